Source: an optimization exercise on an open RTL-to-GDS flow (aim: a short achievable clock period and few clock cycles per item). Production flows keep margins and buffers that such runs may drop.
Only simulation tests tie the RTL to the original design; equivalence was not proved.
Order is by start time. A run may have started before the one above it ended, and the first run may already hold edits.
Some runs may be left out. An edit can pass the tests and still lose a function that they never use.
No activity file was given, so power comes from the tool's default toggle rates.

==> design/flow/design.v <==
`timescale 1ns/1ps
package pipe_pkg;
	typedef logic [31:0] word_t;
	typedef logic [4:0]  reg_addr_t;
	typedef logic wbsel_t;
	typedef logic [2:0] fwd_sel_t;
	localparam fwd_sel_t fwd_rf      = 3'b000;
	localparam fwd_sel_t fwd_ex_alu  = 3'b010;
	localparam fwd_sel_t fwd_mem_alu = 3'b100;
	localparam fwd_sel_t fwd_wb_alu  = 3'b110;
	localparam fwd_sel_t fwd_wb_mem  = 3'b111;
	typedef enum logic [2:0] {
		op_add, op_sub, op_and, op_or, op_xor, op_addi, op_load, op_store
	} op_t;
	typedef struct packed {
		logic      valid;
		logic      regwr;
		wbsel_t    wbsel;
		reg_addr_t rd;
	} stage_ctl_t;
	typedef struct packed {
		op_t                op;
		reg_addr_t          rd;
		reg_addr_t          rs1;
		reg_addr_t          rs2;
		logic signed [15:0] imm;
	} issue_t;
endpackage
`timescale 1ns/1ps
module regfile (
	input  logic                clk,
	input  logic                rst,
	input  pipe_pkg::reg_addr_t rd_addr_a,
	input  pipe_pkg::reg_addr_t rd_addr_b,
	output pipe_pkg::word_t     rd_data_a,
	output pipe_pkg::word_t     rd_data_b,
	input  logic                wr_en,
	input  pipe_pkg::reg_addr_t wr_addr,
	input  pipe_pkg::word_t     wr_data
);
	pipe_pkg::word_t regs [0:31];
	assign rd_data_a = (rd_addr_a == 5'd0) ? 32'd0 : regs[rd_addr_a];
	assign rd_data_b = (rd_addr_b == 5'd0) ? 32'd0 : regs[rd_addr_b];
	always_ff @(posedge clk) begin
		if (rst) begin
			for (int i = 0; i < 32; i++) begin
				regs[i] <= 32'd0;
			end
		end else if (wr_en && (wr_addr != 5'd0)) begin
			regs[wr_addr] <= wr_data;
		end
	end
endmodule
`timescale 1ns/1ps
module hazard (
	input  pipe_pkg::reg_addr_t  id_rs1,
	input  pipe_pkg::reg_addr_t  id_rs2,
	input  pipe_pkg::stage_ctl_t ex_ctl,
	input  pipe_pkg::stage_ctl_t mem_ctl,
	input  pipe_pkg::stage_ctl_t wb_ctl,
	output pipe_pkg::fwd_sel_t   rs1val_cont,
	output pipe_pkg::fwd_sel_t   rs2val_cont,
	output logic                 stall
);
	logic ex_wr;
	logic mem_wr;
	logic wb_wr;
	logic rs1_wait;
	logic rs2_wait;
	assign ex_wr  = ex_ctl.valid && ex_ctl.regwr && (ex_ctl.rd != 5'd0);
	assign mem_wr = mem_ctl.valid && mem_ctl.regwr && (mem_ctl.rd != 5'd0);
	assign wb_wr  = wb_ctl.valid && wb_ctl.regwr && (wb_ctl.rd != 5'd0);
	always_comb begin
		rs1val_cont = pipe_pkg::fwd_rf;
		rs1_wait    = 1'b0;
		if (ex_wr && (ex_ctl.rd == id_rs1)) begin
			if (ex_ctl.wbsel)
				rs1_wait = 1'b1;
			else
				rs1val_cont = pipe_pkg::fwd_ex_alu;
		end else if (mem_wr && (mem_ctl.rd == id_rs1)) begin
			if (mem_ctl.wbsel)
				rs1_wait = 1'b1;
			else
				rs1val_cont = pipe_pkg::fwd_mem_alu;
		end else if (wb_wr && (wb_ctl.rd == id_rs1)) begin
			rs1val_cont = wb_ctl.wbsel ? pipe_pkg::fwd_wb_mem : pipe_pkg::fwd_wb_alu;
		end
	end
	always_comb begin
		rs2val_cont = pipe_pkg::fwd_rf;
		rs2_wait    = 1'b0;
		if (ex_wr && (ex_ctl.rd == id_rs2)) begin
			if (ex_ctl.wbsel)
				rs2_wait = 1'b1;
			else
				rs2val_cont = pipe_pkg::fwd_ex_alu;
		end else if (mem_wr && (mem_ctl.rd == id_rs2)) begin
			if (mem_ctl.wbsel)
				rs2_wait = 1'b1;
			else
				rs2val_cont = pipe_pkg::fwd_mem_alu;
		end else if (wb_wr && (wb_ctl.rd == id_rs2)) begin
			rs2val_cont = wb_ctl.wbsel ? pipe_pkg::fwd_wb_mem : pipe_pkg::fwd_wb_alu;
		end
	end
	assign stall = rs1_wait | rs2_wait;
endmodule
`timescale 1ns/1ps
module operand_mux (
	input  pipe_pkg::fwd_sel_t sel,
	input  pipe_pkg::word_t    rf_val,
	input  pipe_pkg::word_t    ex_alu,
	input  pipe_pkg::word_t    mem_alu,
	input  pipe_pkg::word_t    wb_alu,
	input  pipe_pkg::word_t    wb_mem,
	output pipe_pkg::word_t    operand
);
	always_comb begin
		case (sel)
			pipe_pkg::fwd_ex_alu:  operand = ex_alu;
			pipe_pkg::fwd_mem_alu: operand = mem_alu;
			pipe_pkg::fwd_wb_alu:  operand = wb_alu;
			pipe_pkg::fwd_wb_mem:  operand = wb_mem;
			default:               operand = rf_val;
		endcase
	end
endmodule
`timescale 1ns/1ps
module alu (
	input  pipe_pkg::op_t   op,
	input  pipe_pkg::word_t a,
	input  pipe_pkg::word_t b,
	input  pipe_pkg::word_t imm,
	output pipe_pkg::word_t result
);
	always_comb begin
		case (op)
			pipe_pkg::op_add: result = a + b;
			pipe_pkg::op_sub: result = a - b;
			pipe_pkg::op_and: result = a & b;
			pipe_pkg::op_or:  result = a | b;
			pipe_pkg::op_xor: result = a ^ b;
			pipe_pkg::op_addi,
			pipe_pkg::op_load,
			pipe_pkg::op_store: result = a + imm;
			default: result = 32'd0;
		endcase
	end
endmodule
`timescale 1ns/1ps
module data_mem #(
	parameter int MEM_DEPTH = 64
) (
	input  logic            clk,
	input  logic            rst,
	input  pipe_pkg::word_t addr,
	input  logic            wr_en,
	input  pipe_pkg::word_t wr_data,
	output pipe_pkg::word_t rd_data
);
	localparam int IDX_W = $clog2(MEM_DEPTH);
	pipe_pkg::word_t   mem [0:MEM_DEPTH-1];
	logic [IDX_W-1:0]  idx;
	assign idx = IDX_W'((addr >> 2) % MEM_DEPTH);
	always_ff @(posedge clk) begin
		if (rst) begin
			for (int i = 0; i < MEM_DEPTH; i++) begin
				mem[i] <= 32'd0;
			end
			rd_data <= 32'd0;
		end else begin
			rd_data <= mem[idx];
			if (wr_en)
				mem[idx] <= wr_data;
		end
	end
endmodule
`timescale 1ns/1ps
module pipe_core #(
	parameter int MEM_DEPTH = 64
) (
	input  logic                clk,
	input  logic                rst,
	input  logic                issue_valid,
	input  logic [2:0]          issue_op,
	input  logic [4:0]          issue_rd,
	input  logic [4:0]          issue_rs1,
	input  logic [4:0]          issue_rs2,
	input  logic [15:0]         issue_imm,
	output logic                stall,
	output logic                commit_valid,
	output pipe_pkg::reg_addr_t commit_rd,
	output pipe_pkg::word_t     commit_data
);
	pipe_pkg::issue_t     issue;
	logic       id_regwr;
	pipe_pkg::wbsel_t     id_wbsel;
	logic       id_uses_rs2;
	pipe_pkg::reg_addr_t  id_rs1;
	pipe_pkg::reg_addr_t  id_rs2;
	pipe_pkg::word_t      rf_a;
	pipe_pkg::word_t      rf_b;
	pipe_pkg::fwd_sel_t   rs1val_cont;
	pipe_pkg::fwd_sel_t   rs2val_cont;
	pipe_pkg::word_t      id_op_a;
	pipe_pkg::word_t      id_op_b;
	pipe_pkg::stage_ctl_t id_ctl;
	pipe_pkg::stage_ctl_t ex_ctl;
	pipe_pkg::op_t        ex_op;
	pipe_pkg::word_t      ex_a;
	pipe_pkg::word_t      ex_b;
	pipe_pkg::word_t      ex_imm;
	pipe_pkg::word_t      ex_alu_res;
	pipe_pkg::stage_ctl_t mem_ctl;
	logic       mem_store;
	pipe_pkg::word_t      mem_alu_res;
	pipe_pkg::word_t      mem_store_data;
	pipe_pkg::stage_ctl_t wb_ctl;
	pipe_pkg::word_t      wb_alu_res;
	pipe_pkg::word_t      wb_mem_data;
	pipe_pkg::word_t      wb_value;
	assign issue = {issue_op, issue_rd, issue_rs1, issue_rs2, issue_imm};
	always_comb begin
		id_regwr    = 1'b1;
		id_wbsel    = 1'b0;
		id_uses_rs2 = 1'b1;
		case (issue.op)
			pipe_pkg::op_addi: id_uses_rs2 = 1'b0;
			pipe_pkg::op_load: begin
				id_wbsel    = 1'b1;
				id_uses_rs2 = 1'b0;
			end
			pipe_pkg::op_store: id_regwr = 1'b0;
			default: id_regwr = 1'b1;
		endcase
	end
	assign id_rs1 = issue_valid ? issue.rs1 : '0;
	assign id_rs2 = (issue_valid && id_uses_rs2) ? issue.rs2 : '0;
	assign id_ctl = {issue_valid && !stall, id_regwr, id_wbsel, issue.rd};
	regfile regfile_i (
		.clk       (clk),
		.rst       (rst),
		.rd_addr_a (id_rs1),
		.rd_addr_b (id_rs2),
		.rd_data_a (rf_a),
		.rd_data_b (rf_b),
		.wr_en     (commit_valid),
		.wr_addr   (wb_ctl.rd),
		.wr_data   (wb_value)
	);
	hazard hazard_i (
		.id_rs1      (id_rs1),
		.id_rs2      (id_rs2),
		.ex_ctl      (ex_ctl),
		.mem_ctl     (mem_ctl),
		.wb_ctl      (wb_ctl),
		.rs1val_cont (rs1val_cont),
		.rs2val_cont (rs2val_cont),
		.stall       (stall)
	);
	operand_mux rs1_mux_i (
		.sel     (rs1val_cont),
		.rf_val  (rf_a),
		.ex_alu  (ex_alu_res),
		.mem_alu (mem_alu_res),
		.wb_alu  (wb_alu_res),
		.wb_mem  (wb_mem_data),
		.operand (id_op_a)
	);
	operand_mux rs2_mux_i (
		.sel     (rs2val_cont),
		.rf_val  (rf_b),
		.ex_alu  (ex_alu_res),
		.mem_alu (mem_alu_res),
		.wb_alu  (wb_alu_res),
		.wb_mem  (wb_mem_data),
		.operand (id_op_b)
	);
	alu alu_i (
		.op     (ex_op),
		.a      (ex_a),
		.b      (ex_b),
		.imm    (ex_imm),
		.result (ex_alu_res)
	);
	data_mem #(
		.MEM_DEPTH (MEM_DEPTH)
	) data_mem_i (
		.clk     (clk),
		.rst     (rst),
		.addr    (mem_alu_res),
		.wr_en   (mem_store),
		.wr_data (mem_store_data),
		.rd_data (wb_mem_data)
	);
	always_ff @(posedge clk) begin
		if (rst) begin
			ex_ctl    <= '0;
			mem_ctl   <= '0;
			wb_ctl    <= '0;
			mem_store <= 1'b0;
		end else begin
			ex_ctl    <= id_ctl;
			mem_ctl   <= ex_ctl;
			wb_ctl    <= mem_ctl;
			mem_store <= ex_ctl.valid && (ex_op == pipe_pkg::op_store);
		end
	end
	always_ff @(posedge clk) begin
		ex_op          <= issue.op;
		ex_a           <= id_op_a;
		ex_b           <= id_op_b;
		ex_imm         <= {{16{issue.imm[15]}}, issue.imm};
		mem_alu_res    <= ex_alu_res;
		mem_store_data <= ex_b;
		wb_alu_res     <= mem_alu_res;
	end
	assign wb_value     = wb_ctl.wbsel ? wb_mem_data : wb_alu_res;
	assign commit_valid = wb_ctl.valid && wb_ctl.regwr;
	assign commit_rd    = wb_ctl.rd;
	assign commit_data  = wb_value;
endmodule
==> design/flow/run.sh <==
#!/bin/bash
# synth_recipe.tcl (not shown) runs the flow's synth.tcl, then flattens the netlist and writes it again
# the make line also repeats each setting of config.mk as NAME=value (left out here)
make -C /OpenROAD-flow-scripts/flow DESIGN_CONFIG=/design/flow/config.mk WORK_HOME=/design/flow/orfs CLKGATE_MAP_FILE= SYNTH_SCRIPT=/design/flow/synth_recipe.tcl finish
==> design/flow/config.mk <==
export PLATFORM = sky130hd
export DESIGN_NAME = pipe_core
export DESIGN_NICKNAME = pipe_core
export VERILOG_FILES = /design/flow/design.v
export SDC_FILE = /design/flow/constraint.sdc
export NUM_CORES = 4
export LEC_CHECK = 0
export CAP_MARGIN = 20
export CORE_MARGIN = 2
export CORE_UTILIZATION = 30
export PLACE_DENSITY = 0.45
export SLEW_MARGIN = 20
==> design/flow/constraint.sdc <==
create_clock -name core_clock -period 5.3 [get_ports {clk}]
set_input_delay 1.0600 -clock core_clock [delete_from_list [all_inputs] [get_ports {clk}]]
set_output_delay 1.0600 -clock core_clock [all_outputs]
set_load 0.01 [all_outputs]
==> run summary, run 1 <==
- The run finished with no timing, DRC or antenna violations.
- The number of placed instances, taps included, is 19100.
- Synthesis handed over a netlist of 12500 instances.
- The placed wire-length estimate is 445 mm.
- The buffer cell driving the clock tree root is sky130_fd_sc_hd__clkbuf_16.
- The arrival time of the worst setup path is 3.94 ns.
- The growth of design area from synthesis to finish is 17.5%.
- For this run the aggregate overflow at the end of global routing stands at 0.
- Dividing the detail-routed via count by the number of cells gives 5.82.
- The die outline height is 718 um.
- The initial antenna violation count is 58.
- The post-layout instance count excluding filler cells is 19800.
- The max-capacitance violation count is 0.
- The commonest cells after synthesis are sky130_fd_sc_hd__edfxtp_1 (3072), sky130_fd_sc_hd__and2_1 (2055), sky130_fd_sc_hd__nor2_1 (1410).
- The largest single stage delay on the critical path is 0.62 ns.
- The global-route wire length before repair is 962 mm.
- With fillers left out, the area of the finished cells amounts to 180000 um2.
- On the final layout, the worst clock skew is 0.112 ns.
- For the worst setup path, the data required time is 4.24 ns.
- The floorplan has 262 rows.
- In this run, post-CTS hold repair placed 0 buffers.
- The most instantiated flip-flop cell in the synthesis netlist is sky130_fd_sc_hd__edfxtp_1.
- The number of top-level pins is 76.
- Together, buffers and inverters on the worst path number 3.
- The total via count after detailed routing is 115000.
- The number of slew-limit violations in the final report came to 0.
- The net total in the final layout is 12900.
- The final hold violation count is 0.
- The clock latency of the later-clocked register in the worst-skew pair is 1.04 ns.
- The shortest period the worst path allows is 5.00 ns.
- The number of gates resized after CTS is 0.
- The slowest stage of the critical path belongs to the cell sky130_fd_sc_hd__clkdlybuf4s50_1.
- The mean post-synth cell area is 12.2 um2.
- The total number of clock tree sinks is 3308.
- The number of clock buffers added by TritonCTS is 383.
- The setup check on the worst reg-to-reg path leaves a slack of 0.30 ns.
- By area the synthesized netlist is led by sky130_fd_sc_hd__edfxtp_1 (60%), sky130_fd_sc_hd__and2_1 (8.4%), sky130_fd_sc_hd__mux2i_1 (3.7%), sky130_fd_sc_hd__nor2_1 (3.5%), sky130_fd_sc_hd__dfxtp_1 (3.1%).
- The critical-path maximum fanout is 4.
- Dividing the detail-routed wire length by the instance count gives 35.7 um.
- The sequential share of the synthesized area is 63.4%.
- For the pin with the worst max-slew slack, the measured transition is 1.31 ns.
- After synthesis, the share of flip-flops with an asynchronous set or reset is 0%.
- The floorplan step defined a die boundary enclosing 516000 um2.
- In this run the standard cell core region covers 509000 um2.
- The fraction of the cycle the final worst path needs is 94.4%.
- In this run, the number of DRC markers left after iteration 0 of detailed routing was 17600.
- In this design, the critical path's most frequently occurring cell is sky130_fd_sc_hd__nand2_1.
- The critical path is of the input pin to output pin type.
- The number of warning messages in the yosys log is 6.
- Summing every instance area after synthesis gives 153000 um2.
- sky130_fd_sc_hd__edfxtp_1 is the most common cell in the netlist.
- The number of setup buffers added after CTS is 0.
- The cell taking the most area after synthesis is sky130_fd_sc_hd__edfxtp_1.
- The synthesized netlist contains 88 unique library cells.
- The clock transition at the registers of the reported paths is 0.06 ns.
- The H-tree was split into 5 levels.
- The maximum number of pins on one net before global-route repair is 104.
- TritonCTS built the clock tree.
- The post-route netlist has 14.6% of its cells at a drive strength greater than 1.
- The core utilization of the finished layout is 35.3%.
- STA classifies the critical path endpoint as an output pin.
- After detailed placement, the total cell area comes to 167000 um2.
- The via count of the first global-routing pass is 111000.
- The initial standard-cell utilization of the core is 30.1%.
- The total global routing track utilization is 26.5%.
- The cell family contributing the most delay on the critical path is buffers and inverters.
- The final estimated routing congestion in global placement is 0.943.
- The die boundary width is 718 um.
- The number of failing setup endpoints in the final timing report is 0.
- The number of nets with antenna violations after detailed routing is 0.
- STA classifies the critical path startpoint as an input pin.
- The worst-case clock buffer depth is 4.
- For this run, the detailed router's first-pass iteration total came to 8.
- In this run the static leakage power is 65.1 nW.
- Setup repair after global routing left no endpoint under its margin.
- After detailed routing, the number of remaining DRC violations is 0.
- Derived from the worst setup path, the maximum achievable clock frequency is 0.200 GHz.
- The share of synthesized area in the top cell type comes to 60.3%.
- The critical path goes through clkdlybuf4s50_1 > inv_2 > a2111oi_0 > o21ai_1 > a2111oi_2 > nand2_1 > nand2_1 > nand2_1 > nand2_1 > clkdlybuf4s50_1.
- Power spread over the standard cell area amounts to 394 nW/um2.
- The worst-case IR drop observed on VDD is 0.312 mV.
- The count of input and output buffers is 75.
- The synthesized design contains 3072 enable-type register cells.
- The type of the tightest min-delay check is flip-flop to flip-flop.
- The worst pin sits at a relative slew slack of 11.8%.
- The routed design has 709 mm of wire.
- The number of synthesized register bits is 3308.
[routing by layer]
metal	routed length (um)	track usage, %
met1	304000	37.9
met2	298000	38.4
met3	74400	6.02
met4	33300	10.7
met5	87	0
[cells by family after synthesis]
kind of cell | after synthesis | share of synthesized area [%]
fa+ha+maj | 104 | 0.855
flops | 3308 | 63.4
simple gates | 4342 | 14.7
buf+inv | 1423 | 3.56
compound gates | 2709 | 13.2
other cells | 1 | 0.00245
xor+xnor | 43 | 0.256
mux | 607 | 4.08
[per-stage QoR]
step / hold slack, ns / power [mW] / setup slack, ns / TNS [ns]
2_1_floorplan: 0.329 / 36.2 / 0.867 / 0
3_3_place_gp: 0.385 / 44.4 / -0.524 / -0.524
3_5_place_dp: 0.377 / 44.5 / 0.139 / 0
4_1_cts: 0.380 / 70.7 / 0.334 / 0
5_1_grt: 0.397 / 72.3 / 0.0808 / 0
6_report: 0.390 / 70.8 / 0.299 / 0
[report_power, final]
group / total [mW] / leakage (nW) / internal, mW / switching [mW]
logic: 13.4 / 25.5 / 3.50 / 9.91
clock network: 26.5 / 5.94 / 15.0 / 11.4
registers: 30.9 / 33.7 / 29.6 / 1.28
[flip-flops by register name (all words and copies together), names as in the netlist]
name                flops
mem_store               1
mem_store_data         32
regfile_i.regs       1024
ex_ctl                  8
data_mem_i.rd_data     32
ex_b                   32
ex_a                   32
data_mem_i.mem       2048
ex_imm                 16
wb_alu_res             32
mem_alu_res            32
ex_op                   3
wb_ctl                  8
mem_ctl                 8
[worst paths after layout]
| kind | start | to | cells past startpoint |
|---|---|---|---|
| hold reg to reg | ex_b[1] | mem_store_data[1] | 0 |
| setup / recovery | issue_rs2[4] | stall | 10 |
| setup reg to reg | ex_b[1] | ex_a[30] | 22 |
| hold / removal | ex_b[1] | mem_store_data[1] | 0 |
[layout make-up]
| type | instances | area [um2] |
|---|---|---|
| clock inverters | 188 | 1750 |
| diodes | 34 | 85.1 |
| repair buffers | 1081 | 9690 |
| well taps | 6732 | 8420 |
| fillers | 49500 | 329000 |
| inverters | 139 | 523 |
| clock buffers | 517 | 10500 |
| flip-flops and latches | 3308 | 97100 |
| multi-input cells | 7837 | 51900 |
[layout by cell type, fill, tap and decap left out, drive strengths merged, types with 45 or more instances in the layout]
| master | instances |
|---|---|
| o21ai | 257 |
| clkinv | 136 |
| ha | 103 |
| a21oi | 213 |
| inv | 155 |
| o22ai | 131 |
| nand3 | 77 |
| clkdlybuf4s50 | 68 |
| and2 | 2056 |
| edfxtp | 3072 |
| dfxtp | 236 |
| a221o | 63 |
| mux2i | 564 |
| a221oi | 433 |
| buf | 1011 |
| a2111oi | 68 |
| a22oi | 554 |
| a31oi | 297 |
| clkbuf | 519 |
| or2 | 66 |
| a211oi | 104 |
| nor2 | 1410 |
| a311oi | 70 |
| a22o | 268 |
| nor4 | 85 |
| a222oi | 45 |
| nand2 | 379 |
| nor3 | 105 |
Testbench counts, summed over its fixed seeds: cycles 4,611, items 4,000.
==> run 2, diff against run 1 <==
==> design/flow/design.v (replaced) <==
`timescale 1ns/1ps
package pipe_pkg;
	localparam int SLICES = 4;
	typedef logic [31:0] word_t;
	typedef logic [4:0]  reg_addr_t;
	typedef logic wbsel_t;
	typedef logic [2:0] fwd_sel_t;
	localparam fwd_sel_t fwd_rf      = 3'b000;
	localparam fwd_sel_t fwd_ex_alu  = 3'b010;
	localparam fwd_sel_t fwd_mem_alu = 3'b100;
	localparam fwd_sel_t fwd_wb_alu  = 3'b110;
	localparam fwd_sel_t fwd_wb_mem  = 3'b111;
	typedef enum logic [2:0] {
		op_add, op_sub, op_and, op_or, op_xor, op_addi, op_load, op_store
	} op_t;
	typedef struct packed {
		logic      valid;
		logic      regwr;
		wbsel_t    wbsel;
		reg_addr_t rd;
	} stage_ctl_t;
	typedef struct packed {
		op_t                op;
		reg_addr_t          rd;
		reg_addr_t          rs1;
		reg_addr_t          rs2;
		logic signed [15:0] imm;
	} issue_t;
endpackage
`timescale 1ns/1ps
module rf_slice #(
	parameter int B = 16
) (
	input  logic         clk,
	input  logic         clr,
	input  logic         we,
	input  logic [4:0]   wa,
	input  logic [B-1:0] wd,
	input  logic [31:1]  s1,
	input  logic [31:1]  s2,
	output logic [B-1:0] ra,
	output logic [B-1:0] rb
);
	logic [B-1:0] regs [1:31];
	always_comb begin
		ra = '0;
		rb = '0;
		for (int i = 1; i < 32; i++) begin
			ra = ra | (regs[i] & {B{s1[i]}});
			rb = rb | (regs[i] & {B{s2[i]}});
		end
	end
	always_ff @(posedge clk) begin
		if (clr) begin
			for (int i = 1; i < 32; i++)
				regs[i] <= '0;
		end else if (we) begin
			regs[wa] <= wd;
		end
	end
endmodule
`timescale 1ns/1ps
`timescale 1ns/1ps
`timescale 1ns/1ps
module ks_add #(
	parameter int N = 16
) (
	input  logic [N-1:0] a,
	input  logic [N-1:0] b,
	input  logic         cin,
	output logic [N-1:0] s,
	output logic         cout
);
	localparam int M = N + 1;
	localparam int L = $clog2(M);
	logic [M-1:0] ae;
	logic [M-1:0] be;
	logic [M-1:0] p;
	logic [M-1:0] g [0:L];
	logic [M-1:0] t [0:L];
	assign ae = {a, 1'b1};
	assign be = {b, cin};
	assign p  = ae ^ be;
	always_comb begin
		g[0] = ae & be;
		t[0] = ae | be;
		for (int l = 0; l < L; l++) begin
			for (int i = 0; i < M; i++) begin
				if (i >= (1 << l)) begin
					g[l+1][i] = g[l][i] | (t[l][i] & g[l][i - (1 << l)]);
					t[l+1][i] = t[l][i] & t[l][i - (1 << l)];
				end else begin
					g[l+1][i] = g[l][i];
					t[l+1][i] = t[l][i];
				end
			end
		end
	end
	assign s    = p[M-1:1] ^ g[L][M-2:0];
	assign cout = g[L][M-1];
endmodule
`timescale 1ns/1ps
module mem_slice #(
	parameter int B = 16,
	parameter int D = 64
) (
	input  logic                 clk,
	input  logic                 clr,
	input  logic                 we,
	input  logic [$clog2(D)-1:0] wa,
	input  logic [B-1:0]         wd,
	input  logic [D-1:0]         sel,
	output logic [B-1:0]         rd
);
	logic [B-1:0] mem [0:D-1];
	always_comb begin
		rd = '0;
		for (int i = 0; i < D; i++)
			rd = rd | (mem[i] & {B{sel[i]}});
	end
	always_ff @(posedge clk) begin
		if (clr) begin
			for (int i = 0; i < D; i++)
				mem[i] <= '0;
		end else if (we) begin
			mem[wa] <= wd;
		end
	end
endmodule
`timescale 1ns/1ps
module pipe_core #(
	parameter int MEM_DEPTH = 64
) (
	input  logic                clk,
	input  logic                rst,
	input  logic                issue_valid,
	input  logic [2:0]          issue_op,
	input  logic [4:0]          issue_rd,
	input  logic [4:0]          issue_rs1,
	input  logic [4:0]          issue_rs2,
	input  logic [15:0]         issue_imm,
	output logic                stall,
	output logic                commit_valid,
	output pipe_pkg::reg_addr_t commit_rd,
	output pipe_pkg::word_t     commit_data
);
	localparam int S = pipe_pkg::SLICES;
	localparam int B = 32 / S;
	localparam int P = S + 2;           
	localparam logic [2:0] OP_ADD   = 3'd0;
	localparam logic [2:0] OP_SUB   = 3'd1;
	localparam logic [2:0] OP_AND   = 3'd2;
	localparam logic [2:0] OP_OR    = 3'd3;
	localparam logic [2:0] OP_XOR   = 3'd4;
	localparam logic [2:0] OP_ADDI  = 3'd5;
	localparam logic [2:0] OP_LOAD  = 3'd6;
	localparam logic [2:0] OP_STORE = 3'd7;
	logic rst_q;
	always_ff @(posedge clk)
		rst_q <= rst;
	logic        acc;
	logic        hold;
	logic        skid_v;
	logic        stall_q;
	logic [2:0]  skid_op;
	logic [4:0]  skid_rd;
	logic [4:0]  skid_rs1;
	logic [4:0]  skid_rs2;
	logic [15:0] skid_imm;
	assign acc = issue_valid && !skid_v;
	logic        n_v;
	logic [2:0]  n_op;
	logic [4:0]  n_rd;
	logic [4:0]  n_rs1;
	logic [4:0]  n_rs2;
	logic [15:0] n_imm;
	always_comb begin
		if (skid_v) begin
			n_v   = 1'b1;
			n_op  = skid_op;
			n_rd  = skid_rd;
			n_rs1 = skid_rs1;
			n_rs2 = skid_rs2;
			n_imm = skid_imm;
		end else begin
			n_v   = acc;
			n_op  = issue_op;
			n_rd  = issue_rd;
			n_rs1 = issue_rs1;
			n_rs2 = issue_rs2;
			n_imm = issue_imm;
		end
	end
	logic        r_v;
	logic [2:0]  r_op;
	logic [4:0]  r_rd;
	logic [4:0]  r_rs1;
	logic [4:0]  r_rs2;
	logic [15:0] r_imm;
	logic [31:1] r_s1;       
	logic [31:1] r_s2;
	always_ff @(posedge clk) begin
		if (rst) begin
			skid_v  <= 1'b0;
			stall_q <= 1'b0;
			r_v     <= 1'b0;
		end else if (hold) begin
			if (acc)
				skid_v <= 1'b1;
			stall_q <= issue_valid || stall_q;
		end else begin
			skid_v  <= 1'b0;
			stall_q <= 1'b0;
			r_v     <= n_v;
		end
	end
	always_ff @(posedge clk) begin
		if (hold) begin
			if (acc) begin
				skid_op  <= issue_op;
				skid_rd  <= issue_rd;
				skid_rs1 <= issue_rs1;
				skid_rs2 <= issue_rs2;
				skid_imm <= issue_imm;
			end
		end else begin
			r_op  <= n_op;
			r_rd  <= n_rd;
			r_rs1 <= n_rs1;
			r_rs2 <= n_rs2;
			r_imm <= n_imm;
			for (int i = 1; i < 32; i++) begin
				r_s1[i] <= (n_rs1 == i[4:0]);
				r_s2[i] <= (n_rs2 == i[4:0]);
			end
		end
	end
	assign stall = stall_q;
	logic r_wr;
	assign r_wr = (r_op != OP_STORE) && (r_rd != 5'd0);
	logic        d_v;
	logic [2:0]  d_op;
	logic [4:0]  d_rd;
	logic [15:0] d_imm;
	logic [31:1] d_s1;
	logic [31:1] d_s2;
	logic        d_wr;
	logic        d_ld;
	logic        d_st;
	logic        d_use_imm;
	logic        d_xa;
	logic        d_xb;
	logic        d_fa;
	logic        d_fb;
	logic        d_f2a;
	logic        d_f2b;
	logic [P-1:0]       c_v;
	logic [P-1:0]       c_wr;
	logic [P-1:0]       c_cm;
	logic [P-1:0]       c_st;
	logic [P-1:0]       c_ld;
	logic [P-1:0][4:0]  c_rd;
	logic [P-1:0]       c_sub;
	logic [P-1:0]       c_ssum;
	logic [P-1:0]       c_sand;
	logic [P-1:0]       c_sor;
	logic [P-1:0]       c_sxor;
	logic [P-1:0]       c_xa;
	logic [P-1:0]       c_xb;
	logic [P-1:0]       c_xs;
	logic [P-1:0]       c_fa;
	logic [P-1:0]       c_fb;
	logic [P-1:0]       c_f2a;
	logic [P-1:0]       c_f2b;
	logic [P-1:0]       c_uimm;
	logic [P-1:0][15:0] c_imm;
	logic [P-1:0][5:0]  c_addr;    
	logic [P-1:0]       c_hit;     
	logic [P-1:0][31:1] c_s1;
	logic [P-1:0][31:1] c_s2;
	logic [S-1:0][MEM_DEPTH-1:0] c_msel;
	logic               hit0;
	logic [S-1:0][B-1:0] rf_a;       
	logic [S-1:0][B-1:0] rf_b;
	logic [S-1:0][B-1:0] d_ra;       
	logic [S-1:0][B-1:0] d_rb;
	logic [S-1:0][B-1:0] d_a;        
	logic [S-1:0][B-1:0] d_b;
	logic [S-1:0][B-1:0] res;        
	logic [S-1:0][B-1:0] sd;         
	logic [S-1:0]        cy;         
	logic [S-1:0][B-1:0] sums;       
	logic [S-1:0][B-1:0] w_res;      
	logic [S-1:0][B-1:0] rf_wd;      
	logic [S-1:0][B-1:0] w2_res;     
	logic [S-1:0][B-1:0] w_sd;       
	logic [S-1:0]        w_cy;       
	assign hold = d_v && d_ld && d_xa;
	logic go;
	assign go = d_v && !hold;
	always_ff @(posedge clk) begin
		if (rst)
			d_v <= 1'b0;
		else if (!hold)
			d_v <= r_v;
	end
	always_ff @(posedge clk) begin
		if (hold) begin
			d_xa  <= 1'b0;
			d_xb  <= 1'b0;
			d_fa  <= d_xa;
			d_fb  <= d_xb;
			d_f2a <= d_fa;
			d_f2b <= d_fb;
		end else begin
			d_op      <= r_op;
			d_rd      <= r_rd;
			d_imm     <= r_imm;
			d_s1      <= r_s1;
			d_s2      <= r_s2;
			d_wr      <= r_wr;
			d_ld      <= (r_op == OP_LOAD);
			d_st      <= (r_op == OP_STORE);
			d_use_imm <= (r_op == OP_ADDI) || (r_op == OP_LOAD) || (r_op == OP_STORE);
			d_xa      <= d_v && d_wr && (d_rd == r_rs1);
			d_xb      <= d_v && d_wr && (d_rd == r_rs2);
			d_fa      <= c_wr[0] && (c_rd[0] == r_rs1);
			d_fb      <= c_wr[0] && (c_rd[0] == r_rs2);
			d_f2a     <= c_wr[1] && (c_rd[1] == r_rs1);
			d_f2b     <= c_wr[1] && (c_rd[1] == r_rs2);
		end
	end
	logic [7:0] ad_w;
	logic [7:0] ad_w2;
	logic [7:0] ad_r;
	logic [5:0] d_addr;
	logic [MEM_DEPTH-1:0] d_msel;
	assign ad_w   = rf_wd[0][7:0] + d_imm[7:0];
	assign ad_w2  = w2_res[0][7:0] + d_imm[7:0];
	assign ad_r   = d_ra[0][7:0] + d_imm[7:0];
	assign d_addr = d_fa ? ad_w[7:2] : d_f2a ? ad_w2[7:2] : ad_r[7:2];
	always_comb begin
		for (int i = 0; i < MEM_DEPTH; i++)
			d_msel[i] = d_fa  ? (ad_w[7:2] == i[5:0]) :
			            d_f2a ? (ad_w2[7:2] == i[5:0]) : (ad_r[7:2] == i[5:0]);
	end
	always_ff @(posedge clk) begin
		if (rst) begin
			c_v  <= '0;
			c_wr <= '0;
			c_cm <= '0;
			c_st <= '0;
			c_ld <= '0;
		end else begin
			c_v[0]  <= go;
			c_wr[0] <= go && d_wr;
			c_cm[0] <= go && !d_st;
			c_st[0] <= go && d_st;
			c_ld[0] <= go && d_ld;
			for (int p = 1; p < P; p++) begin
				c_v[p]  <= c_v[p-1];
				c_wr[p] <= c_wr[p-1];
				c_cm[p] <= c_cm[p-1];
				c_st[p] <= c_st[p-1];
				c_ld[p] <= c_ld[p-1];
			end
		end
	end
	assign hit0 = c_ld[0] && c_st[1] && (c_addr[0] == c_addr[1]);
	always_ff @(posedge clk) begin
		c_rd[0]   <= d_rd;
		c_sub[0]  <= (d_op == OP_SUB);
		c_ssum[0] <= (d_op == OP_ADD) || (d_op == OP_SUB) || (d_op == OP_ADDI);
		c_sand[0] <= (d_op == OP_AND);
		c_sor[0]  <= (d_op == OP_OR);
		c_sxor[0] <= (d_op == OP_XOR);
		c_xa[0]   <= d_xa;
		c_xb[0]   <= d_xb && !d_use_imm;
		c_xs[0]   <= d_xb;
		c_fa[0]   <= d_fa;
		c_fb[0]   <= d_fb;
		c_f2a[0]  <= d_f2a;
		c_f2b[0]  <= d_f2b;
		c_uimm[0] <= d_use_imm;
		c_imm[0]  <= d_imm;
		c_addr[0] <= d_addr;
		c_s1[0]   <= d_s1;
		c_s2[0]   <= d_s2;
		for (int i = 0; i < MEM_DEPTH; i++)
			c_msel[0][i] <= go && d_ld && d_msel[i];
		c_hit[0]  <= 1'b0;
		for (int p = 1; p < P; p++) begin
			c_rd[p]   <= c_rd[p-1];
			c_sub[p]  <= c_sub[p-1];
			c_ssum[p] <= c_ssum[p-1];
			c_sand[p] <= c_sand[p-1];
			c_sor[p]  <= c_sor[p-1];
			c_sxor[p] <= c_sxor[p-1];
			c_xa[p]   <= c_xa[p-1];
			c_xb[p]   <= c_xb[p-1];
			c_xs[p]   <= c_xs[p-1];
			c_fa[p]   <= c_fa[p-1];
			c_fb[p]   <= c_fb[p-1];
			c_f2a[p]  <= c_f2a[p-1];
			c_f2b[p]  <= c_f2b[p-1];
			c_uimm[p] <= c_uimm[p-1];
			c_imm[p]  <= c_imm[p-1];
			c_s1[p]   <= c_s1[p-1];
			c_s2[p]   <= c_s2[p-1];
		end
		c_addr[1] <= c_st[0] ? sum0_addr : c_addr[0];
		for (int p = 2; p < P; p++)
			c_addr[p] <= c_addr[p-1];
		c_hit[1] <= hit0;
		for (int p = 2; p < P; p++)
			c_hit[p] <= c_hit[p-1];
		for (int k = 1; k < S; k++)
			c_msel[k] <= c_msel[k-1];
	end
	logic [5:0] sum0_addr;
	for (genvar k = 0; k < S; k++) begin : sl
		logic [31:1] rs1;
		logic [31:1] rs2;
		if (k == 0) begin : g_r0
			assign rs1 = r_s1;
			assign rs2 = r_s2;
		end else if (k == 1) begin : g_r1
			assign rs1 = d_s1;
			assign rs2 = d_s2;
		end else begin : g_rk
			assign rs1 = c_s1[k-2];
			assign rs2 = c_s2[k-2];
		end
		rf_slice #(.B(B)) rf_i (
			.clk  (clk),
			.clr  (rst_q),
			.we   (c_wr[k+1]),
			.wa   (c_rd[k+1]),
			.wd   (rf_wd[k]),
			.s1   (rs1),
			.s2   (rs2),
			.ra   (rf_a[k]),
			.rb   (rf_b[k])
		);
		logic fa;
		logic fb;
		logic f2a;
		logic f2b;
		if (k == 0) begin : g_f0
			assign fa  = d_fa;
			assign fb  = d_fb;
			assign f2a = d_f2a;
			assign f2b = d_f2b;
		end else begin : g_fk
			assign fa  = c_fa[k-1];
			assign fb  = c_fb[k-1];
			assign f2a = c_f2a[k-1];
			assign f2b = c_f2b[k-1];
		end
		assign d_a[k] = fa ? rf_wd[k] : f2a ? w2_res[k] : d_ra[k];
		assign d_b[k] = fb ? rf_wd[k] : f2b ? w2_res[k] : d_rb[k];
		if (k == 0) begin : g_d0
			always_ff @(posedge clk) begin
				if (hold) begin
					d_ra[k] <= d_a[k];
					d_rb[k] <= d_b[k];
				end else begin
					d_ra[k] <= rf_a[k];
					d_rb[k] <= rf_b[k];
				end
			end
		end else begin : g_dk
			always_ff @(posedge clk) begin
				d_ra[k] <= rf_a[k];
				d_rb[k] <= rf_b[k];
			end
		end
		logic [B-1:0] imm_k;
		logic [B-1:0] imm_n;    
		if ((k + 1) * B <= 16) begin : g_imm
			assign imm_n = (k == 0) ? d_imm[(k+1)*B-1:k*B] : c_imm[(k == 0) ? 0 : k-1][(k+1)*B-1:k*B];
		end else begin : g_sext
			assign imm_n = {B{((k == 0) ? d_imm[15] : c_imm[(k == 0) ? 0 : k-1][15])}};
		end
		logic uimm_n;
		assign uimm_n = (k == 0) ? d_use_imm : c_uimm[(k == 0) ? 0 : k-1];
		logic [B-1:0] x_a;
		logic [B-1:0] x_b;
		logic [B-1:0] x_s;
		always_ff @(posedge clk) begin
			x_a <= d_a[k];
			x_b <= uimm_n ? imm_n : d_b[k];
			x_s <= d_b[k];
		end
		logic [B-1:0] a;
		logic [B-1:0] b;
		logic [B-1:0] sum;
		logic [B-1:0] ld;
		logic [B-1:0] mrd;
		logic         cin;
		assign a     = c_xa[k] ? w_res[k] : x_a;
		assign b     = c_xb[k] ? w_res[k] : x_b;
		assign sd[k] = c_xs[k] ? w_res[k] : x_s;
		assign cin   = (k == 0) ? c_sub[0] : w_cy[(k == 0) ? 0 : k-1];
		ks_add #(.N(B)) add_i (
			.a    (a),
			.b    (b ^ {B{c_sub[k]}}),
			.cin  (cin),
			.s    (sum),
			.cout (cy[k])
		);
		assign sums[k] = sum;
		mem_slice #(.B(B), .D(MEM_DEPTH)) mem_i (
			.clk  (clk),
			.clr  (rst_q),
			.we   (c_st[k+1]),
			.wa   (c_addr[k+1]),
			.wd   (w_sd[k]),
			.sel  (c_msel[k]),
			.rd   (mrd)
		);
		assign ld = ((k == 0) ? hit0 : c_hit[k]) ? w_sd[k] : mrd;
		assign res[k] = (sum & {B{c_ssum[k]}})
		              | ((a & b) & {B{c_sand[k]}})
		              | ((a | b) & {B{c_sor[k]}})
		              | ((a ^ b) & {B{c_sxor[k]}})
		              | ld;
		always_ff @(posedge clk) begin
			w_res[k]  <= res[k];
			rf_wd[k]  <= res[k] & {B{c_wr[k]}};
			w2_res[k] <= rf_wd[k];
			w_sd[k]   <= sd[k];
			w_cy[k]   <= cy[k];
		end
	end
	assign sum0_addr = sums[0][7:2];
	logic [S-1:0][S-1:0][B-1:0] dl;
	always_ff @(posedge clk) begin
		for (int k = 0; k < S; k++)
			for (int p = 1; p < S; p++)
				dl[k][p] <= (p == k + 1) ? res[k] : dl[k][p-1];
	end
	logic [31:0] commit_next;
	always_comb begin
		for (int k = 0; k < S - 1; k++)
			commit_next[k*B +: B] = dl[k][S-1];
		commit_next[(S-1)*B +: B] = res[S-1];
	end
	always_ff @(posedge clk) begin
		if (rst)
			commit_valid <= 1'b0;
		else
			commit_valid <= c_cm[S-1];
		commit_rd   <= c_rd[S-1] & {5{c_cm[S-1]}};
		commit_data <= commit_next & {32{c_cm[S-1]}};
	end
endmodule
--- a/design/flow/config.mk
+++ b/design/flow/config.mk
@@ -7,6 +7,8 @@
 export LEC_CHECK = 0
+export ABC_CLOCK_PERIOD_IN_PS = 2500
 export CAP_MARGIN = 20
 export CORE_MARGIN = 2
-export CORE_UTILIZATION = 30
-export PLACE_DENSITY = 0.45
+export CORE_UTILIZATION = 40
+export PLACE_DENSITY = 0.5
+export SETUP_SLACK_MARGIN = 2.6
 export SLEW_MARGIN = 20
==> run summary, run 2 <==
- The worst hold path stage count is 0 (unchanged).
- The count of hold-fix buffers inserted at cts is 0 (unchanged).
- The library cell used most frequently in the layout, excluding fill and tap cells, is sky130_fd_sc_hd__edfxtp_1.
- The largest voltage drop on the vdd net is 0.273 mV (-13%).
- Setup repair after global routing could not meet its margin everywhere.
- The area growth from synthesis to layout is 17.1%.
- The placed cell area is 180000 um2 (+7.5%).
- The synthesized cell area is 173000 um2 (+13%).
- By area the synthesized netlist is led by sky130_fd_sc_hd__edfxtp_1 (57%), sky130_fd_sc_hd__and2_1 (11%), sky130_fd_sc_hd__dfxtp_1 (10%), sky130_fd_sc_hd__a221oi_1 (3.4%), sky130_fd_sc_hd__a22o_1 (3.3%).
- In this run the critical register-to-register path is launched from d_imm[2].
- The cell-internal power is 57.0 mW (+18%).
- The buffer cell driving the clock tree root is sky130_fd_sc_hd__clkbuf_16.
- The critical path data required time is 6.21 ns (+1.97 ns).
- The fraction of post-synthesis cell area in the top cell type by area is 56.7% (-3.6 points).
- The routed length per instance is 44.0 um (+23%).
- The simple-gate share of the synthesized area is 16.8% (+2.1 points).
- The fraction of power spent switching nets was 25.8% (-6.2 points).
- The maximum number of pins on one net before global-route repair was 118 (+13%).
- The part of the total power dissipated in sequential elements came to 49.5% (+5.8 points).
- The XOR/XNOR share of the synthesized area is 0.558% (+0.30 points).
- The count of input and output buffers is 75 (unchanged).
- The via count of the first global-routing pass was 119000 (+7.2%).
- The worst hold slack is 0.327 ns (-0.0629 ns).
- The worst setup path is launched from a flip-flop.
- The cell taking the most area after synthesis is sky130_fd_sc_hd__edfxtp_1.
- The placed wire-length estimate was 594 mm (+34%).
- The endpoint of the worst register-to-register path is c_msel[16].
- The shortest period the worst path allows is 2.99 ns (-2.01 ns).
- The CTS tree is built.
- The total number of H-tree levels is 5 (unchanged).
- The switching power total is 19.8 mW (-12%).
- The die footprint was 437000 um2 (-15%).
- After synthesis, the largest family of logic cells by area is simple AND/OR/NAND/NOR gates.
- The arrival time of the worst setup path is 3.90 ns (-0.04 ns).
- The critical-path maximum fanout is 5 (+1).
- The slack of the worst reg-to-reg path came to 2.31 ns (+2.01 ns).
- The ratio of cells with drive above 1 in the final layout is 19.8% (+5.2 points).
- The total via count after detailed routing is 125000 (+8.0%).
- The clock latency of the later-clocked register in the worst-skew pair is 1.03 ns (about the same).
- The worst-case clock buffer depth came to 4 (unchanged).
- The register with the highest flop count is sl.mem_i.mem.
- The critical path is of the flip-flop to flip-flop type.
- The run finished with no timing, DRC or antenna violations.
- For hold timing, the worst endpoint is commit_next[6].
- The final routed DRC violation total is 0 (unchanged).
- The die outline height was 661 um (-7.9%).
- The largest registers in the layout are sl.mem_i.mem: 2048 flops, sl.rf_i.regs: 992 flops, c_msel: 256 flops.
- The count of flip-flops with a built-in enable after synthesis is 3260 (+6.1%).
- The max-capacitance violation count is 0 (unchanged).
- The highest cell delay on the worst timing path was 0.47 ns (-0.15 ns).
- The count of cells along the worst register-to-register path is 11 (-50%).
- The number of top-level pins is 76 (unchanged).
- The most instantiated flip-flop cell in the synthesis netlist is sky130_fd_sc_hd__edfxtp_1.
- The total global routing track utilization is 37.9% (+11 points).
- The setup clock skew after layout came to 0.0565 ns (-0.0555 ns).
- Walking the worst path, the cells encountered are buf_6 > ha_4 > nand4_1 > a21boi_2 > nor3_4 > o31ai_4 > nor4b_4 > buf_6 > buf_6 > nand3b_1 > nor3b_2.
- The final hold violation count is 0 (unchanged).
- The fraction of the cycle the final worst path needs was 56.5% (-38 points).
- The die boundary width is 661 um (-7.9%).
- Counting stages on the worst path, the most repeated cell is sky130_fd_sc_hd__buf_6.
- The number of failing setup endpoints in the final timing report came to 0 (unchanged).
- The share of the synthesized area in compound gates (AO/OA/AOI/OAI) came to 10.8% (-2.4 points).
- The number of slew-limit violations in the final report is 0 (unchanged).
- STA classifies the critical path endpoint as a flip-flop.
- The sequential share of the synthesized area is 66.8% (+3.4 points).
- The global-route congestion overflow total is 0 (unchanged).
- The buffer and inverter count on the worst path was 3 (unchanged).
- The clock transition at the registers of the reported paths is 0.06 ns (about the same).
- The number of warning messages in the yosys log is 22 (+16).
- The share of synthesized area spent on multiplexers came to 1.40% (-2.7 points).
- The commonest cells after synthesis are sky130_fd_sc_hd__edfxtp_1 (3260), sky130_fd_sc_hd__and2_1 (3041), sky130_fd_sc_hd__clkbuf_1 (954).
- The cell count after synthesis is 13000 (+3.9%).
- The cell family contributing the most delay on the critical path is simple AND/OR/NAND/NOR gates.
- The global-route wire length before repair is 1110 mm (+16%).
- The power density over the cells was 380 nW/um2 (-3.5%).
- The routed via count divided by cell count is 6.46 (+11%).
- The flip-flop count of the largest register, all copies and words added is 2048 (unchanged).
- The initial antenna violation count came to 103 (+78%).
- The async set-reset flop share out of synthesis is 0% (unchanged).
- The slew at the pin with the worst max-slew slack is 1.29 ns (-0.0163 ns).
- The number of buffers inserted during clock tree synthesis was 450 (+17%).
- The final estimated routing congestion in global placement is 1.03 (+9.5%).
- The leakage power is 74.0 nW (+14%).
- The top cell types in the final layout, fill and taps aside, are sky130_fd_sc_hd__edfxtp_1 (3260), sky130_fd_sc_hd__and2_1 (3041), sky130_fd_sc_hd__dfxtp_1 (665), sky130_fd_sc_hd__a22oi_1 (636), sky130_fd_sc_hd__a22o_1 (629).
- The portion of total power attributed to combinational logic is 7.2% (-12 points).
- The number of placement rows is 241 (-8.0%).
- The total negative setup slack was 0 ns (unchanged).
- The most common cell in the netlist is sky130_fd_sc_hd__edfxtp_1.
- The worst-case headroom to the max-slew limit is 13.9% (+2.1 points).
- The worst-path cell with the longest stage delay is sky130_fd_sc_hd__edfxtp_1.
- The initial standard-cell utilization of the core is 40.1% (+10 points).
- The mean post-synth cell area was 13.3 um2 (+8.7%).
- The number of synthesized register bits is 4134 (+25%).
- The total wire length after detailed routing is 850 mm (+20%).
- The detailed-routing iteration count for the pre-antenna-repair pass is 9 (+1).
- The startpoint identified for the worst hold timing path is dl[22].
- The core box area came to 431000 um2 (-15%).
- The number of nets with antenna violations after detailed routing was 0 (unchanged).
- The total number of clock tree sinks is 4134 (+25%).
- The net total in the final layout is 13300 (+3.3%).
- The violation count after the first detailed-route iteration is 20300 (+16%).
- The final non-filler cell area is 202000 um2 (+13%).
- In this run the worst hold path is classified as flip-flop to flip-flop.
- The clock share of power is 43.3% (+5.9 points).
- The post-synthesis adder-cell area fraction is 1.08% (+0.22 points).
- The highest achievable clock rate is 0.334 GHz (+67%).
- The number of unique standard cell types used by synthesis was 82 (-6.8%).
run 2: cell types whose count changed after synthesis, moves of 229 or more:
cell / before / now
sky130_fd_sc_hd__nor2_1: 1410 / 538
sky130_fd_sc_hd__or2_2: 66 / 389
sky130_fd_sc_hd__and2_1: 2055 / 3041
sky130_fd_sc_hd__mux2i_1: 564 / 145
sky130_fd_sc_hd__a31oi_1: 297 / 3
sky130_fd_sc_hd__dfxtp_1: 236 / 874
sky130_fd_sc_hd__a22o_1: 268 / 644
sky130_fd_sc_hd__a221oi_1: 433 / 662
run 2: worst max-delay path by stage:
stage | cells after the start | startpoint | to | slack [ns]
after floorplan | 12 | c_xb[2] | rf_wd[22] | 2.63
after global routing | 10 | d_imm[2] | c_msel[8] | 2.26
after detailed placement | 8 | c_msel[105] | rf_wd[14] | 1.41
after CTS | 5 | rst_q | sl[2].mem_i.mem[40][2] | 2.26
final | 11 | d_imm[2] | c_msel[16] | 2.31
after global placement | 7 | c_msel[88] | rf_wd[9] | 1.07
run 2: area by class of cell:
| type | count | area, um2 |
|---|---|---|
| Clock buffer | 638 | 13400 |
| Tap cell | 5710 | 7140 |
| Sequential cell | 4134 | 116000 |
| Timing Repair inverter | 2 | 22.5 |
| Inverter | 164 | 653 |
| Timing Repair Buffer | 662 | 5680 |
| Clock inverter | 214 | 2260 |
| Antenna cell | 48 | 120 |
| Fill cell | 37800 | 228000 |
| Multi-Input combinational cell | 7722 | 57300 |
run 2: power groups by stage:
stage	clock network [mW]	registers, mW	logic (mW)
finish	33.3	38.0	5.56
global route	34.6	38.0	5.72
CTS	33.5	37.9	5.07
detailed placement	0	38.6	4.52
global placement	0	38.6	4.52
floorplan	0	37.3	2.69
run 2: cell families after synthesis:
logic type	after synthesis
flops	4134
buf+inv	1168
fa+ha+maj	147
xor+xnor	110
compound gates	2288
mux	231
simple gates	4945
run 2: stage by stage:
stage	utilization (%)	std cells	power, mW	worst slack, ns
final	47.0	19300	76.9	2.31
after global routing	47.0	19300	78.4	2.26
after CTS	46.5	19200	76.5	2.26
after detailed placement	41.8	18200	43.1	1.41
after global placement	41.8	18200	43.1	1.07
after floorplan	-	13000	40.0	2.63
run 2: repair_timing:
item | CTS | global route
setup endpoints to repair | 3818 | 1393
pin swaps | 93 | 105
resized for setup | 941 | 303
gates cloned | 5 | 3
setup buffers | 113 | 69
run 2: per-layer routing:
layer / track usage, % / up-vias / routed length, um
li1: - / 48800 / -
met1: 50.3 / 64000 / 332000
met2: 56.9 / 9282 / 368000
met3: 8.35 / 2415 / 86400
met4: 22.5 / 26 / 63000
met5: 0 / - / 172
Testbench counts for the RTL of run 2, summed over its fixed seeds: cycles 4,120, items 4,000.
==> run 3, diff against run 2 <==
--- a/design/flow/design.v
+++ b/design/flow/design.v
@@ -101,2 +101,31 @@
 endmodule
+module sum_dec (
+	input  logic [7:0]  a,
+	input  logic [7:0]  b,
+	output logic [63:0] oh
+);
+	logic [7:0] x;
+	logic       c2;      
+	logic [3:0] t [2:6];
+	logic [1:0] t2;      
+	assign x  = a ^ b;
+	assign c2 = (a[1] & b[1]) | (x[1] & a[0] & b[0]);
+	assign t2 = {x[2] ^ c2, ~(x[2] ^ c2)};
+	always_comb begin
+		for (int i = 2; i <= 6; i++) begin
+			for (int v = 0; v < 4; v++) begin
+				t[i][v] = (x[i+1] ^ (x[i] ? !v[0] : a[i])) == v[1];
+			end
+		end
+	end
+	always_comb begin
+		for (int k = 0; k < 64; k++) begin
+			logic [7:0] kk;
+			kk = {k[5:0], 2'b00};
+			oh[k] = t2[kk[2]];
+			for (int i = 2; i <= 6; i++)
+				oh[k] = oh[k] & t[i][{kk[i+1], kk[i]}];
+		end
+	end
+endmodule
 `timescale 1ns/1ps
@@ -157,5 +186,2 @@
 	localparam logic [2:0] OP_STORE = 3'd7;
-	logic rst_q;
-	always_ff @(posedge clk)
-		rst_q <= rst;
 	logic        acc;
@@ -267,2 +293,7 @@
 	logic [P-1:0]       c_sxor;
+	logic [P-1:0][3:0]  c_selw;    
+	logic [P-1:0][3:0]  c_selv;    
+	logic [P-1:0]       c_xbp;     
+	logic [P-1:0]       c_xbn;     
+	logic [P-1:0]       c_nxb;     
 	logic [P-1:0]       c_xa;
@@ -289,2 +320,4 @@
 	logic [S-1:0][B-1:0] res;        
+	logic [S-1:0][B-1:0] resw;
+	logic [S-1:0][B-1:0] resv;
 	logic [S-1:0][B-1:0] sd;         
@@ -341,7 +374,9 @@
 	assign d_addr = d_fa ? ad_w[7:2] : d_f2a ? ad_w2[7:2] : ad_r[7:2];
-	always_comb begin
-		for (int i = 0; i < MEM_DEPTH; i++)
-			d_msel[i] = d_fa  ? (ad_w[7:2] == i[5:0]) :
-			            d_f2a ? (ad_w2[7:2] == i[5:0]) : (ad_r[7:2] == i[5:0]);
-	end
+	logic [63:0] oh_w;
+	logic [63:0] oh_w2;
+	logic [63:0] oh_r;
+	sum_dec dec_w_i  (.a (rf_wd[0][7:0]),  .b (d_imm[7:0]), .oh (oh_w));
+	sum_dec dec_w2_i (.a (w2_res[0][7:0]), .b (d_imm[7:0]), .oh (oh_w2));
+	sum_dec dec_r_i  (.a (d_ra[0][7:0]),   .b (d_imm[7:0]), .oh (oh_r));
+	assign d_msel = d_fa ? oh_w : d_f2a ? oh_w2 : oh_r;
 	always_ff @(posedge clk) begin
@@ -376,2 +411,9 @@
 		c_sxor[0] <= (d_op == OP_XOR);
+		c_selw[0] <= {(d_op == OP_XOR), (d_op == OP_OR), (d_op == OP_AND),
+		              (d_op == OP_ADD) || (d_op == OP_SUB) || (d_op == OP_ADDI)} & {4{d_wr}};
+		c_selv[0] <= {(d_op == OP_XOR), (d_op == OP_OR), (d_op == OP_AND),
+		              (d_op == OP_ADD) || (d_op == OP_SUB) || (d_op == OP_ADDI)} & {4{go}};
+		c_xbp[0]  <= d_xb && !d_use_imm && (d_op != OP_SUB);
+		c_xbn[0]  <= d_xb && !d_use_imm && (d_op == OP_SUB);
+		c_nxb[0]  <= !(d_xb && !d_use_imm);
 		c_xa[0]   <= d_xa;
@@ -398,2 +440,7 @@
 			c_sxor[p] <= c_sxor[p-1];
+			c_selw[p] <= c_selw[p-1];
+			c_selv[p] <= c_selv[p-1];
+			c_xbp[p]  <= c_xbp[p-1];
+			c_xbn[p]  <= c_xbn[p-1];
+			c_nxb[p]  <= c_nxb[p-1];
 			c_xa[p]   <= c_xa[p-1];
@@ -435,3 +482,3 @@
 			.clk  (clk),
-			.clr  (rst_q),
+			.clr  (rst),
 			.we   (c_wr[k+1]),
@@ -485,3 +532,5 @@
 		logic uimm_n;
+		logic sub_n;
 		assign uimm_n = (k == 0) ? d_use_imm : c_uimm[(k == 0) ? 0 : k-1];
+		assign sub_n  = (k == 0) ? (d_op == OP_SUB) : c_sub[(k == 0) ? 0 : k-1];
 		logic [B-1:0] x_a;
@@ -491,3 +540,3 @@
 			x_a <= d_a[k];
-			x_b <= uimm_n ? imm_n : d_b[k];
+			x_b <= (uimm_n ? imm_n : d_b[k]) ^ {B{sub_n}};
 			x_s <= d_b[k];
@@ -501,3 +550,4 @@
 		assign a     = c_xa[k] ? w_res[k] : x_a;
-		assign b     = c_xb[k] ? w_res[k] : x_b;
+		assign b     = (w_res[k] & {B{c_xbp[k]}}) | (~w_res[k] & {B{c_xbn[k]}})
+		             | (x_b & {B{c_nxb[k]}});
 		assign sd[k] = c_xs[k] ? w_res[k] : x_s;
@@ -506,3 +556,3 @@
 			.a    (a),
-			.b    (b ^ {B{c_sub[k]}}),
+			.b    (b),
 			.cin  (cin),
@@ -514,3 +564,3 @@
 			.clk  (clk),
-			.clr  (rst_q),
+			.clr  (rst),
 			.we   (c_st[k+1]),
@@ -527,5 +577,15 @@
 		              | ld;
+		assign resw[k] = (sum & {B{c_selw[k][0]}})
+		               | ((a & b) & {B{c_selw[k][1]}})
+		               | ((a | b) & {B{c_selw[k][2]}})
+		               | ((a ^ b) & {B{c_selw[k][3]}})
+		               | ld;
+		assign resv[k] = (sum & {B{c_selv[k][0]}})
+		               | ((a & b) & {B{c_selv[k][1]}})
+		               | ((a | b) & {B{c_selv[k][2]}})
+		               | ((a ^ b) & {B{c_selv[k][3]}})
+		               | ld;
 		always_ff @(posedge clk) begin
 			w_res[k]  <= res[k];
-			rf_wd[k]  <= res[k] & {B{c_wr[k]}};
+			rf_wd[k]  <= resw[k];
 			w2_res[k] <= rf_wd[k];
@@ -546,3 +606,3 @@
 			commit_next[k*B +: B] = dl[k][S-1];
-		commit_next[(S-1)*B +: B] = res[S-1];
+		commit_next[(S-1)*B +: B] = resv[S-1];
 	end
@@ -554,3 +614,3 @@
 		commit_rd   <= c_rd[S-1] & {5{c_cm[S-1]}};
-		commit_data <= commit_next & {32{c_cm[S-1]}};
+		commit_data <= commit_next;
 	end
==> run summary, run 3 <==
- The run finished with no timing, DRC or antenna violations.
- The number of slew-limit violations in the final report is 0 (unchanged).
- After global routing, the most crowded layer is met2.
- The switching power total is 21.3 mW (+7.3%).
- The highest achievable clock rate is 0.341 GHz (+1.9%).
- The initial standard-cell utilization of the core came to 40.2% (+0.073 points).
- The number of top-level pins is 76 (unchanged).
- The die boundary width is 665 um (+0.54%).
- The setup clock skew after layout is 0.0639 ns (+0.00732 ns).
- STA classifies the critical path startpoint as a flip-flop.
- The critical path data required time is 5.96 ns (-0.25 ns).
- The placed wire-length estimate is 612 mm (+3.1%).
- The number of warning messages in the yosys log is 24 (+9.1%).
- The shortest period the worst path allows is 2.94 ns (-0.0569 ns).
- The total number of H-tree levels is 5 (unchanged).
- The category of the most critical setup path is flip-flop to flip-flop.
- The highest cell delay on the worst timing path was 0.67 ns (+0.20 ns).
- The worst setup margin is 2.36 ns (+0.0569 ns).
- Setup repair after global routing could not meet its margin everywhere.
- The worst-case headroom to the max-slew limit is 21.9% (+8.0 points).
- The die footprint was 442000 um2 (+1.1%).
- The kind of cell with the highest combined delay along the critical path is simple AND/OR/NAND/NOR gates.
- The global-route congestion overflow total is 0 (unchanged).
- The commonest cells after synthesis are sky130_fd_sc_hd__edfxtp_1 (3260), sky130_fd_sc_hd__and2_1 (2879), sky130_fd_sc_hd__a22oi_1 (1229).
- Ranked by total cell area, the synthesized netlist is headed by sky130_fd_sc_hd__edfxtp_1 (56%), sky130_fd_sc_hd__dfxtp_1 (10%), sky130_fd_sc_hd__and2_1 (10%), sky130_fd_sc_hd__a22oi_1 (5.3%), sky130_fd_sc_hd__clkbuf_1 (1.9%).
- The violation count after the first detailed-route iteration was 18700 (-7.8%).
- The fraction of power spent switching nets is 27.2% (+1.4 points).
- The flip-flop count of the largest register, all copies and words added is 2048 (unchanged).
- The max-capacitance violation count was 0 (unchanged).
- The portion of total power attributed to combinational logic was 8.1% (+0.9 points).
- In the synthesized netlist the dominant register cell turns out to be sky130_fd_sc_hd__edfxtp_1.
- The global-route wire length before repair is 1110 mm (about the same).
- The worst-path cell with the longest stage delay is sky130_fd_sc_hd__nand3b_1.
- The global-route met2 utilization is 58.6% (+1.7 points).
- In the layout the commonest cells are sky130_fd_sc_hd__edfxtp_1 (3260), sky130_fd_sc_hd__and2_1 (2879), sky130_fd_sc_hd__a22oi_1 (1210), sky130_fd_sc_hd__dfxtp_1 (800), sky130_fd_sc_hd__clkbuf_16 (475).
- The most common library cell in the layout ignoring fill and taps is sky130_fd_sc_hd__edfxtp_1.
- The number of fill cells in the layout is 38700 (+2.5%).
- The cell-internal power is 57.1 mW (+0.11%).
- The clock transition at the registers of the reported paths came to 0.06 ns (about the same).
- The total wire length after detailed routing was 845 mm (-0.63%).
- The buffer and inverter count on the worst path came to 0 (-3).
- The total number of clock tree sinks is 4172 (+0.92%).
- The total global routing track utilization is 37.2% (-0.72 points).
- The cell taking the most area after synthesis is sky130_fd_sc_hd__edfxtp_1.
- The clock latency of the later-clocked register in the worst-skew pair came to 1.05 ns (+0.02 ns).
- The worst-case clock buffer depth is 4 (unchanged).
- The placed cell area is 181000 um2 (+0.41%).
- The part of the total power dissipated in sequential elements is 50.2% (+0.7 points).
- The count of hold-fix buffers inserted at cts is 0 (unchanged).
- The largest registers in the layout are sl.mem_i.mem: 2048 flops, sl.rf_i.regs: 992 flops, c_msel: 256 flops.
- The total via count after detailed routing came to 124000 (-0.29%).
- The number of nets with antenna violations after detailed routing came to 0 (unchanged).
- The number of unique standard cell types used by synthesis is 64 (-22%).
- The core utilization of the finished layout is 45.6% (-1.4 points).
- The total negative setup slack is 0 ns (unchanged).
- The register with the highest flop count is sl.mem_i.mem.
- The via count of the first global-routing pass was 120000 (+0.96%).
- The fraction of the cycle the final worst path needs is 55.4% (-1.1 points).
- The post-place setup slack was 1.15 ns (-0.259 ns).
- The final routed DRC violation total is 0 (unchanged).
- The slew at the pin with the worst max-slew slack came to 1.17 ns (-0.120 ns).
- Yosys instantiated no cell more often than sky130_fd_sc_hd__edfxtp_1.
- The worst hold slack is 0.313 ns (-0.0141 ns).
- The synthesized cell area is 175000 um2 (+1.1%).
- Compared with the post-synthesis result, the final layout area differs by 13.4%.
- The cell count after synthesis was 13400 (+2.9%).
- The routing usage on met1 was 45.4% (-4.9 points).
- The routed via count divided by cell count is 6.40 (-0.91%).
- The final non-filler cell area was 198000 um2 (-2.1%).
- The async set-reset flop share out of synthesis is 0% (unchanged).
- The power density over the cells is 396 nW/um2 (+4.2%).
- The buffer cell driving the clock tree root is sky130_fd_sc_hd__clkbuf_16.
- The type of the tightest min-delay check is flip-flop to flip-flop.
- The global-route track usage on met3 is 5.83% (-2.5 points).
- The die outline height came to 665 um (+0.54%).
- TritonCTS built the clock tree.
- The detailed-routing iteration count for the pre-antenna-repair pass is 10 (+1).
- The net total in the final layout is 13400 (+0.37%).
- The sequential share of the synthesized area is 66.5% (-0.29 points).
- The leakage power came to 71.6 nW (-3.2%).
- The final estimated routing congestion in global placement was 1.06 (+2.3%).
- The count of input and output buffers is 75 (unchanged).
- The fraction of post-synthesis cell area in the top cell type by area was 56.0% (-0.61 points).
- The clock share of power is 41.7% (-1.6 points).
- The count of flip-flops with a built-in enable after synthesis was 3260 (unchanged).
- The core box area is 435000 um2 (+0.91%).
- The critical-path maximum fanout is 9 (+4).
- The arrival time of the worst setup path is 3.60 ns (-0.30 ns).
- The number of failing setup endpoints in the final timing report was 0 (unchanged).
- Walking the worst path, the cells encountered are nor2b_1 > nand3b_1 > nor2_2 > or2_2.
- The number of placement rows is 242 (+0.41%).
- The ratio of cells with drive above 1 in the final layout is 14.5% (-5.4 points).
- The initial antenna violation count is 79 (-23%).
- The mean post-synth cell area is 13.0 um2 (-1.8%).
- The kind of capture point of the worst setup path is a flip-flop.
- The maximum number of pins on one net before global-route repair is 129 (+9.3%).
- The largest voltage drop on the vdd net came to 0.301 mV (+11%).
- The routed length per instance is 43.5 um (-1.2%).
- The final hold violation count was 0 (unchanged).
- The number of synthesized register bits is 4172 (+0.92%).
- The number of buffers inserted during clock tree synthesis is 451 (+0.22%).
run 3: changes by cell type in the layout (fill, tap and decap cells not counted), moves of 103 or more:
cell | previous run | this run
sky130_fd_sc_hd__nor3_1 | 84 | 220
sky130_fd_sc_hd__and2_1 | 3041 | 2879
sky130_fd_sc_hd__a22oi_1 | 636 | 1210
sky130_fd_sc_hd__dfxtp_1 | 665 | 800
sky130_fd_sc_hd__buf_4 | 520 | 319
sky130_fd_sc_hd__a22o_1 | 629 | 343
sky130_fd_sc_hd__a221oi_2 | 153 | 50
sky130_fd_sc_hd__a221oi_1 | 469 | 285
run 3: worst reg2reg max path, cell delays in order (launching register included):
cell and delay, ns:
sky130_fd_sc_hd__dfxtp_1 0.48, sky130_fd_sc_hd__nor2b_1 0.41, sky130_fd_sc_hd__nand3b_1 0.67, sky130_fd_sc_hd__nor2_2 0.68, sky130_fd_sc_hd__or2_2 0.37
run 3: power groups by stage:
stage	clock network [mW]	registers, mW	logic [mW]
floorplan	0	38.0	3.59
global placement	0	39.9	6.04
detailed placement	0	39.9	6.08
CTS	32.9	39.3	6.17
global route	34.1	39.4	6.57
finish	32.7	39.4	6.33
run 3: final cells by class:
type                            instances  area (um2)  area share [%]
Sequential cell                      4172      116000            58.7
Multi-Input combinational cell       8064       55400            28.0
Clock buffer                          618       12900            6.50
Tap cell                             5734        7170            3.62
Timing Repair Buffer                  402        3250            1.64
Clock inverter                        235        2360            1.19
Inverter                              134         510           0.258
Antenna cell                           55         138          0.0695
run 3: per-stage QoR:
| step | cells | power, mW |
|---|---|---|
| after floorplan | 13400 | 41.6 |
| after global placement | 18500 | 46.0 |
| after detailed placement | 18500 | 46.0 |
| after CTS | 19400 | 78.4 |
| after global routing | 19400 | 80.0 |
| final | 19400 | 78.4 |
run 3: cells by family after synthesis:
group / count (synthesis) / share of synthesized area, %
buffers and inverters: 1167 / 2.65
AOI/OAI and AO/OA: 2505 / 11.2
muxes: 200 / 1.21
adders and majority gates: 107 / 0.784
DFF: 4172 / 66.5
and+or+nand+nor: 5100 / 16.9
xor gates and xnor gates: 152 / 0.766
run 3: routing by layer:
layer,share of wire [%],wire length [um],up-vias
met5,0.015,125,-
met3,7.9,66800,2540
met2,45,382000,8246
li1,-,-,49800
met1,37,311000,63600
met4,10,84500,18
run 3: path summary, 6_finish.rpt:
path | from | end | slack (ns) | depth (start not counted)
min reg2reg | c_selv[11] | c_selv[15] | 0.31 | 0
max | c_wr[2] | sl[1].rf_i.regs[1][0] | 2.36 | 4
max reg2reg | c_wr[2] | sl[1].rf_i.regs[1][0] | 2.36 | 4
min | c_selv[11] | c_selv[15] | 0.31 | 0
run 3: repair_timing:
| action | CTS | global route |
|---|---|---|
| pin swaps | 38 | 14 |
| resized for setup | 371 | 168 |
| setup buffers | 27 | 7 |
| endpoints found under the setup margin | 1514 | 1226 |
Testbench counts for the RTL of run 3, summed over its fixed seeds: cycles 4,120, items 4,000.
==> run 4, diff against run 3 <==
--- a/design/flow/design.v
+++ b/design/flow/design.v
@@ -35,4 +35,3 @@
 	input  logic         clr,
-	input  logic         we,
-	input  logic [4:0]   wa,
+	input  logic [31:1]  wsel,    
 	input  logic [B-1:0] wd,
@@ -56,4 +55,6 @@
 				regs[i] <= '0;
-		end else if (we) begin
-			regs[wa] <= wd;
+		end else begin
+			for (int i = 1; i < 32; i++)
+				if (wsel[i])
+					regs[i] <= wd;
 		end
@@ -137,4 +138,3 @@
 	input  logic                 clr,
-	input  logic                 we,
-	input  logic [$clog2(D)-1:0] wa,
+	input  logic [D-1:0]         wsel,    
 	input  logic [B-1:0]         wd,
@@ -153,4 +153,6 @@
 				mem[i] <= '0;
-		end else if (we) begin
-			mem[wa] <= wd;
+		end else begin
+			for (int i = 0; i < D; i++)
+				if (wsel[i])
+					mem[i] <= wd;
 		end
@@ -307,8 +309,7 @@
 	logic [P-1:0][15:0] c_imm;
-	logic [P-1:0][5:0]  c_addr;    
-	logic [P-1:0]       c_hit;     
 	logic [P-1:0][31:1] c_s1;
 	logic [P-1:0][31:1] c_s2;
+	logic [P-1:0][31:1] c_rsel;    
 	logic [S-1:0][MEM_DEPTH-1:0] c_msel;
-	logic               hit0;
+	logic [S-1:0][MEM_DEPTH-1:0] c_wsel;    
 	logic [S-1:0][B-1:0] rf_a;       
@@ -328,5 +329,4 @@
 	logic [S-1:0][B-1:0] w2_res;     
-	logic [S-1:0][B-1:0] w_sd;       
 	logic [S-1:0]        w_cy;       
-	assign hold = d_v && d_ld && d_xa;
+	assign hold = d_v && (d_ld || d_st) && d_xa;
 	logic go;
@@ -383,2 +383,4 @@
 		if (rst) begin
+			c_wsel <= '0;
+			c_rsel <= '0;
 			c_v  <= '0;
@@ -394,2 +396,10 @@
 			c_ld[0] <= go && d_ld;
+			for (int i = 1; i < 32; i++)
+				c_rsel[0][i] <= go && d_wr && (d_rd == i[4:0]);
+			for (int p = 1; p < P; p++)
+				c_rsel[p] <= c_rsel[p-1];
+			for (int i = 0; i < MEM_DEPTH; i++)
+				c_wsel[0][i] <= go && d_st && d_msel[i];
+			for (int k = 1; k < S; k++)
+				c_wsel[k] <= c_wsel[k-1];
 			for (int p = 1; p < P; p++) begin
@@ -403,3 +413,2 @@
 	end
-	assign hit0 = c_ld[0] && c_st[1] && (c_addr[0] == c_addr[1]);
 	always_ff @(posedge clk) begin
@@ -427,3 +436,2 @@
 		c_imm[0]  <= d_imm;
-		c_addr[0] <= d_addr;
 		c_s1[0]   <= d_s1;
@@ -432,3 +440,2 @@
 			c_msel[0][i] <= go && d_ld && d_msel[i];
-		c_hit[0]  <= 1'b0;
 		for (int p = 1; p < P; p++) begin
@@ -457,8 +464,2 @@
 		end
-		c_addr[1] <= c_st[0] ? sum0_addr : c_addr[0];
-		for (int p = 2; p < P; p++)
-			c_addr[p] <= c_addr[p-1];
-		c_hit[1] <= hit0;
-		for (int p = 2; p < P; p++)
-			c_hit[p] <= c_hit[p-1];
 		for (int k = 1; k < S; k++)
@@ -466,3 +467,2 @@
 	end
-	logic [5:0] sum0_addr;
 	for (genvar k = 0; k < S; k++) begin : sl
@@ -483,4 +483,3 @@
 			.clr  (rst),
-			.we   (c_wr[k+1]),
-			.wa   (c_rd[k+1]),
+			.wsel (c_rsel[k+1]),
 			.wd   (rf_wd[k]),
@@ -565,5 +564,4 @@
 			.clr  (rst),
-			.we   (c_st[k+1]),
-			.wa   (c_addr[k+1]),
-			.wd   (w_sd[k]),
+			.wsel (c_wsel[k]),
+			.wd   (sd[k]),
 			.sel  (c_msel[k]),
@@ -571,3 +569,3 @@
 		);
-		assign ld = ((k == 0) ? hit0 : c_hit[k]) ? w_sd[k] : mrd;
+		assign ld = mrd;
 		assign res[k] = (sum & {B{c_ssum[k]}})
@@ -591,3 +589,2 @@
 			w2_res[k] <= rf_wd[k];
-			w_sd[k]   <= sd[k];
 			w_cy[k]   <= cy[k];
@@ -595,3 +592,2 @@
 	end
-	assign sum0_addr = sums[0][7:2];
 	logic [S-1:0][S-1:0][B-1:0] dl;
==> run summary, run 4 <==
- The number of nets with antenna violations after detailed routing was 0 (unchanged).
- The commonest cells after synthesis are sky130_fd_sc_hd__dfxtp_1 (4284), sky130_fd_sc_hd__nor2_1 (3316), sky130_fd_sc_hd__a211oi_1 (2049).
- The count of flip-flops with a built-in enable after synthesis is 220 (-93%).
- The number of slew-limit violations in the final report came to 0 (unchanged).
- The die footprint is 429000 um2 (-2.9%).
- The leakage power came to 63.3 nW (-12%).
- The fraction of power spent switching nets is 23.1% (-4.1 points).
- The fraction of the cycle the final worst path needs came to 53.4% (-2.0 points).
- The synthesized cell area is 170000 um2 (-2.9%).
- The kind of capture point of the worst setup path is a flip-flop.
- The number of buffers inserted during clock tree synthesis came to 471 (+4.4%).
- The total global routing track utilization is 33.7% (-3.5 points).
- The max-capacitance violation count is 0 (unchanged).
- The flow ran to the end and the layout has no timing, DRC or antenna violations.
- The total number of H-tree levels is 5 (unchanged).
- The count of hold-fix buffers inserted at cts came to 0 (unchanged).
- The detailed-routing iteration count for the pre-antenna-repair pass is 9 (-1).
- The worst setup margin came to 2.47 ns (+0.108 ns).
- In this run the critical register-to-register path is launched from c_msel[110].
- The clock transition at the registers of the reported paths was 0.06 ns (about the same).
- The initial antenna violation count was 43 (-46%).
- The cell taking the most area after synthesis is sky130_fd_sc_hd__dfxtp_1.
- The post-layout instance count excluding filler cells came to 22100 (+14%).
- The tree is rooted in a sky130_fd_sc_hd__clkbuf_16.
- The number of top-level pins is 76 (unchanged).
- The net total in the final layout is 16100 (+20%).
- The final routed DRC violation total was 0 (unchanged).
- The shortest period the worst path allows is 2.83 ns (-0.108 ns).
- The number of placed instances with taps included came to 21100 (+14%).
- Yosys instantiated no cell more often than sky130_fd_sc_hd__dfxtp_1.
- The worst-case clock buffer depth is 4 (unchanged).
- The worst hold path stage count came to 0 (unchanged).
- The final estimated routing congestion in global placement is 0.961 (-9.1%).
- The tightest min-delay check is of the flip-flop to flip-flop type.
- The global-route congestion overflow total is 0 (unchanged).
- The ratio of cells with drive above 1 in the final layout came to 9.78% (-4.7 points).
- The routed length per instance is 34.1 um (-22%).
- The violation count after the first detailed-route iteration is 19800 (+5.9%).
- The initial standard-cell utilization of the core was 40.1% (-0.090 points).
- The growth of design area from synthesis to finish is 12.7%.
- The via count of the first global-routing pass is 127000 (+6.0%).
- Ranked by total cell area, the synthesized netlist is headed by sky130_fd_sc_hd__dfxtp_1 (51%), sky130_fd_sc_hd__a211oi_1 (9.1%), sky130_fd_sc_hd__nor2_1 (7.3%), sky130_fd_sc_hd__mux2i_1 (6.7%), sky130_fd_sc_hd__edfxtp_1 (3.9%).
- The cell-internal power came to 54.8 mW (-4.0%).
- The critical path data required time was 6.22 ns (+0.26 ns).
- The most common library cell in the layout ignoring fill and taps is sky130_fd_sc_hd__dfxtp_1.
- The critical-path maximum fanout is 9 (unchanged).
- The clock share of power is 48.7% (+7.0 points).
- The highest achievable clock rate is 0.354 GHz (+3.8%).
- The count of input and output buffers is 75 (unchanged).
- Tracing the worst setup path back leads to its startpoint at c_msel[110].
- The core utilization of the finished layout is 45.2% (-0.38 points).
- The clock latency of the later-clocked register in the worst-skew pair is 1.06 ns (about the same).
- The total via count after detailed routing is 138000 (+11%).
- The total wire length after detailed routing came to 751 mm (-11%).
- The slew at the pin with the worst max-slew slack is 1.27 ns (+0.0983 ns).
- The category of the most critical setup path is flip-flop to flip-flop.
- The largest voltage drop on the vdd net came to 0.302 mV (+0.28%).
- The total chip power was 71.2 mW (-9.1%).
- The maximum number of pins on one net before global-route repair is 228 (+77%).
- The final hold violation count is 0 (unchanged).
- The placed wire-length estimate was 486 mm (-21%).
- The post-place setup slack is 1.69 ns (+0.534 ns).
- The source of the worst hold timing path is commit_next[11].
- The async set-reset flop share out of synthesis is 0% (unchanged).
- The fraction of post-synthesis cell area in the top cell type by area is 50.6% (-5.5 points).
- The number of warning messages in the yosys log was 26 (+8.3%).
- The number of failing setup endpoints in the final timing report is 0 (unchanged).
- The die outline height came to 655 um (-1.5%).
- The number of placement rows is 239 (-1.2%).
- The largest registers in the layout are sl.mem_i.mem: 2048 flops, sl.rf_i.regs: 992 flops.
- The core box area is 423000 um2 (-2.7%).
- The count of cells along the worst register-to-register path came to 6 (+2).
- The die boundary width was 655 um (-1.5%).
- The number of synthesized register bits was 4504 (+8.0%).
- The CTS tree is built.
- Setup repair after global routing could not meet its margin everywhere.
- The total negative setup slack is 0 ns (unchanged).
- For this run, the leading register cell type out of synthesis is sky130_fd_sc_hd__dfxtp_1.
- The total number of clock tree sinks is 4504 (+8.0%).
- The number of unique standard cell types used by synthesis is 58 (-9.4%).
- In the layout the commonest cells are sky130_fd_sc_hd__dfxtp_1 (4186), sky130_fd_sc_hd__nor2_1 (3299), sky130_fd_sc_hd__a211oi_1 (2049), sky130_fd_sc_hd__mux2i_1 (1110), sky130_fd_sc_hd__a22o_1 (681).
- The mean post-synth cell area is 10.0 um2 (-23%).
- The worst-case headroom to the max-slew limit is 15.3% (-6.6 points).
- The arrival time of the worst setup path is 3.75 ns (+0.15 ns).
- The switching power total is 16.5 mW (-23%).
- The portion of total power attributed to combinational logic is 2.4% (-5.7 points).
- The power density over the cells was 373 nW/um2 (-5.8%).
- The sequential share of the synthesized area is 54.5% (-12 points).
- The routed via count divided by cell count came to 6.24 (-2.4%).
- The flip-flop count of the largest register, all copies and words added is 2048 (unchanged).
- The setup clock skew after layout is 0.0712 ns (+0.00737 ns).
- The cell count after synthesis came to 17000 (+27%).
- The global-route wire length before repair is 1030 mm (-7.0%).
- The part of the total power dissipated in sequential elements came to 48.9% (-1.3 points).
- STA classifies the critical path startpoint as a flip-flop.
- The register with the most flip-flops in the final layout is sl.mem_i.mem.
run 4: cells by family after synthesis:
logic type      after synthesis  share of synthesized area (%)
buf+inv                    2068                           4.73
flops                      4504                           54.5
mux                        1186                           7.03
fa+ha+maj                   101                          0.763
simple gates               4536                           11.5
compound gates             4429                           20.8
xor+xnor                    144                          0.778
run 4: routing by layer:
layer,global-route usage [%],vias up,routed length (um)
li1,-,60100,-
met1,45.6,67800,314000
met2,51.0,7733,324000
met3,6.42,2053,66500
met4,17.2,26,45900
met5,0,-,167
run 4: per-stage QoR:
stage / instance area (um2) / hold WS (ns)
global placement: 173000 / 0.312
finish: 191000 / 0.318
detailed placement: 173000 / 0.312
floorplan: 170000 / 0.310
CTS: 191000 / 0.323
global route: 191000 / 0.330
run 4: what timing repair did:
action	in CTS	in global routing
gates cloned	2	2
setup buffers	15	4
setup endpoints to repair	580	305
pin swaps	34	16
resized for setup	388	107
run 4: worst max-delay path, stage by stage, from the launching register on:
cell                       delay [ns]
sky130_fd_sc_hd__dfxtp_1         0.67
sky130_fd_sc_hd__a22o_1          0.37
sky130_fd_sc_hd__a221oi_1        0.47
sky130_fd_sc_hd__nand4_1         0.30
sky130_fd_sc_hd__nor4_4          0.61
sky130_fd_sc_hd__buf_4           0.21
sky130_fd_sc_hd__nand3_1         0.06
run 4: final timing paths:
path / endpoint / slack, ns
hold / removal: commit_data[11] / 0.32
setup / recovery: w_res[11] / 2.47
hold reg to reg: commit_data[11] / 0.32
setup reg to reg: w_res[11] / 2.47
run 4: power groups by stage:
stage                     clock network [mW]  logic, mW  registers (mW)
after floorplan                            0       1.19            35.2
after global placement                     0       1.62            35.6
after detailed placement                   0       1.62            35.5
after CTS                               35.0       1.67            34.8
after global routing                    36.3       1.84            34.8
final                                   34.7       1.73            34.8
run 4: area by class of cell:
class                      instances  area (um2)
inverter                         137         531
multi-input combinational      10400       71000
tap                             5663        7090
clock inverter                   188        2380
clock buffer                     698       13800
fill                           40500      232000
sequential                      4504       92500
antenna                           19        47.5
timing repair buffer             441        3750
Testbench counts for the RTL of run 4, summed over its fixed seeds: cycles 4,173, items 4,000.
==> run 5, diff against run 4 <==
--- a/design/flow/design.v
+++ b/design/flow/design.v
@@ -259,6 +259,2 @@
 			r_imm <= n_imm;
-			for (int i = 1; i < 32; i++) begin
-				r_s1[i] <= (n_rs1 == i[4:0]);
-				r_s2[i] <= (n_rs2 == i[4:0]);
-			end
 		end
@@ -266,2 +262,8 @@
 	assign stall = stall_q;
+	always_ff @(posedge clk) begin
+		for (int i = 1; i < 32; i++) begin
+			r_s1[i] <= ((hold ? r_rs1 : n_rs1) == i[4:0]);
+			r_s2[i] <= ((hold ? r_rs2 : n_rs2) == i[4:0]);
+		end
+	end
 	logic r_wr;
@@ -272,2 +274,5 @@
 	logic [15:0] d_imm;
+	logic [15:0] d_immp;     
+	logic [4:0]  d_rs1;
+	logic [4:0]  d_rs2;
 	logic [31:1] d_s1;
@@ -314,2 +319,5 @@
 	logic [S-1:0][MEM_DEPTH-1:0] c_wsel;    
+	logic                        c_late;    
+	logic [MEM_DEPTH-1:0]        late_oh;   
+	logic [MEM_DEPTH-1:0]        wsel0;     
 	logic [S-1:0][B-1:0] rf_a;       
@@ -330,3 +338,3 @@
 	logic [S-1:0]        w_cy;       
-	assign hold = d_v && (d_ld || d_st) && d_xa;
+	assign hold = d_v && d_ld && d_xa;
 	logic go;
@@ -351,4 +359,4 @@
 			d_imm     <= r_imm;
-			d_s1      <= r_s1;
-			d_s2      <= r_s2;
+			d_rs1     <= r_rs1;
+			d_rs2     <= r_rs2;
 			d_wr      <= r_wr;
@@ -365,11 +373,10 @@
 	end
-	logic [7:0] ad_w;
-	logic [7:0] ad_w2;
-	logic [7:0] ad_r;
-	logic [5:0] d_addr;
+	always_ff @(posedge clk) begin
+		d_immp <= hold ? d_imm : r_imm;
+		for (int i = 1; i < 32; i++) begin
+			d_s1[i] <= ((hold ? d_rs1 : r_rs1) == i[4:0]);
+			d_s2[i] <= ((hold ? d_rs2 : r_rs2) == i[4:0]);
+		end
+	end
 	logic [MEM_DEPTH-1:0] d_msel;
-	assign ad_w   = rf_wd[0][7:0] + d_imm[7:0];
-	assign ad_w2  = w2_res[0][7:0] + d_imm[7:0];
-	assign ad_r   = d_ra[0][7:0] + d_imm[7:0];
-	assign d_addr = d_fa ? ad_w[7:2] : d_f2a ? ad_w2[7:2] : ad_r[7:2];
 	logic [63:0] oh_w;
@@ -377,6 +384,20 @@
 	logic [63:0] oh_r;
-	sum_dec dec_w_i  (.a (rf_wd[0][7:0]),  .b (d_imm[7:0]), .oh (oh_w));
-	sum_dec dec_w2_i (.a (w2_res[0][7:0]), .b (d_imm[7:0]), .oh (oh_w2));
-	sum_dec dec_r_i  (.a (d_ra[0][7:0]),   .b (d_imm[7:0]), .oh (oh_r));
+	sum_dec dec_w_i  (.a (rf_wd[0][7:0]),  .b (d_immp[7:0]), .oh (oh_w));
+	sum_dec dec_w2_i (.a (w2_res[0][7:0]), .b (d_immp[7:0]), .oh (oh_w2));
+	sum_dec dec_r_i  (.a (d_ra[0][7:0]),   .b (d_immp[7:0]), .oh (oh_r));
 	assign d_msel = d_fa ? oh_w : d_f2a ? oh_w2 : oh_r;
+	logic ld_w;
+	logic ld_w2;
+	logic ld_r;
+	logic st_w;
+	logic st_w2;
+	logic st_r;
+	assign ld_w  = go && d_ld && d_fa;
+	assign ld_w2 = go && d_ld && !d_fa && d_f2a;
+	assign ld_r  = go && d_ld && !d_fa && !d_f2a;
+	assign st_w  = go && d_st && !d_xa && d_fa;
+	assign st_w2 = go && d_st && !d_xa && !d_fa && d_f2a;
+	assign st_r  = go && d_st && !d_xa && !d_fa && !d_f2a;
+	sum_dec dec_late_i (.a (rf_wd[0][7:0]), .b (c_imm[0][7:0]), .oh (late_oh));
+	assign wsel0 = c_wsel[0] | (late_oh & {MEM_DEPTH{c_late}});
 	always_ff @(posedge clk) begin
@@ -384,2 +405,3 @@
 			c_wsel <= '0;
+			c_late <= 1'b0;
 			c_rsel <= '0;
@@ -401,4 +423,6 @@
 			for (int i = 0; i < MEM_DEPTH; i++)
-				c_wsel[0][i] <= go && d_st && d_msel[i];
-			for (int k = 1; k < S; k++)
+				c_wsel[0][i] <= (st_w && oh_w[i]) || (st_w2 && oh_w2[i]) || (st_r && oh_r[i]);
+			c_late <= go && d_st && d_xa;
+			c_wsel[1] <= wsel0;
+			for (int k = 2; k < S; k++)
 				c_wsel[k] <= c_wsel[k-1];
@@ -439,3 +463,3 @@
 		for (int i = 0; i < MEM_DEPTH; i++)
-			c_msel[0][i] <= go && d_ld && d_msel[i];
+			c_msel[0][i] <= (ld_w && oh_w[i]) || (ld_w2 && oh_w2[i]) || (ld_r && oh_r[i]);
 		for (int p = 1; p < P; p++) begin
@@ -564,8 +588,20 @@
 			.clr  (rst),
-			.wsel (c_wsel[k]),
+			.wsel ((k == 0) ? wsel0 : c_wsel[k]),
 			.wd   (sd[k]),
-			.sel  (c_msel[k]),
+			.sel  (c_msel[(k == 0) ? 0 : k-1]),
 			.rd   (mrd)
 		);
-		assign ld = mrd;
+		if (k == 0) begin : g_ld0
+			assign ld = mrd;
+		end else begin : g_ldk
+			logic [B-1:0] pre;
+			logic [B-1:0] st_d;
+			logic         hit;
+			always_ff @(posedge clk) begin
+				pre  <= mrd;
+				st_d <= sd[k];
+				hit  <= |(c_msel[k-1] & c_wsel[k]);
+			end
+			assign ld = hit ? st_d : pre;
+		end
 		assign res[k] = (sum & {B{c_ssum[k]}})
==> run summary, run 5 <==
- The portion of total power attributed to combinational logic is 3.0% (+0.6 points).
- The clock share of power was 48.8% (about the same).
- The setup path with the least slack is of type flip-flop to flip-flop.
- The total number of clock tree sinks was 4510 (+0.13%).
- The mean post-synth cell area was 9.87 um2 (-1.3%).
- The cell-internal power was 55.3 mW (+0.87%).
- Ranked by flip-flop count, first place goes to sl.mem_i.mem.
- The total chip power is 72.0 mW (+1.1%).
- The routed length per instance is 35.9 um (+5.5%).
- The sequential share of the synthesized area came to 52.5% (-2.0 points).
- The post-place setup slack is 1.67 ns (-0.0188 ns).
- The core box area is 432000 um2 (+2.0%).
- The count of flip-flops with a built-in enable after synthesis is 86 (-61%).
- The initial standard-cell utilization of the core is 40.2% (+0.12 points).
- Leaving out fill and tap cells, the most frequent cells in the layout are sky130_fd_sc_hd__dfxtp_1 (4323), sky130_fd_sc_hd__nor2_1 (2913), sky130_fd_sc_hd__a211oi_1 (1538), sky130_fd_sc_hd__mux2i_1 (1140), sky130_fd_sc_hd__a22oi_1 (794).
- The cell count after synthesis is 17600 (+3.7%).
- The die outline height came to 663 um (+1.2%).
- The worst-case clock buffer depth is 4 (unchanged).
- The number of unique standard cell types used by synthesis was 65 (+12%).
- The source of the worst hold timing path is commit_next[7].
- The initial antenna violation count was 55 (+28%).
- The worst-path cell with the longest stage delay is sky130_fd_sc_hd__dfxtp_1.
- The die boundary width was 663 um (+1.2%).
- The largest voltage drop on the vdd net is 0.270 mV (-11%).
- The startpoint of the lowest-slack register-to-register path is c_msel[3].
- The number of warning messages in the yosys log is 26 (unchanged).
- By count the netlist is led by sky130_fd_sc_hd__dfxtp_1 (4424), sky130_fd_sc_hd__nor2_1 (2955), sky130_fd_sc_hd__a211oi_1 (1538).
- The placed wire-length estimate is 534 mm (+9.8%).
- The final hold violation count is 0 (unchanged).
- The maximum number of pins on one net before global-route repair is 294 (+29%).
- The highest achievable clock rate is 0.355 GHz (+0.44%).
- The worst setup path is launched from a flip-flop.
- In this run the clock root is driven by a sky130_fd_sc_hd__clkbuf_16.
- Traced cell by cell, the critical path runs through buf_4 > a22oi_1 > nand4_1 > nor4_2 > nand2_2 > or3_1.
- The total via count after detailed routing is 149000 (+7.9%).
- The number of fill cells in the layout is 41400 (+2.3%).
- The async set-reset flop share out of synthesis is 0% (unchanged).
- The count of cells along the worst register-to-register path is 6 (unchanged).
- The number of failing setup endpoints in the final timing report was 0 (unchanged).
- The clock latency of the later-clocked register in the worst-skew pair is 1.05 ns (about the same).
- sky130_fd_sc_hd__dfxtp_1 is the most common cell in the netlist.
- The kind of capture point of the worst setup path is a flip-flop.
- TritonCTS built the clock tree.
- The via count of the first global-routing pass was 137000 (+7.6%).
- The most common library cell in the layout ignoring fill and taps is sky130_fd_sc_hd__dfxtp_1.
- The clock transition at the registers of the reported paths was 0.06 ns (about the same).
- Compared with the post-synthesis result, the final layout area differs by 13.9%.
- The part of the total power dissipated in sequential elements was 48.2% (-0.7 points).
- Sorting the synthesized cells by area gives the leading types as sky130_fd_sc_hd__dfxtp_1 (51%), sky130_fd_sc_hd__mux2i_1 (6.7%), sky130_fd_sc_hd__a211oi_1 (6.7%), sky130_fd_sc_hd__nor2_1 (6.4%), sky130_fd_sc_hd__a22oi_1 (3.5%).
- Setup repair after global routing could not meet its margin everywhere.
- The number of placed instances with taps included is 22000 (+4.1%).
- The total global routing track utilization came to 35.8% (+2.1 points).
- The routed via count divided by cell count is 6.46 (+3.5%).
- The power density over the cells is 364 nW/um2 (-2.2%).
- The worst-case headroom to the max-slew limit came to 15.0% (-0.34 points).
- The ratio of cells with drive above 1 in the final layout is 13.6% (+3.9 points).
- The die footprint came to 439000 um2 (+2.3%).
- The max-capacitance violation count is 0 (unchanged).
- The number of placement rows is 241 (+0.84%).
- The total number of H-tree levels is 5 (unchanged).
- The synthesized cell area is 174000 um2 (+2.4%).
- The number of top-level pins is 76 (unchanged).
- The final estimated routing congestion in global placement is 1.04 (+8.4%).
- The type of the tightest min-delay check is flip-flop to flip-flop.
- The number of buffers inserted during clock tree synthesis came to 477 (+1.3%).
- The total wire length after detailed routing came to 826 mm (+10%).
- The violation count after the first detailed-route iteration is 23400 (+18%).
- Among all flip-flop cells after synthesis, the most frequent one is sky130_fd_sc_hd__dfxtp_1.
- The global-route wire length before repair is 1130 mm (+9.0%).
- The cell family contributing the most delay on the critical path is simple AND/OR/NAND/NOR gates.
- The number of synthesized register bits came to 4510 (+0.13%).
- The worst register-to-register path ends at rf_wd[0].
- The worst hold path stage count is 0 (unchanged).
- The run finished with no timing, DRC or antenna violations.
- The leakage power is 66.5 nW (+5.1%).
- The highest cell delay on the worst timing path came to 0.56 ns (-0.11 ns).
- The total negative setup slack came to 0 ns (unchanged).
- The shortest period the worst path allows came to 2.82 ns (-0.0124 ns).
- The largest registers in the layout are sl.mem_i.mem: 2048 flops, sl.rf_i.regs: 992 flops, c_wsel: 256 flops.
- The fraction of the cycle the final worst path needs is 53.1% (-0.23 points).
- The buffer and inverter count on the worst path is 1 (unchanged).
- The detailed-routing iteration count for the pre-antenna-repair pass came to 11 (+2).
- The critical path data required time was 6.20 ns (-0.02 ns).
- The terminating pin of the worst hold path is commit_data[7].
- The net total in the final layout is 17000 (+5.5%).
- The critical-path maximum fanout came to 10 (+1).
- The slew at the pin with the worst max-slew slack was 1.27 ns (+0.00516 ns).
- The slack of the worst reg-to-reg path is 2.48 ns (about the same).
- The arrival time of the worst setup path was 3.72 ns (-0.03 ns).
- The count of input and output buffers is 75 (unchanged).
- The worst setup margin is 2.48 ns (+0.0124 ns).
- The global-route congestion overflow total is 0 (unchanged).
- The cell taking the most area after synthesis is sky130_fd_sc_hd__dfxtp_1.
- The fraction of post-synthesis cell area in the top cell type by area came to 51.0% (+0.45 points).
- The setup clock skew after layout is 0.0600 ns (-0.0113 ns).
- The fraction of power spent switching nets is 23.3% (+0.17 points).
- The switching power total was 16.8 mW (+1.8%).
- The post-layout instance count excluding filler cells is 23000 (+4.3%).
- The flip-flop count of the largest register, all copies and words added is 2048 (unchanged).
- The number of slew-limit violations in the final report is 0 (unchanged).
- The final routed DRC violation total is 0 (unchanged).
- The number of nets with antenna violations after detailed routing is 0 (unchanged).
-- run 5: cell types whose count changed in the layout (fill, tap and decap cells not counted), moves of 64 or more --
cell,before,now
sky130_fd_sc_hd__or3b_2,0,512
sky130_fd_sc_hd__a211oi_1,2049,1538
sky130_fd_sc_hd__o22ai_1,11,516
sky130_fd_sc_hd__nor2_1,3299,2913
sky130_fd_sc_hd__a22oi_1,607,794
sky130_fd_sc_hd__nand2_1,161,321
sky130_fd_sc_hd__buf_4,335,483
sky130_fd_sc_hd__dfxtp_1,4186,4323
sky130_fd_sc_hd__edfxtp_1,220,86
sky130_fd_sc_hd__a221oi_2,133,32
sky130_fd_sc_hd__nor2_4,2,70
sky130_fd_sc_hd__nor2b_1,367,303
-- run 5: kinds of logic (layout without fill, tap and decap cells) --
group	after synthesis	after routing	synth area share, %
AOI/OAI and AO/OA	4631	4631	20.7
xor gates and xnor gates	174	174	0.893
adders and majority gates	112	112	0.824
buffers and inverters	2046	1677	4.44
DFF	4510	4510	52.5
muxes	1223	1223	7.09
other	0	55	0
and+or+nand+nor	4899	4899	13.6
-- run 5: repair_timing --
item / 4_1_cts / 5_1_grt
gates cloned: 0 / 0
endpoints found under the setup margin: 793 / 661
pin swaps: 18 / 25
resized for setup: 413 / 137
hold buffers: 0 / 0
setup buffers: 30 / 29
endpoints found under the hold margin: 0 / 0
-- run 5: worst max path at each step --
stage / from / end / slack (ns) / depth (start not counted)
5_1_grt: d_imm[1] / c_msel[21] / 2.42 / 6
2_1_floorplan: d_v / skid_imm[0] / 2.61 / 7
3_5_place_dp: rf_wd[6] / sl[0].mem_i.mem[1][3] / 1.67 / 7
3_3_place_gp: rf_wd[0] / sl[0].mem_i.mem[43][6] / 1.67 / 6
4_1_cts: commit_data[19] / commit_data[19] / 2.54 / 1
6_report: c_msel[3] / rf_wd[0] / 2.48 / 6
-- run 5: layer usage --
metal	wire length [um]	vias to the layer above	global-route usage, %
li1	-	63400	-
met1	337000	73200	47.8
met4	61200	18	22.0
met2	344000	9466	52.3
met3	84500	2501	8.22
met5	153	-	0.0651
-- run 5: power groups by stage --
stage          clock network, mW  registers (mW)  logic [mW]
2_1_floorplan                  0            35.1        1.38
3_3_place_gp                   0            35.4        1.94
3_5_place_dp                   0            35.4        1.92
4_1_cts                     35.5            34.7        2.06
5_1_grt                     36.8            34.7        2.30
6_report                    35.1            34.7        2.19
-- run 5: stage by stage --
step | hold WS (ns) | util [%] | cell area (um2)
floorplan | 0.310 | - | 174000
global placement | 0.313 | 41.4 | 179000
detailed placement | 0.313 | 41.4 | 179000
CTS | 0.327 | 45.6 | 197000
global route | 0.329 | 45.8 | 198000
finish | 0.326 | 45.8 | 198000
-- run 5: area by class of cell --
| type | instances | area [um2] | area share [%] |
|---|---|---|---|
| flip-flops and latches | 4510 | 91300 | 46.2 |
| multi-input cells | 11000 | 76700 | 38.8 |
| clock buffers | 686 | 13900 | 7.03 |
| well taps | 5710 | 7140 | 3.61 |
| repair buffers | 610 | 5310 | 2.69 |
| clock inverters | 193 | 2430 | 1.23 |
| inverters | 188 | 713 | 0.361 |
| diodes | 55 | 138 | 0.0696 |
Testbench counts for the RTL of run 5, summed over its fixed seeds: cycles 4,120, items 4,000.
==> run 6, diff against run 5 <==
--- a/design/flow/config.mk
+++ b/design/flow/config.mk
@@ -12,3 +12,3 @@
 export PLACE_DENSITY = 0.5
-export SETUP_SLACK_MARGIN = 2.6
+export SETUP_SLACK_MARGIN = 3.0
 export SLEW_MARGIN = 20
==> run summary, run 6 <==
- The run finished with no timing, DRC or antenna violations.
- The area growth from synthesis to layout is 20.7%.
- The critical-path maximum fanout is 1 (-9).
- The total wire length after detailed routing is 848 mm (+2.6%).
- The number of placement rows is 241 (unchanged).
- The CTS tree is built.
- The largest registers in the layout are sl.mem_i.mem: 2048 flops, sl.rf_i.regs: 992 flops, c_wsel: 256 flops.
- The setup clock skew after layout is 0.0792 ns (+0.0192 ns).
- The worst setup margin came to 2.62 ns (+0.132 ns).
- The number of buffers inserted during clock tree synthesis was 476 (-0.21%).
- The register with the highest flop count is sl.mem_i.mem.
- The worst setup path is launched from a flip-flop.
- The power density over the cells came to 346 nW/um2 (-4.9%).
- The count of flip-flops with a built-in enable after synthesis was 86 (unchanged).
- The core utilization of the finished layout is 48.6% (+2.7 points).
- The sequential share of the synthesized area came to 52.5% (unchanged).
- The leakage power is 70.6 nW (+6.2%).
- The post-place setup slack is 1.70 ns (+0.0375 ns).
- The core box area came to 432000 um2 (unchanged).
- The highest achievable clock rate is 0.373 GHz (+4.9%).
- The routed length per instance was 36.2 um (+0.58%).
- By startpoint and endpoint, the worst setup path is classified as flip-flop to output pin.
- The buffer and inverter count on the worst path came to 1 (unchanged).
- The violation count after the first detailed-route iteration is 24000 (+2.7%).
- The number of unique standard cell types used by synthesis came to 65 (unchanged).
- The most common cell in the netlist is sky130_fd_sc_hd__dfxtp_1.
- The clock latency of the later-clocked register in the worst-skew pair is 1.04 ns (about the same).
- The initial antenna violation count is 68 (+24%).
- The final routed DRC violation total is 0 (unchanged).
- The global-route congestion overflow total is 0 (unchanged).
- Traced cell by cell, the critical path runs through buf_6.
- The maximum number of pins on one net before global-route repair is 256 (-13%).
- The post-layout instance count excluding filler cells is 23500 (+2.0%).
- The clock transition at the registers of the reported paths is 0.06 ns (about the same).
- The die footprint was 439000 um2 (unchanged).
- The count of input and output buffers is 75 (unchanged).
- The kind of capture point of the worst setup path is an output pin.
- The path class of the tightest hold or removal check is flip-flop to flip-flop.
- The number of synthesized register bits was 4510 (unchanged).
- The worst hold slack was 0.323 ns (-0.00314 ns).
- The fraction of the cycle the final worst path needs is 50.6% (-2.5 points).
- The count of hold-fix buffers inserted at cts is 0 (unchanged).
- The cell taking the most area after synthesis is sky130_fd_sc_hd__dfxtp_1.
- The fraction of post-synthesis cell area in the top cell type by area is 51.0% (unchanged).
- The mean post-synth cell area is 9.87 um2 (unchanged).
- The largest voltage drop on the vdd net is 0.331 mV (+23%).
- The ratio of cells with drive above 1 in the final layout is 20.7% (+7.1 points).
- The arrival time of the worst setup path is 1.62 ns (-2.10 ns).
- The critical path data required time is 4.24 ns (-1.96 ns).
- The worst-case clock buffer depth is 4 (unchanged).
- The footprint of the multi-input gates was 82900 um2 (+8.0%).
- The total chip power is 72.6 mW (+0.80%).
- The number of nets with antenna violations after detailed routing is 0 (unchanged).
- The total via count after detailed routing is 152000 (+2.2%).
- The total negative setup slack is 0 ns (unchanged).
- Clock tree synthesis selected as its root buffer the cell sky130_fd_sc_hd__clkbuf_16.
- The number of failing setup endpoints in the final timing report came to 0 (unchanged).
- After synthesis, the cell types taking the most area are sky130_fd_sc_hd__dfxtp_1 (51%), sky130_fd_sc_hd__mux2i_1 (6.7%), sky130_fd_sc_hd__a211oi_1 (6.7%), sky130_fd_sc_hd__nor2_1 (6.4%), sky130_fd_sc_hd__a22oi_1 (3.5%).
- The final estimated routing congestion in global placement came to 1.02 (-2.1%).
- The total number of H-tree levels is 5 (unchanged).
- The total number of clock tree sinks is 4510 (unchanged).
- The number of warning messages in the yosys log is 26 (unchanged).
- The number of slew-limit violations in the final report is 0 (unchanged).
- Leaving out fill and tap cells, the most frequent cells in the layout are sky130_fd_sc_hd__dfxtp_1 (4211), sky130_fd_sc_hd__nor2_1 (2860), sky130_fd_sc_hd__a211oi_1 (1538), sky130_fd_sc_hd__mux2i_1 (1123), sky130_fd_sc_hd__a22oi_1 (741).
- The number of fill cells in the layout was 40100 (-3.2%).
- The register area is 91600 um2 (+0.34%).
- The number of top-level pins is 76 (unchanged).
- The flip-flop count of the largest register, all copies and words added is 2048 (unchanged).
- The highest cell delay on the worst timing path came to 0.47 ns (-0.09 ns).
- The initial standard-cell utilization of the core is 40.2% (unchanged).
- The global-route wire length before repair is 1150 mm (+1.8%).
- The synthesized cell area is 174000 um2 (unchanged).
- Counting instances in the post-synthesis netlist gives the leading cell types as sky130_fd_sc_hd__dfxtp_1 (4424), sky130_fd_sc_hd__nor2_1 (2955), sky130_fd_sc_hd__a211oi_1 (1538).
- The placed wire-length estimate came to 530 mm (-0.72%).
- The worst-case headroom to the max-slew limit is 15.4% (+0.48 points).
- The placed cell area came to 180000 um2 (+0.52%).
- The final hold violation count is 0 (unchanged).
- The cell count after synthesis is 17600 (unchanged).
- Setup repair after global routing could not meet its margin everywhere.
- The detailed-routing iteration count for the pre-antenna-repair pass is 13 (+2).
- The net total in the final layout is 17400 (+2.7%).
- The most common library cell in the layout ignoring fill and taps is sky130_fd_sc_hd__dfxtp_1.
- The slew at the pin with the worst max-slew slack is 1.27 ns (-0.00720 ns).
- The worst-path cell with the longest stage delay is sky130_fd_sc_hd__dfxtp_4.
- The number of placed instances with taps included is 22000 (+0.055%).
- The final non-filler cell area is 210000 um2 (+6.0%).
- The async set-reset flop share out of synthesis is 0% (unchanged).
- The max-capacitance violation count is 0 (unchanged).
- In this design, the largest share of critical-path delay is due to flip-flops.
- The shortest period the worst path allows is 2.68 ns (-0.132 ns).
- The die outline height is 663 um (unchanged).
- The via count of the first global-routing pass is 139000 (+1.7%).
- The die boundary width is 663 um (unchanged).
- The total global routing track utilization is 36.4% (+0.66 points).
- The most instantiated flip-flop cell in the synthesis netlist is sky130_fd_sc_hd__dfxtp_1.
- The routed via count divided by cell count was 6.47 (+0.16%).
==> run 6: cell types whose count changed in the layout (fill, tap and decap cells not counted), moves of 110 or more <==
cell                       before   now
sky130_fd_sc_hd__o22ai_2        0   245
sky130_fd_sc_hd__dfxtp_1     4323  4211
sky130_fd_sc_hd__buf_4        483   619
sky130_fd_sc_hd__buf_6         18   215
sky130_fd_sc_hd__a221oi_1     619   509
sky130_fd_sc_hd__o22ai_1      516   270
==> run 6: layout make-up <==
class                           instances  share of cell area [%]
Sequential cell                      4510                    43.7
Timing Repair Buffer                 1029                    5.06
Clock inverter                        194                    1.17
Multi-Input combinational cell      11100                    39.6
Antenna cell                           51                  0.0609
Inverter                              188                   0.348
Tap cell                             5710                    3.41
Clock buffer                          692                    6.66
==> run 6: repair_timing <==
item                                    4_1_cts  5_1_grt
gates resized for setup                    1121      832
gates cloned                                 21       28
endpoints found under the setup margin     1181     2025
setup buffers                               280      177
pin swaps                                   248      326
==> run 6: where the power goes <==
group / switching, mW / internal [mW] / total [mW] / leakage (nW)
combinational: 1.86 / 0.914 / 2.77 / 25.9
sequential: 0.494 / 34.2 / 34.7 / 36.7
clock: 14.8 / 20.4 / 35.2 / 8.05
==> run 6: layer usage <==
layer / part of all wire (%) / global-route usage, %
met3: 11 / 8.93
met1: 40 / 48.3
met2: 41 / 53.0
met5: 0.020 / 0
met4: 7.9 / 23.1
==> run 6: cells by family (layout without fill, tap and decap cells) <==
group	after synthesis	in the layout	synth area share (%)
AO/OA/AOI/OAI	4631	4631	20.7
XOR/XNOR	174	174	0.893
adder cells (fa/ha/maj)	112	112	0.824
buffers and inverters	2046	2103	4.44
flip-flops	4510	4510	52.5
multiplexers	1223	1224	7.09
other	0	51	0
AND/OR/NAND/NOR	4899	4936	13.6
==> run 6: worst register-to-register path, delay by kind of cell, from the launching register on <==
kind            cells  cell delay (ns)
compound gates      2             0.52
simple gates        3             1.22
buf+inv             2             0.31
flops               1             0.41
==> run 6: final timing paths <==
kind	depth (start not counted)	slack, ns	from	end
max	1	2.62	commit_data[18]	commit_data[18]
min	0	0.32	commit_next[2]	commit_data[2]
max reg2reg	7	2.71	c_msel[23]	rf_wd[5]
min reg2reg	0	0.32	commit_next[2]	commit_data[2]
==> run 7, diff against run 6 <==
--- a/design/flow/config.mk
+++ b/design/flow/config.mk
@@ -12,3 +12,3 @@
 export PLACE_DENSITY = 0.5
-export SETUP_SLACK_MARGIN = 3.0
+export SETUP_SLACK_MARGIN = 3.3
 export SLEW_MARGIN = 20
==> run summary, run 7 <==
- The flip-flop count of the largest register, all copies and words added is 2048 (unchanged).
- The initial standard-cell utilization of the core is 40.2% (unchanged).
- The register area came to 91900 um2 (+0.32%).
- The die footprint came to 439000 um2 (unchanged).
- The fraction of post-synthesis cell area in the top cell type by area is 51.0% (unchanged).
- The post-synthesis adder-cell area fraction came to 0.824% (unchanged).
- The global-route wire length before repair is 1170 mm (+2.0%).
- The async set-reset flop share out of synthesis came to 0% (unchanged).
- The commonest cells after synthesis are sky130_fd_sc_hd__dfxtp_1 (4424), sky130_fd_sc_hd__nor2_1 (2955), sky130_fd_sc_hd__a211oi_1 (1538).
- The initial antenna violation count is 54 (-21%).
- Among all stages on the critical path, the largest delay is contributed by sky130_fd_sc_hd__dfxtp_4.
- The final routed DRC violation total is 0 (unchanged).
- The critical path in this run is classified as flip-flop to output pin.
- Setup repair after global routing could not meet its margin everywhere.
- Yosys instantiated no cell more often than sky130_fd_sc_hd__dfxtp_1.
- The worst-case headroom to the max-slew limit is 15.7% (+0.27 points).
- The highest cell delay on the worst timing path is 0.47 ns (about the same).
- The largest voltage drop on the vdd net is 0.286 mV (-14%).
- The critical-path maximum fanout is 1 (unchanged).
- The detailed-routing iteration count for the pre-antenna-repair pass is 12 (-1).
- The arrival time of the worst setup path is 1.64 ns (+0.02 ns).
- The number of synthesized register bits came to 4510 (unchanged).
- The signal on the critical path passes through buf_6.
- The placed cell area is 185000 um2 (+3.0%).
- The via count of the first global-routing pass is 142000 (+2.1%).
- The fraction of the cycle the final worst path needs was 50.9% (+0.28 points).
- The growth of design area from synthesis to finish is 26.9%.
- The leakage power is 74.4 nW (+5.4%).
- Summed over all instances, the cell type with the most area after synthesis is sky130_fd_sc_hd__dfxtp_1.
- The count of input and output buffers is 75 (unchanged).
- The largest registers in the layout are sl.mem_i.mem: 2048 flops, sl.rf_i.regs: 992 flops, c_wsel: 256 flops.
- In this run the critical register-to-register path is captured at c_wsel[16].
- The run finished with no timing, DRC or antenna violations.
- The total global routing track utilization is 37.3% (+0.80 points).
- The number of nets with antenna violations after detailed routing is 0 (unchanged).
- The clock share of power is 48.5% (about the same).
- The number of placement rows is 241 (unchanged).
- The cell-internal power is 55.8 mW (+0.62%).
- The number of warning messages in the yosys log came to 26 (unchanged).
- The total number of clock tree sinks is 4510 (unchanged).
- The cell family contributing the most delay on the critical path is flip-flops.
- The buffer and inverter count on the worst path came to 1 (unchanged).
- The highest achievable clock rate was 0.371 GHz (-0.54%).
- The fraction of power spent switching nets was 23.6% (-0.032 points).
- The slew at the pin with the worst max-slew slack is 1.26 ns (-0.00411 ns).
- The number of fill cells in the layout came to 38900 (-2.9%).
- The total via count after detailed routing is 153000 (+0.83%).
- The maximum number of pins on one net before global-route repair is 145 (-43%).
- The switching power total is 17.2 mW (+0.44%).
- The die boundary width was 663 um (unchanged).
- The most common library cell in the layout ignoring fill and taps is sky130_fd_sc_hd__dfxtp_1.
- The number of failing setup endpoints in the final timing report came to 0 (unchanged).
- The cell count after synthesis was 17600 (unchanged).
- The share of the synthesized area in compound gates (AO/OA/AOI/OAI) came to 20.7% (unchanged).
- The count of flip-flops with a built-in enable after synthesis is 86 (unchanged).
- The startpoint of the lowest-slack register-to-register path is d_imm[1].
- The count of cells along the worst register-to-register path is 11 (+4).
- The net total in the final layout was 17600 (+1.2%).
- The combinational family with the most area after synthesis is compound AO/OA/AOI/OAI gates.
- The number of buffers inserted during clock tree synthesis is 476 (unchanged).
- The critical path data required time is 4.24 ns (about the same).
- The post-place setup slack was 1.84 ns (+0.140 ns).
- The routed via count divided by cell count is 6.47 (about the same).
- The number of top-level pins came to 76 (unchanged).
- The terminating pin of the worst hold path is commit_next[7].
- The worst setup margin is 2.60 ns (-0.0146 ns).
- The die outline height is 663 um (unchanged).
- The power density over the cells came to 331 nW/um2 (-4.4%).
- The global-route congestion overflow total was 0 (unchanged).
- The share of synthesized area spent on multiplexers is 7.09% (unchanged).
- The total number of H-tree levels is 5 (unchanged).
- The worst-case clock buffer depth is 4 (unchanged).
- The final non-filler cell area was 220000 um2 (+5.2%).
- By area the synthesized netlist is led by sky130_fd_sc_hd__dfxtp_1 (51%), sky130_fd_sc_hd__mux2i_1 (6.7%), sky130_fd_sc_hd__a211oi_1 (6.7%), sky130_fd_sc_hd__nor2_1 (6.4%), sky130_fd_sc_hd__a22oi_1 (3.5%).
- The total wire length after detailed routing was 863 mm (+1.8%).
- The number of slew-limit violations in the final report came to 0 (unchanged).
- The worst hold path stage count was 0 (unchanged).
- The setup clock skew after layout is 0.0549 ns (-0.0243 ns).
- The sequential share of the synthesized area is 52.5% (unchanged).
- The register with the highest flop count is sl.mem_i.mem.
- The final estimated routing congestion in global placement is 1.04 (+2.1%).
- The clock latency of the later-clocked register in the worst-skew pair was 1.05 ns (about the same).
- The count of hold-fix buffers inserted at cts was 0 (unchanged).
- The slack of the worst reg-to-reg path is 2.70 ns (about the same).
- The ratio of cells with drive above 1 in the final layout is 29.1% (+8.4 points).
- The max-capacitance violation count is 0 (unchanged).
- The mean post-synth cell area came to 9.87 um2 (unchanged).
- The shortest period the worst path allows came to 2.70 ns (+0.0146 ns).
- The total negative setup slack is 0 ns (unchanged).
- The total chip power was 73.0 mW (+0.58%).
- The footprint of the multi-input gates is 90500 um2 (+9.2%).
- The kind of capture point of the worst setup path is an output pin.
- The CTS tree is built.
- The final hold violation count is 0 (unchanged).
- The part of the total power dissipated in sequential elements is 47.4% (-0.4 points).
- Among all flip-flop cells after synthesis, the most frequent one is sky130_fd_sc_hd__dfxtp_1.
- The portion of total power attributed to combinational logic came to 4.0% (+0.2 points).
- The core box area was 432000 um2 (unchanged).
- The clock transition at the registers of the reported paths is 0.06 ns (about the same).
- The simple-gate share of the synthesized area is 13.6% (unchanged).
- In the layout the commonest cells are sky130_fd_sc_hd__dfxtp_1 (4074), sky130_fd_sc_hd__nor2_1 (2850), sky130_fd_sc_hd__mux2i_1 (1108), sky130_fd_sc_hd__a211oi_2 (820), sky130_fd_sc_hd__a211oi_1 (718).
- The number of unique standard cell types used by synthesis came to 65 (unchanged).
- The buffer cell driving the clock tree root is sky130_fd_sc_hd__clkbuf_16.
- The violation count after the first detailed-route iteration is 22400 (-6.8%).
- The placed wire-length estimate is 551 mm (+3.9%).
- The path class of the tightest hold or removal check is flip-flop to flip-flop.
- The startpoint identified for the worst hold timing path is dl[23].
- The XOR/XNOR share of the synthesized area is 0.893% (unchanged).
- The synthesized cell area is 174000 um2 (unchanged).
- The kind of start point of the critical path is a flip-flop.
- The routed length per instance is 36.5 um (+0.93%).
run 7: cell types whose count changed in the layout (fill, tap and decap cells not counted), sizes merged, moves of 2 or more:
| cell | delta |
|---|---|
| buf | +205 |
| inv | +4 |
| clkinvlp | -16 |
| bufinv | +3 |
| clkinv | -10 |
| diode | -13 |
| nor2 | +8 |
| bufbuf | +2 |
| clkbuf | +13 |
run 7: layout make-up:
class	instances	area share, %
Multi-Input combinational cell	11100	41.1
Timing Repair Buffer	1237	6.11
Clock inverter	174	1.03
Tap cell	5710	3.24
Antenna cell	38	0.0431
Inverter	188	0.347
Clock buffer	704	6.44
Sequential cell	4510	41.7
Timing Repair inverter	1	0.00511
run 7: worst max path at each step:
stage                                from                endpoint  slack (ns)  cells after the start
after detailed placement         rf_wd[1]  sl[0].mem_i.mem[11][7]        1.84                      8
after CTS                 commit_data[18]         commit_data[18]        2.52                      1
after floorplan               issue_valid             skid_imm[0]        2.90                      1
after global placement           rf_wd[1]              c_msel[22]        1.61                      7
final                     commit_data[18]         commit_data[18]        2.60                      1
after global routing      commit_data[19]         commit_data[19]        2.57                      1
run 7: repair_timing:
action,CTS,global route
setup buffers,504,161
pin swaps,474,351
endpoints found under the setup margin,2681,2271
gates cloned,34,23
gates resized for setup,1903,792
run 7: stage by stage:
step	utilization (%)	hold WS [ns]	cells
CTS	49.7	0.325	23400
detailed placement	42.9	0.312	22000
global placement	42.9	0.310	22000
global route	51.1	0.330	23600
floorplan	-	0.310	17600
finish	51.1	0.322	23600
run 7: power by group through the flow:
| stage | Clock (mW) | Combinational (mW) | Sequential [mW] |
|---|---|---|---|
| floorplan | 0 | 1.84 | 35.1 |
| global placement | 0 | 2.15 | 35.4 |
| detailed placement | 0 | 2.14 | 35.4 |
| CTS | 35.7 | 2.73 | 34.6 |
| global route | 37.1 | 3.07 | 34.6 |
| finish | 35.4 | 2.95 | 34.7 |
run 7: kinds of logic after synthesis:
group	count (synthesis)
adder cells (fa/ha/maj)	112
AO/OA/AOI/OAI	4631
AND/OR/NAND/NOR	4899
buffers and inverters	2046
multiplexers	1223
XOR/XNOR	174
flip-flops	4510
run 7: metal layers:
layer  routed length [um]  vias up  global-route usage (%)
li1                     -    64800                       -
met1               348000    75800                    49.2
met2               359000     9695                    54.5
met3                86300     2748                    8.52
met4                69500       10                    24.4
met5                   56        -                       0
==> run 8, diff against run 7 <==
--- a/design/flow/config.mk
+++ b/design/flow/config.mk
@@ -10,4 +10,4 @@
 export CORE_MARGIN = 2
-export CORE_UTILIZATION = 40
-export PLACE_DENSITY = 0.5
+export CORE_UTILIZATION = 48
+export PLACE_DENSITY = 0.56
 export SETUP_SLACK_MARGIN = 3.3
==> run summary, run 8 <==
- The flow ran to the end and the layout has no timing, DRC or antenna violations.
- The source of the worst hold timing path is dl[23].
- The total chip power is 72.4 mW (-0.81%).
- In the layout the commonest cells are sky130_fd_sc_hd__dfxtp_1 (4070), sky130_fd_sc_hd__nor2_1 (2843), sky130_fd_sc_hd__mux2i_1 (1111), sky130_fd_sc_hd__a211oi_2 (820), sky130_fd_sc_hd__a22oi_1 (719).
- The core utilization of the finished layout is 61.1% (+10 points).
- The total number of H-tree levels is 5 (unchanged).
- Of all cell types, the one taking the most synthesized area is sky130_fd_sc_hd__dfxtp_1.
- The highest cell delay on the worst timing path came to 0.69 ns (+0.22 ns).
- The total via count after detailed routing is 156000 (+1.7%).
- Setup repair after global routing could not meet its margin everywhere.
- The maximum number of pins on one net before global-route repair is 204 (+41%).
- The die outline height is 605 um (-8.7%).
- The global-route congestion overflow total is 0 (unchanged).
- The worst hold path stage count is 0 (unchanged).
- Yosys instantiated no cell more often than sky130_fd_sc_hd__dfxtp_1.
- The count of flip-flops with a built-in enable after synthesis came to 86 (unchanged).
- The buffer cell driving the clock tree root is sky130_fd_sc_hd__clkbuf_16.
- The slack of the worst reg-to-reg path was 2.52 ns (-0.18 ns).
- The routed length on met3 is 98.2 mm (+14%).
- The number of warning messages in the yosys log is 26 (unchanged).
- The routed length per instance was 36.8 um (+0.75%).
- The flip-flop count of the largest register, all copies and words added is 2048 (unchanged).
- The critical path is of the flip-flop to flip-flop type.
- The final routed DRC violation total is 0 (unchanged).
- The global-route wire length before repair is 1130 mm (-3.0%).
- TritonCTS built the clock tree.
- The endpoint identified for the worst register-to-register timing path is c_wsel[11].
- The type of the tightest min-delay check is flip-flop to flip-flop.
- The die footprint is 367000 um2 (-17%).
- The sequential share of the synthesized area is 52.5% (unchanged).
- The shortest period the worst path allows came to 2.78 ns (+0.0792 ns).
- The critical path goes through inv_4 > ha_4 > xor2_4 > nor3_4 > buf_12 > a222oi_1 > nor2_4.
- The total global routing track utilization came to 43.4% (+6.2 points).
- The core box area came to 359000 um2 (-17%).
- The number of buffers inserted during clock tree synthesis came to 465 (-2.3%).
- The clock latency of the later-clocked register in the worst-skew pair was 1.05 ns (about the same).
- The via count of the first global-routing pass is 143000 (+0.56%).
- The clock transition at the registers of the reported paths came to 0.07 ns (about the same).
- The final hold violation count is 0 (unchanged).
- The number of placement rows is 220 (-8.7%).
- The slew at the pin with the worst max-slew slack came to 1.23 ns (-0.0361 ns).
- The worst-case headroom to the max-slew limit is 18.1% (+2.4 points).
- The net total in the final layout is 17700 (+0.30%).
- In this run the critical register-to-register path is launched from rf_wd[4].
- The largest voltage drop on the vdd net was 0.290 mV (+1.3%).
- The detailed-routing iteration count for the pre-antenna-repair pass is 12 (unchanged).
- The number of synthesized register bits is 4510 (unchanged).
- The synthesized cell area is 174000 um2 (unchanged).
- The buffer and inverter count on the worst path is 2 (+1).
- The number of unique standard cell types used by synthesis is 65 (unchanged).
- The commonest cells after synthesis are sky130_fd_sc_hd__dfxtp_1 (4424), sky130_fd_sc_hd__nor2_1 (2955), sky130_fd_sc_hd__a211oi_1 (1538).
- The kind of start point of the critical path is a flip-flop.
- The initial antenna violation count was 51 (-5.6%).
- The number of top-level pins came to 76 (unchanged).
- The routed via count divided by cell count is 6.84 (+5.6%).
- The total wire length after detailed routing came to 837 mm (-3.0%).
- The worst-case clock buffer depth is 4 (unchanged).
- The fraction of the cycle the final worst path needs is 52.4% (+1.5 points).
- The slowest stage of the critical path belongs to the cell sky130_fd_sc_hd__a222oi_1.
- The detailed route wirelength on metal2 was 342 mm (-4.8%).
- The number of failing setup endpoints in the final timing report is 0 (unchanged).
- The ratio of cells with drive above 1 in the final layout is 29.0% (-0.10 points).
- By area the synthesized netlist is led by sky130_fd_sc_hd__dfxtp_1 (51%), sky130_fd_sc_hd__mux2i_1 (6.7%), sky130_fd_sc_hd__a211oi_1 (6.7%), sky130_fd_sc_hd__nor2_1 (6.4%), sky130_fd_sc_hd__a22oi_1 (3.5%).
- The leakage power is 74.3 nW (-0.12%).
- The terminating pin of the worst hold path is commit_next[7].
- The routed length on met1 is 321 mm (-7.7%).
- Routed signal wires occupy layers up through met5.
- The cell count after synthesis is 17600 (unchanged).
- The fraction of post-synthesis cell area in the top cell type by area is 51.0% (unchanged).
- The growth of design area from synthesis to finish is 26.4%.
- The max-capacitance violation count was 0 (unchanged).
- The arrival time of the worst setup path came to 3.64 ns (+2.00 ns).
- The critical-path maximum fanout is 8 (+7).
- Leaving out fill and tap cells, the most frequent cell in the layout is sky130_fd_sc_hd__dfxtp_1.
- The worst hold slack came to 0.322 ns (+0.000503 ns).
- The placed wire-length estimate came to 523 mm (-5.1%).
- Broken down by cell family, the worst path's largest delay share belongs to compound AO/OA/AOI/OAI gates.
- The register with the most flip-flops in the final layout is sl.mem_i.mem.
- The post-place setup slack is 1.86 ns (+0.0149 ns).
- The worst setup margin came to 2.52 ns (-0.0792 ns).
- The critical path data required time came to 6.16 ns (+1.92 ns).
- The mean post-synth cell area is 9.87 um2 (unchanged).
- The number of slew-limit violations in the final report is 0 (unchanged).
- The kind of capture point of the worst setup path is a flip-flop.
- The number of nets with antenna violations after detailed routing was 0 (unchanged).
- The number of fill cells in the layout is 29700 (-24%).
- The initial standard-cell utilization of the core is 48.3% (+8.1 points).
- The total negative setup slack is 0 ns (unchanged).
- The count of input and output buffers is 75 (unchanged).
- The count of cells along the worst register-to-register path is 7 (-4).
- The violation count after the first detailed-route iteration is 25300 (+13%).
- The die boundary width is 605 um (-8.7%).
- The power density over the cells is 330 nW/um2 (-0.41%).
- The final estimated routing congestion in global placement is 1.04 (about the same).
- The highest achievable clock rate is 0.360 GHz (-2.9%).
- The largest registers in the layout are sl.mem_i.mem: 2048 flops, sl.rf_i.regs: 992 flops, c_wsel: 256 flops.
- The async set-reset flop share out of synthesis is 0% (unchanged).
- The setup clock skew after layout is 0.0597 ns (+0.00480 ns).
- The most instantiated flip-flop cell in the synthesis netlist is sky130_fd_sc_hd__dfxtp_1.
- The total number of clock tree sinks came to 4510 (unchanged).
## run 8: metal layers
layer	vias up	GRT usage, %
li1	64900	-
met1	76100	55.8
met2	11100	62.2
met3	3462	12.2
met4	24	31.7
met5	-	0.0392
## run 8: worst max path at each step
stage                                from                endpoint  depth (start not counted)  slack (ns)
after global routing             d_imm[1]              c_wsel[58]                         11        2.56
final                            rf_wd[4]              c_wsel[11]                          7        2.52
after global placement           rf_wd[1]              c_msel[30]                          7        1.53
after floorplan               issue_valid             skid_imm[0]                          1        2.90
after detailed placement         rf_wd[1]  sl[0].mem_i.mem[37][4]                          8        1.86
after CTS                 commit_data[18]         commit_data[18]                          1        2.58
## run 8: layout make-up
class / instances / area, um2 / area share, %
clock inverter: 176 / 2340 / 1.07
tap: 4773 / 5970 / 2.72
sequential: 4510 / 92000 / 41.9
clock buffer: 691 / 13900 / 6.33
multi-input combinational: 11100 / 90300 / 41.1
antenna: 39 / 97.6 / 0.0445
inverter: 188 / 743 / 0.339
timing repair buffer: 1289 / 14200 / 6.47
## run 8: kinds of logic (layout without fill, tap and decap cells)
kind of cell / count (synthesis) / after routing / synth area share [%]
AO/OA/AOI/OAI: 4631 / 4631 / 20.7
buffers and inverters: 2046 / 2344 / 4.44
multiplexers: 1223 / 1223 / 7.09
adder cells (fa/ha/maj): 112 / 112 / 0.824
other: 0 / 39 / 0
XOR/XNOR: 174 / 174 / 0.893
flip-flops: 4510 / 4510 / 52.5
AND/OR/NAND/NOR: 4899 / 4956 / 13.6
## run 8: power by group
part	internal [mW]	switching, mW	total [mW]
clock network	20.3	14.6	34.9
registers	34.2	0.482	34.6
logic	0.919	1.98	2.90
## run 8: stage by stage
step                      instances  cell area (um2)
after floorplan               17600           184000
after global placement        21100           184000
after detailed placement      21100           184000
after CTS                     22500           214000
after global routing          22700           219000
final                         22800           219000
## run 8: what timing repair did
item | in CTS | in global routing
pin swaps | 560 | 337
hold buffers | 0 | 0
gates resized for setup | 1953 | 717
setup buffers | 501 | 225
gates cloned | 59 | 16
endpoints found under the setup margin | 3159 | 2000

[what the ideal ports hide]
Ports are ideal in the flow. The routed layouts listed here were re-timed in OpenROAD. Step 1 sets driving cells, clkbuf_16 on the clock port and buf_2 on the other inputs (assumed; they add their load-dependent delay and slew). Step 2 moves the port delays by t, midway between the first and last clock arrival at a register: inputs arrive t later, outputs are due t later. That takes back most of the time a late clock gives input paths. Slacks: no drivers / after step 1 / after step 2; pairs: no drivers / after step 1.
| run | t (ns) | slack for setup (ns) | worst slew at a driven data input, ns | cell pins on the clock port's net |
|---|---|---|---|---|
| run 1 | 1.091 | 0.299 / 0.173 / -0.145 | 0.22 | 1 |
| run 2 | 1.113 | 2.307 / 2.307 / 2.307 | 0.05 | 1 |
| run 3 | 1.137 | 2.364 / 2.364 / 1.377 | 0.07 | 1 |
| run 4 | 1.143 | 2.472 / 2.472 / 2.199 | 0.08 | 1 |
| run 5 | 1.135 | 2.485 / 2.485 / 1.525 | 0.11 | 1 |
| run 6 | 1.124 | 2.617 / 2.501 / 1.794 | 0.13 | 1 |
| run 7 | 1.146 | 2.602 / 2.479 / 1.882 | 0.43 | 1 |
| run 8 | 1.141 | 2.523 / 2.522 / 1.752 | 0.26 | 1 |
Met with ideal ports but missed after step 2: setup timing in run 1. For run 3, which loses most, drivers alone change the setup slack by 0.000 ns; drivers and shift together by -0.987 ns.
